From an optimization exercise on the open Yosys and OpenROAD flow, aimed at small area; shortcuts taken in it are not production practice. Function was checked by simulation only, so behaviour that the tests miss may differ from the original. Order is by start time. A run may have started before the one above it ended, and the first run may already hold edits. Some runs may be left out. An edit can pass the tests and still lose a function that they never use. Power is estimated from default activity; no workload was simulated.

$ cat flow/design.v
module regfile_sb #(
  parameter int DW   = 64,
  parameter int NREG = 32,
  parameter int AW   = 5
) (
  input  logic            clk,
  input  logic            reset,
  input  logic            wen,
  input  logic [AW-1:0]   rD,
  input  logic [DW-1:0]   din,
  input  logic [2:0]      ppp,
  input  logic [AW-1:0]   rA,
  input  logic [AW-1:0]   rB,
  output logic [DW-1:0]   doutA,
  output logic [DW-1:0]   doutB,
  output logic            rdyA,
  output logic            rdyB,
  input  logic            iss_v,
  input  logic [AW-1:0]   iss_rd,
  input  logic            clr,
  output logic            clr_busy
);
  typedef enum logic {IDLE, CLEAR} state_t;
  state_t          state_q, state_d;
  logic [AW-1:0]   cnt_q;
  logic [DW-1:0]   rf [NREG];
  logic [NREG-1:0] busy_q, busy_d;
  logic [DW-1:0]   wmask;
  logic            idle;
  logic            wr;
  logic            hitA, hitB;
  function automatic logic [DW-1:0] mask_of(
    input logic [2:0] p
  );
    logic [DW-1:0] m;
    m = '0;
    case (p)
      3'b000: m = '1;
      3'b001: m[DW-1:DW/2] = '1;
      3'b010: m[DW/2-1:0] = '1;
      3'b011,
      3'b100: begin
        for (int k = 0; k < DW/8; k++)
          if (((k % 2) == 1) == p[2])
            m[DW-1-8*k -: 8] = 8'hFF;
      end
      default: m = '0;
    endcase
    mask_of = m;
  endfunction
  assign idle  = (state_q == IDLE);
  assign wr    = idle && wen && (rD != '0);
  assign wmask = mask_of(ppp);
  assign hitA  = idle && wen && (rD == rA);
  assign hitB  = idle && wen && (rD == rB);
  always_comb begin
    state_d      = state_q;
    clr_busy = 1'b0;
    unique case (state_q)
      IDLE: begin
        if (clr)
          state_d = CLEAR;
      end
      CLEAR: begin
        clr_busy = 1'b1;
        if (cnt_q == AW'(NREG-1))
          state_d = IDLE;
      end
      default: state_d = IDLE;
    endcase
  end
  always_ff @(posedge clk) begin
    if (reset) begin
      state_q <= IDLE;
      cnt_q   <= AW'(1);
    end else begin
      state_q <= state_d;
      if (idle)
        cnt_q <= AW'(1);
      else
        cnt_q <= cnt_q + AW'(1);
    end
  end
  always_ff @(posedge clk) begin
    if (reset) begin
      for (int i = 0; i < NREG; i++)
        rf[i] <= '0;
    end else if (wr) begin
      rf[rD] <= (rf[rD] & ~wmask)
                  | (din & wmask);
    end else if (!idle) begin
      rf[cnt_q] <= '0;
    end
  end
  always_comb begin
    busy_d = busy_q;
    if (wr)
      busy_d[rD] = 1'b0;
    if (iss_v && (iss_rd != '0))
      busy_d[iss_rd] = 1'b1;
    if (clr)
      busy_d = '0;
  end
  always_ff @(posedge clk) begin
    if (reset)
      busy_q <= '0;
    else if (idle)
      busy_q <= busy_d;
  end
  always_comb begin
    doutA = '0;
    doutB = '0;
    if (rA != '0)
      doutA = hitA
        ? (rf[rA] & ~wmask) | (din & wmask)
        : rf[rA];
    if (rB != '0)
      doutB = hitB
        ? (rf[rB] & ~wmask) | (din & wmask)
        : rf[rB];
    rdyA = idle && ((rA == '0)
             || !busy_q[rA] || hitA);
    rdyB = idle && ((rB == '0)
             || !busy_q[rB] || hitB);
  end
endmodule
$ cat flow/config.mk
export PLATFORM = sky130hd
export DESIGN_NAME = regfile_sb
export DESIGN_NICKNAME = regfile_sb
export VERILOG_FILES = /design/flow/design.v
export SDC_FILE = /design/flow/constraint.sdc
export NUM_CORES = 4
export LEC_CHECK = 0
export CAP_MARGIN = 20
export CORE_MARGIN = 2
export CORE_UTILIZATION = 40
export SETUP_SLACK_MARGIN = 0.6
export SLEW_MARGIN = 20
$ cat flow/constraint.sdc
create_clock -name core_clock -period 6.5 [get_ports {clk}]
set_input_delay 1.3000 -clock core_clock [delete_from_list [all_inputs] [get_ports {clk}]]
set_output_delay 1.3000 -clock core_clock [all_outputs]
set_load 0.01 [all_outputs]
$ cat flow/run.sh
#!/bin/bash
# synth_recipe.tcl (not shown) runs the flow's synth.tcl, then flattens the netlist and writes it again
# the make line also repeats each setting of config.mk as NAME=value (left out here)
make -C /OpenROAD-flow-scripts/flow DESIGN_CONFIG=/design/flow/config.mk WORK_HOME=/design/flow/orfs CLKGATE_MAP_FILE= SYNTH_SCRIPT=/design/flow/synth_recipe.tcl finish
==> results of run 1 <==
-- layer usage --
metal | global-route usage | vias to the layer above | routed length [um]
met5 | 0.00396 | - | 516
met4 | 0.255 | 45 | 50300
met3 | 0.159 | 2782 | 106000
met2 | 0.510 | 11303 | 242000
met1 | 0.447 | 50098 | 185000
li1 | - | 35133 | -
-- registers in the layout (all words and copies together) (netlist names) --
name and cells:
busy_q 32, state_q 1, cnt_q 5, rf 2048
-- layout by cell type (no fill, tap or decap), drive strengths merged, types with 82 or more instances in the layout --
cell / netlist / layout
edfxtp: 2048 / 2048
buf: 500 / 554
clkinv: 0 / 98
nand2: 319 / 319
nand3: 82 / 82
o21ai: 101 / 101
a21oi: 96 / 96
mux2i: 94 / 94
clkbuf: 489 / 290
nor2: 1924 / 1924
nor3: 266 / 266
mux4: 1578 / 1578
a22oi: 366 / 366
o22ai: 124 / 124
clkdlybuf4s50: 0 / 205
-- how the worst max path moves through the flow --
stage            from         to  cells after the start
2_1_floorplan   rD[0]  rf[10][0]                     14
3_3_place_gp    rA[0]       rdyA                      8
3_5_place_dp    rA[0]       rdyA                      8
4_1_cts         rA[0]       rdyA                      8
5_1_grt        ppp[1]   doutB[1]                      8
6_report        rA[0]       rdyA                      8
-- metrics by stage --
step | power [mW] | setup slack, ns | hold slack [ns]
final | 35.8 | 0.371 | 0.479
after global routing | 36.3 | 0.514 | 0.506
after CTS | 35.4 | 0.536 | 0.473
after detailed placement | 21.8 | -0.414 | 0.453
after global placement | 21.7 | -0.408 | 0.449
after floorplan | 19.2 | -0.622 | 0.407
-- cells by family after synthesis --
group | synth area share
multiplexers | 0.298
flip-flops | 0.505
AND/OR/NAND/NOR | 0.0972
buffers and inverters | 0.0357
XOR/XNOR | 0.00121
AO/OA/AOI/OAI | 0.0615
adder cells (fa/ha/maj) | 0.00112
-- final cells by class --
class | count | area [um2] | area share
inverters | 26 | 100 | 0.000707
well taps | 4100 | 5130 | 0.0362
clock inverters | 141 | 1710 | 0.0121
clock buffers | 290 | 6070 | 0.0429
diodes | 59 | 148 | 0.00104
multi-input cells | 5633 | 58000 | 0.410
repair buffers | 761 | 8130 | 0.0575
flip-flops and latches | 2086 | 62300 | 0.440
-- power groups by stage --
stage                     Clock [mW]  Sequential [mW]  Combinational, mW
after floorplan                    0             15.8               3.42
after global placement             0             15.9               5.86
after detailed placement           0             15.9               5.90
after CTS                       13.9             15.6               5.92
after global routing            14.3             15.7               6.23
final                           13.9             15.7               6.18
-- timing repair --
action	CTS	global route
endpoints found under the setup margin	83	23
pin swaps	1	0
setup buffers	1	0
gates resized for setup	17	11
gates cloned	0	0
-- worst max-delay path: stages --
cell and delay, ns:
buf_12 0.36, buf_12 0.32, mux4_2 0.59, a22o_1 0.28, a221oi_4 0.48, o21ai_0 0.26
a21oi_4 0.46, clkdlybuf4s50_1 0.63
==> notes.md, run 1 <==
- The number of nets produced by synthesis is around 9,000.
- The worst pin sits at a relative slew slack of 0.188.
- Of the post-synthesis cell area, the dominant cell type holds 0.499.
- The finished layout holds about 13,000 standard cells, fillers aside.
- The sequential share of power is 0.438.
- The synthesized design spends more area on one cell type than any other, namely edfxtp_1.
- In this run the most critical hold path is launched from cnt_q[0].
- The floorplan die height is between 500 and 600 um.
- The synthesized design contains 2,048 enable-type register cells.
- The share of total power in combinational logic is 0.173.
- The number of hold buffers added after CTS was 0.
- TritonCTS built the clock tree.
- The endpoint identified for the worst register-to-register timing path is rf[14][6].
- The area growth from synthesis to layout is 14.8%.
- The total grt overflow is 0.
- The first-iteration detailed-routing DRC count is 20,991.
- Data on the critical path is required at its endpoint by 5.20 ns.
- After detailed routing, the average wire length per cell comes to between 40 and 50 um.
- The setup slack of the most critical reg-to-reg path is around 2.3 ns.
- Of the total power, the share spent switching nets is 0.287.
- The power density over the cells is around 250 nW/um2.
- The proportion of layout cells with a drive suffix above 1 is 0.303.
- The initial core utilization is 0.403.
- The routed design could run at a clock period as short as 6.13 ns.
- No sink is reached through more buffers than the 4 on the longest clock path.
- The detail route stage leaves a number of antenna-violating nets equal to 0.
- After routing the design area is approximately 140,000 um2.
- Setup repair after global routing could not meet its margin everywhere.
- The leakage component of the power is a little under 50 nW.
- The number of nets in the layout is between 8,000 and 9,000.
- The floorplan die width is 559 um.
- The post-detailed-placement cell area is between 100,000 and 150,000 um2.
- Setup violations remaining at the end of the flow were counted as 0.
- The launch instance of the worst register-to-register path is state_q.
- The clock sink count is between 2,000 and 2,500.
- The power share of the clock group is 0.389.
- Yosys attributes the largest share of cell area to edfxtp_1 (50%), mux4_2 (29%), nor2_1 (5.9%).
- The later pin in the worst-skew pair is clocked with a latency of 1.00 ns.
- The count of warnings emitted by yosys is 1.
- Summing every instance area after synthesis gives roughly 120,000 um2.
- The net switching power of the design is 10.3 mW.
- Along the worst path, the maximum fanout reaches 36.
- The tool flagged a number of max-cap violations equal to 0.
- The worst-case clock skew is around 0.083 ns.
- In the global route stage, overall resource usage came out at 0.363.
- The commonest cells after synthesis are edfxtp_1 (2,048), nor2_1 (1,924), mux4_2 (1,578).
- Entering global routing, the biggest net connects between 100 and 150 pins.
- The region available for standard cell placement spans slightly above 300,000 um2.
- During I/O placement, the number of pins put on the boundary was 223.
- The deepest level of the CTS H-tree is 4.
- After detailed routing, the number of remaining DRC violations is 0.
- Cell internal power was estimated by the tool at around 26 mW.
- At the end of routability-driven placement, the weighted congestion stood at between 0.9 and 1.
- The count of distinct cell types in the synthesized netlist is 71.
- For the final routed database, the setup TNS stands at 0 ns.
- The share of flip-flops with an asynchronous set or reset is 0.
- The initial antenna violation count came to 56.
- Clock-pin slew was measured on the worst setup and hold paths at roughly 0.06 ns.
- The end of the worst hold path is cnt_q[0].
- After detailed routing, the total wire length is 584 mm.
- The total iterations of the first detailed-routing run is 6.
- Detailed placement finished with a half-perimeter wire length of 345 mm.
- The via density per instance is ~7.6.
- The category of the worst setup path launch point is an input port.
- The via count of the routed design is between 90,000 and 100k.
- The floorplan has a little over 200 rows.
- The final standard cell utilization of the core is 0.462.
- The total of fill cells in the finished design is 26,627.
- The via count of the first global-routing pass is around 95,000.
- The area of the die is approximately 310,000 um2.
- Static timing analysis puts the maximum clock frequency at approximately 0.16 GHz.
- The number of endpoints with negative hold slack in the final report is 0.
- In the synthesized netlist the dominant register cell turns out to be edfxtp_1.
- Dividing the final minimum period by the clock period gives 0.943.
- The count of cells along the worst register-to-register path is 6.
- Along the worst hold path, the cell count comes to 1.
- The first global-routing pass estimated slightly below 800 mm of wire.
- The data arrival time of the critical path is roughly 4.8 ns.
- TritonCTS created approximately 230 clock buffers.
- The critical setup path kind is input port to output pin.
- The final count of pins violating max slew was 0.
- The clock root buffer is clkbuf_16.
- The part of the Yosys area used for sequential elements is 0.505.
- The number of instances in the placed design is 12,600.
- The number of instances in the synthesized netlist is about 8,700.
- In this run the worst hold path is classified as flop to flop.
- In this run, synthesis produced a sequential element count of between 2,000 and 2,500.
- The slew at the pin with the worst max-slew slack is 1.22 ns.
- The most instantiated library cell after synthesis is edfxtp_1.
- The run finished with no timing, DRC or antenna violations.
- The worst vdd rail ir drop is 0.000262 V.
- Input and output buffers added on the ports amount to 222.
- In this run the mean area of a mapped cell was between 10 and 15 um2.
- STA classifies the critical path endpoint as an output pin.
==> inputs of run 2 (changes only) <==
==> flow/design.v (replaced) <==
module regfile_sb #(
  parameter int DW   = 64,
  parameter int NREG = 32,
  parameter int AW   = 5
) (
  input  logic            clk,
  input  logic            reset,
  input  logic            wen,
  input  logic [AW-1:0]   rD,
  input  logic [DW-1:0]   din,
  input  logic [2:0]      ppp,
  input  logic [AW-1:0]   rA,
  input  logic [AW-1:0]   rB,
  output logic [DW-1:0]   doutA,
  output logic [DW-1:0]   doutB,
  output logic            rdyA,
  output logic            rdyB,
  input  logic            iss_v,
  input  logic [AW-1:0]   iss_rd,
  input  logic            clr,
  output logic            clr_busy
);
  logic [AW-1:0]   cnt_q;
  logic [DW-1:0]   rf [1:NREG-1];
  logic [NREG-1:1] busy_q;
  logic            idle;
  logic [3:0]      mc;        
  logic [DW-1:0]   dcol;      
  logic            hitA, hitB;
  logic [3:0]      fwdA, fwdB;
  function automatic int cls(input int k);
    cls = ((k >= 4) ? 2 : 0) + (k % 2);
  endfunction
  assign idle     = (cnt_q == '0);
  assign clr_busy = !idle;
  always_comb begin
    case (ppp)
      3'd0:    mc = 4'b1111;
      3'd1:    mc = 4'b0011;    
      3'd2:    mc = 4'b1100;    
      3'd3:    mc = 4'b0101;    
      3'd4:    mc = 4'b1010;    
      default: mc = 4'b0000;
    endcase
  end
  assign dcol = din & {DW{idle && !reset}};
  always_ff @(posedge clk) begin
    if (reset)
      cnt_q <= '0;
    else if (!idle)
      cnt_q <= cnt_q + AW'(1);
    else if (clr)
      cnt_q <= AW'(1);
  end
  always_ff @(posedge clk) begin
    for (int i = 1; i < NREG; i++)
      for (int k = 0; k < DW/8; k++)
        if (reset || (cnt_q == AW'(i))
            || (idle && wen && (rD == AW'(i)) && mc[cls(k)]))
          rf[i][DW-1-8*k -: 8] <= dcol[DW-1-8*k -: 8];
  end
  always_ff @(posedge clk) begin
    for (int i = 1; i < NREG; i++) begin
      if (reset)
        busy_q[i] <= 1'b0;
      else if (idle) begin
        if (clr)
          busy_q[i] <= 1'b0;
        else if (iss_v && (iss_rd == AW'(i)))
          busy_q[i] <= 1'b1;
        else if (wen && (rD == AW'(i)))
          busy_q[i] <= 1'b0;
      end
    end
  end
  assign hitA = idle && wen && (rD == rA) && (rA != '0);
  assign hitB = idle && wen && (rD == rB) && (rB != '0);
  assign fwdA = mc & {4{hitA}};
  assign fwdB = mc & {4{hitB}};
  always_comb begin
    for (int k = 0; k < DW/8; k++) begin
      logic [7:0] a, b;
      a = fwdA[cls(k)] ? din[DW-1-8*k -: 8] : 8'h00;
      b = fwdB[cls(k)] ? din[DW-1-8*k -: 8] : 8'h00;
      for (int i = 1; i < NREG; i++) begin
        if ((rA == AW'(i)) && !fwdA[cls(k)])
          a = a | rf[i][DW-1-8*k -: 8];
        if ((rB == AW'(i)) && !fwdB[cls(k)])
          b = b | rf[i][DW-1-8*k -: 8];
      end
      doutA[DW-1-8*k -: 8] = a;
      doutB[DW-1-8*k -: 8] = b;
    end
  end
  always_comb begin
    rdyA = idle;
    rdyB = idle;
    for (int i = 1; i < NREG; i++) begin
      if ((rA == AW'(i)) && busy_q[i] && !hitA) rdyA = 1'b0;
      if ((rB == AW'(i)) && busy_q[i] && !hitB) rdyB = 1'b0;
    end
  end
endmodule
==> run 2 against run 1 <==
Effect of this change: count of clock-buffer cells in the layout is 16 lower; largest cell class unchanged; combinational power is 22% lower; non-clock buffer count is 178 higher; highest routed layer unchanged.
==> notes.md, run 2 <==
- The upper clock frequency limit came to 0.163 GHz (about the same).
- The number of endpoints with negative hold slack in the final report is 0 (unchanged).
- The clock latency at the later pin of the worst-skew pair was 0.95 ns (was 1.00 ns).
- The average size of a mapped cell is 13.7 um2 (was 14.1 um2).
- The deepest level of the CTS H-tree is 4 (unchanged).
- The tightest hold margin is 0.521 ns (was 0.479 ns).
- The multiplexer share of the synthesized area came to 0.0490 (was 0.298).
- The overall track demand over capacity in global routing came to 0.474 (was 0.363).
- The final total power came to 34.8 mW (was 35.8 mW).
- The register bank with the most flops was rf (unchanged).
- The worst setup path startpoint was rB[2] (was rA[0]).
- The post-synthesis share of cell area spent on full adders, half adders and majority gates came to 0.000818 (was 0.00112).
- The worst hold path class was flop to flop (unchanged).
- The number of nets in the layout is 7,425 (was 8,844).
- The proportion of layout cells with a drive suffix above 1 is 0.194 (was 0.303).
- The TritonCTS clock tree is done (unchanged).
- The most instantiated library cell after synthesis is edfxtp_1 (unchanged).
- The maximum number of pins on one net before global-route repair is 68 (was 109).
- The cts-stage hold buffer count is 0 (unchanged).
- The combinational family with the most area after synthesis is compound AO/OA/AOI/OAI gates (was multiplexers).
- The predominant post-synthesis flop cell is edfxtp_1 (unchanged).
- The internal power is 24.8 mW (was 25.6 mW).
- Top cells by count, synth: edfxtp_1 (1,984), a22oi_1 (1,118), nor2_1 (305) (was edfxtp_1 (2,048), nor2_1 (1,924), mux4_2 (1,578)).
- The total DRC errors in the routed layout is 0 (unchanged).
- The final standard cell utilization of the core is 0.487 (was 0.462).
- The endpoint of the lowest-slack register-to-register path is rf[11][46] (was rf[14][6]).
- The number of setup violations in the final report is 0 (unchanged).
- The net switching power of the design is 10.1 mW (was 10.3 mW).
- The power share of the clock group is 0.370 (was 0.389).
- The critical setup path kind is input port to output pin (unchanged).
- Synth area leaders: edfxtp_1 (65%), a22oi_1 (9.1%), mux2i_1 (3.2%) (was edfxtp_1 (50%), mux4_2 (29%), nor2_1 (5.9%)).
- The endpoint kind of the worst setup timing path is an output pin (unchanged).
- The floorplan die height is 483 um (was 559 um).
- The floorplan die width was 483 um (was 559 um).
- The deepest clock path buffer count is 3 (was 4).
- The power density over the cells came to 314 nW/um2 (was 253 nW/um2).
- The category of the worst setup path launch point is an input port (unchanged).
- The setup slack of the most critical reg-to-reg path came to 2.20 ns (was 2.32 ns).
- The synthesized-area fraction occupied by ao, oa, aoi and oai cells is 0.173 (was 0.0615).
- The max capacitance violation total is 0 (unchanged).
- The required time at the endpoint of the critical path was 5.20 ns (about the same).
- Setup repair after global routing missed its margin: true (unchanged).
- The clock root buffer is clkbuf_16 (unchanged).
- The number of synthesized flops with an enable pin was 1,984 (was 2,048).
- The via count of the routed design is 84,071 (was 99,361).
- The HPWL after detailed placement came to 367 mm (was 345 mm).
- The final worst-path cycle share came to 0.945 (was 0.943).
- The number of instances in the synthesized netlist is 6,726 (was 8,734).
- The basic-gate share of the synthesized area counting and, or, nand and nor cells is 0.0914 (was 0.0972).
- The area of the die is 233,000 um2 (was 313,000 um2).
- The final worst slack was 0.356 ns (was 0.371 ns).
- The total of fill cells in the finished design came to 19,767 (was 26,627).
- The count of cells along the worst register-to-register path is 10 (was 6).
- The fraction of post-synthesis cell area in the top cell type by area is 0.649 (was 0.499).
- The initial core utilization is 0.403 (about the same).
- The fraction of synthesized cell area in xor and xnor cells is 0.000954 (was 0.00121).
- The count of boundary I/O pins is 223 (unchanged).
- The flip-flop count of the largest register after layout is 1,984 (was 2,048).
- The data arrival time of the critical path is 4.84 ns (was 4.83 ns).
- The via density per instance is 7.95 (was 7.59).
- The netlist area before placement was 91,800 um2 (was 123,000 um2).
- The first-iteration detailed-routing DRC count is 19,635 (was 20,991).
- The count of warnings emitted by yosys is 2 (was 1).
- The most frequent standard cell in the layout excluding fill and tap cells is edfxtp_1 (unchanged).
- The synthesis-to-finish area growth is 20.8% (was 14.8%).
- Leading cell types in the layout, fill and taps excluded: edfxtp_1 (1,984), a22oi_1 (1,118), buf_4 (595), mux2i_1 (296), nor2_1 (241) (was edfxtp_1 (2,048), nor2_1 (1,914), mux4_2 (1,578), buf_4 (391), a22oi_1 (366)).
- The share of total power in combinational logic is 0.139 (was 0.173).
- The clock-pin slew reported for the worst setup and hold paths after clock tree synthesis is 0.06 ns (about the same).
- The clock sink count is 2,020 (was 2,086).
- The sequential share of power is 0.492 (was 0.438).
- The final count of pins violating max slew was 0 (unchanged).
- The leading area contributor after synthesis is edfxtp_1 (unchanged).
- The CTS buffer count is 217 (was 233).
- The worst relative slew slack came to 0.208 (was 0.188).
- The cell row count is 175 (was 203).
- The worst-case clock skew is 0.0697 ns (was 0.0833 ns).
- The worst vdd rail ir drop was 0.000303 V (was 0.000262 V).
- Result of the run: finished clean (unchanged).
- The pre-CTS setup slack is 0.108 ns (was -0.414 ns).
- The via count of the first global-routing pass is 76,503 (was 94,630).
- The total grt overflow came to 0 (unchanged).
- The wire length per cell is 54.3 um (was 44.6 um).
- The critical path capture point was doutB[41] (was rdyA).
- The launch instance of the worst register-to-register path is cnt_q[0] (was state_q).
- The share of flip-flops with an asynchronous set or reset is 0 (unchanged).
- Registers with the most flip-flops: rf x1984, busy_q x31, cnt_q x5 (was rf x2048, busy_q x32, cnt_q x5).
- The total iterations of the first detailed-routing run is 12 (was 6).
- The number of storage elements in the synthesis netlist is 2,020 (was 2,086).
- The minimum period implied by the final worst setup slack is 6.14 ns (was 6.13 ns).
- The critical-path maximum fanout is 37 (was 36).
- The post-detailed-placement cell area was 103,000 um2 (was 133,000 um2).
- The initial antenna violation count is 74 (was 56).
- The number of port buffers is 222 (unchanged).
- The slew at the pin with the worst max-slew slack is 1.19 ns (was 1.22 ns).
- The antenna violation net count after detailed routing is 0 (unchanged).
- The leakage component of the power is 39.3 nW (was 49.3 nW).
- The fraction of power spent switching nets came to 0.289 (was 0.287).
- The count of distinct cell types in the synthesized netlist is 86 (was 71).
- The wire length of the first global-routing pass is 736 mm (was 787 mm).
- The cell area after layout was 111,000 um2 (was 142,000 um2).
- The core footprint came to 228,000 um2 (was 306,000 um2).
- The routed wire length is 575 mm (was 584 mm).
- The global placement routability congestion is 1.05 (was 0.950).
- The number of nets produced by synthesis is 6,824 (was 8,837).
- The part of the Yosys area used for sequential elements was 0.657 (was 0.505).
[run 2: changes by cell type after synthesis, moves of 184 or more]
cell      delta
nand4_1    +215
clkbuf_1   -200
mux2i_1    +202
nor3_1     -184
nor2_1    -1619
mux4_2    -1574
buf_2      -191
a22oi_1    +752
[run 2: power by group through the flow]
stage               sequential (mW)  combinational [mW]  clock [mW]
floorplan                      16.9                1.84           0
global placement               17.3                4.43           0
detailed placement             17.3                4.44           0
CTS                            17.0                4.49        12.8
global route                   17.2                4.72        13.3
finish                         17.1                4.83        12.9
[run 2: layer usage]
layer | part of all wire | track usage
met1 | 0.34 | 0.582
met2 | 0.39 | 0.641
met3 | 0.17 | 0.206
met4 | 0.10 | 0.388
met5 | 0.0010 | 0.00408
[run 2: how the worst min path moves through the flow]
stage | from | to | slack [ns] | cells after the start
2_1_floorplan | busy_q[12] | busy_q[12] | 0.46 | 2
3_3_place_gp | cnt_q[1] | cnt_q[1] | 0.50 | 2
3_5_place_dp | busy_q[16] | busy_q[16] | 0.51 | 2
4_1_cts | busy_q[16] | busy_q[16] | 0.51 | 2
5_1_grt | cnt_q[1] | cnt_q[1] | 0.57 | 2
6_report | cnt_q[1] | cnt_q[1] | 0.52 | 2
[run 2: logic make-up after synthesis]
group	Yosys count
adder cells (fa/ha/maj)	6
AO/OA/AOI/OAI	2144
buffers and inverters	572
AND/OR/NAND/NOR	1546
XOR/XNOR	10
flip-flops	2020
multiplexers	428
[run 2: worst max-delay path: stages]
cell and delay (ns):
buf_6 0.31, or3b_1 0.37, buf_4 0.24, nor2_4 0.07
buf_4 0.17, clkbuf_16 0.24, a2111oi_0 0.65, nand4_1 0.16
nor4_1 0.44, buf_4 0.25, nor2_1 0.06, clkdlybuf4s50_1 0.48
[run 2: per-stage QoR]
| step | std cells | setup TNS [ns] |
|---|---|---|
| floorplan | 6726 | 0 |
| finish | 10579 | 0 |
| detailed placement | 10047 | 0 |
| global placement | 10043 | -1.08 |
| global route | 10530 | 0 |
| CTS | 10502 | 0 |
[run 2: timing repair]
item	4_1_cts	5_1_grt
pin swaps	16	5
setup buffers	55	10
resized for setup	34	42
cloned	0	1
setup endpoints to repair	120	40
[run 2: layout make-up]
cell class                      count  area (um2)  share of cell area
Clock buffer                      274        5670              0.0511
Timing Repair Buffer              939        9050              0.0815
Antenna cell                       62         155             0.00140
Multi-Input combinational cell   4134       30400               0.274
Sequential cell                  2020       60300               0.543
Tap cell                         3009        3760              0.0339
Inverter                           15        56.3            0.000507
Clock inverter                    126        1580              0.0142
==> inputs of run 3 (changes only) <==
--- a/flow/design.v
+++ b/flow/design.v
@@ -27,4 +27,6 @@
   logic [3:0]      mc;        
   logic [DW-1:0]   dcol;      
+  logic [AW-1:0]   wa;        
+  logic [3:0]      wg;        
   logic            hitA, hitB;
   logic [3:0]      fwdA, fwdB;
@@ -45,4 +47,6 @@
   end
   assign dcol = din & {DW{idle && !reset}};
+  assign wa   = idle ? rD : cnt_q;
+  assign wg   = idle ? (mc & {4{wen}}) : 4'b1111;
   always_ff @(posedge clk) begin
     if (reset)
@@ -56,6 +60,5 @@
     for (int i = 1; i < NREG; i++)
       for (int k = 0; k < DW/8; k++)
-        if (reset || (cnt_q == AW'(i))
-            || (idle && wen && (rD == AW'(i)) && mc[cls(k)]))
+        if (reset || ((wa == AW'(i)) && wg[cls(k)]))
           rf[i][DW-1-8*k -: 8] <= dcol[DW-1-8*k -: 8];
   end
@@ -78,18 +81,21 @@
   assign fwdA = mc & {4{hitA}};
   assign fwdB = mc & {4{hitB}};
+  logic [NREG-2:0] decA, decB;
   always_comb begin
-    for (int k = 0; k < DW/8; k++) begin
-      logic [7:0] a, b;
-      a = fwdA[cls(k)] ? din[DW-1-8*k -: 8] : 8'h00;
-      b = fwdB[cls(k)] ? din[DW-1-8*k -: 8] : 8'h00;
-      for (int i = 1; i < NREG; i++) begin
-        if ((rA == AW'(i)) && !fwdA[cls(k)])
-          a = a | rf[i][DW-1-8*k -: 8];
-        if ((rB == AW'(i)) && !fwdB[cls(k)])
-          b = b | rf[i][DW-1-8*k -: 8];
-      end
-      doutA[DW-1-8*k -: 8] = a;
-      doutB[DW-1-8*k -: 8] = b;
+    for (int i = 1; i < NREG; i++) begin
+      decA[i-1] = (rA == AW'(i));
+      decB[i-1] = (rB == AW'(i));
     end
+  end
+  for (genvar b = 0; b < DW; b++) begin : g_rd
+    localparam int C = cls((DW-1-b)/8);
+    logic [NREG-2:0] d;
+    for (genvar i = 1; i < NREG; i++) begin : g_in
+      assign d[i-1] = rf[i][b];
+    end
+    regfile_sb_rdbit u_a (.d(d), .s(decA), .din(din[b]), .fwd(fwdA[C]),
+                          .nfwd(!fwdA[C]), .y(doutA[b]));
+    regfile_sb_rdbit u_b (.d(d), .s(decB), .din(din[b]), .fwd(fwdB[C]),
+                          .nfwd(!fwdB[C]), .y(doutB[b]));
   end
   always_comb begin
@@ -102,2 +108,50 @@
   end
 endmodule
+module regfile_sb_rdbit (
+  input  logic [30:0] d,
+  input  logic [30:0] s,
+  input  logic        din,
+  input  logic        fwd,
+  input  logic        nfwd,
+  output logic        y
+);
+  logic [10:0] g;
+  logic        u;
+  logic [2:0]  h;
+  for (genvar j = 0; j < 10; j++) begin : g_aoi
+    regfile_sb_aoi222 u_g (
+      .a1(d[3*j]), .b1(s[3*j]), .a2(d[3*j+1]), .b2(s[3*j+1]),
+      .a3(d[3*j+2]), .b3(s[3*j+2]), .y(g[j]));
+  end
+  regfile_sb_nand2 u_g10 (.a(d[30]), .b(s[30]), .y(g[10]));
+  regfile_sb_nand2 u_f   (.a(din), .b(fwd), .y(u));
+  regfile_sb_nand4 u_h0  (.a(g[0]), .b(g[1]), .c(g[2]), .d(g[3]), .y(h[0]));
+  regfile_sb_nand4 u_h1  (.a(g[4]), .b(g[5]), .c(g[6]), .d(g[7]), .y(h[1]));
+  regfile_sb_nand4 u_h2  (.a(g[8]), .b(g[9]), .c(g[10]), .d(u), .y(h[2]));
+  regfile_sb_o32a  u_y   (.a1(h[0]), .a2(h[1]), .a3(h[2]), .b1(nfwd), .b2(din),
+                          .y(y));
+endmodule
+module regfile_sb_aoi222 (
+  input  logic a1, b1, a2, b2, a3, b3,
+  output logic y
+);
+  assign y = !((a1 && b1) || (a2 && b2) || (a3 && b3));
+endmodule
+module regfile_sb_nand2 (
+  input  logic a, b,
+  output logic y
+);
+  assign y = !(a && b);
+endmodule
+module regfile_sb_nand4 (
+  input  logic a, b, c, d,
+  output logic y
+);
+  assign y = !(a && b && c && d);
+endmodule
+module regfile_sb_o32a (
+  input  logic a1, a2, a3, b1, b2,
+  output logic y
+);
+  assign y = (a1 || a2 || a3) && (b1 || b2);
+endmodule
==> flow/flow/run.sh (new file) <==
#!/bin/bash
# The standard layout (standard.sh: standard synthesis, then ORFS to
# finish), with one change: the port buffers that global placement inserts are
# sky130_fd_sc_hd__buf_1 instead of the cell buffer_ports picks by default.
# Every port still gets its own buffer.
set -euo pipefail
bash standard.sh "BUFFER_PORTS_ARGS=-buffer_cell sky130_fd_sc_hd__buf_1" finish \
  > standard.log 2>&1
==> flow/standard.sh (new file) <==
#!/bin/bash
# synth_recipe.tcl (not shown) runs the flow's synth.tcl, then flattens the netlist and writes it again
# the make line also repeats each setting of config.mk as NAME=value (left out here)
make -C /OpenROAD-flow-scripts/flow DESIGN_CONFIG=/design/flow/config.mk WORK_HOME=/design/flow/orfs CLKGATE_MAP_FILE= SYNTH_SCRIPT=/design/flow/synth_recipe.tcl "${@:-finish}"
--- a/flow/config.mk
+++ b/flow/config.mk
@@ -8,5 +8,9 @@
 export CAP_MARGIN = 20
 export CORE_MARGIN = 2
-export CORE_UTILIZATION = 40
-export SETUP_SLACK_MARGIN = 0.6
+export CORE_UTILIZATION = 65
+export CTS_CLUSTER_DIAMETER = 80
+export CTS_CLUSTER_SIZE = 30
+export SETUP_SLACK_MARGIN = 0
 export SLEW_MARGIN = 20
+export SYNTH_HIERARCHICAL = 1
+export SYNTH_MINIMUM_KEEP_SIZE = 0
removed: flow/run.sh
==> run 3 against run 2 <==
Effect of this change: sequential power hardly changed; combinational power decreased by 41%; area after synthesis fell by 11%; cell count is 34% lower; global-route usage grew 1.4 points; worst hold slack got worse by 0.0082 ns; via count fell by 23%; worst setup slack got worse by 0.045 ns; highest routed layer unchanged.
==> notes.md, run 3 <==
- The total iterations of the first detailed-routing run is 22 (was 12).
- The CTS buffer count was 86 (was 217).
- The antenna violation net count after detailed routing is 0 (unchanged).
- The deepest clock path buffer count is 3 (unchanged).
- The number of instances in the placed design came to 6,841 (was 10,047).
- The critical setup path kind is input port to output pin (unchanged).
- The share of flip-flops with an asynchronous set or reset is 0 (unchanged).
- The logic depth of the worst setup path including buffers is 8 (was 12).
- The number of endpoints with negative hold slack in the final report is 0 (unchanged).
- The number of nets produced by synthesis is 4,931 (was 6,824).
- The area of the die came to 129,000 um2 (was 233,000 um2).
- The HPWL after detailed placement is 186 mm (was 367 mm).
- The final standard cell utilization of the core is 0.719 (was 0.487).
- The setup slack of the most critical reg-to-reg path is 2.22 ns (was 2.20 ns).
- Registers with the most flip-flops: rf x1984, busy_q x31, cnt_q x5 (unchanged).
- The clock-pin slew reported for the worst setup and hold paths after clock tree synthesis is 0.10 ns (was 0.06 ns).
- The most instantiated library cell after synthesis is edfxtp_1 (unchanged).
- The fraction of post-synthesis cell area in the top cell type by area is 0.726 (was 0.649).
- The buffer count from post-CTS setup fixing was 0 (was 55).
- The core footprint is 125,000 um2 (was 228,000 um2).
- The total DRC errors in the routed layout is 0 (unchanged).
- The via count of the routed design came to 64,346 (was 84,071).
- The maximum number of pins on one net before global-route repair is 99 (was 68).
- The TritonCTS clock tree is done (unchanged).
- The cts-stage hold buffer count is 0 (unchanged).
- Setup repair after global routing missed its margin: false (was true).
- The global placement routability congestion is 1.00 (was 1.05).
- The netlist area before placement is 82,100 um2 (was 91,800 um2).
- The cell row count is 130 (was 175).
- The routed wire length is 323 mm (was 575 mm).
- The count of boundary I/O pins is 223 (unchanged).
- The worst setup path startpoint is rA[0] (was rB[2]).
- The number of setup violations in the final report was 0 (unchanged).
- The critical path's top delay family is buffers and inverters (unchanged).
- The worst vdd rail ir drop was 0.000313 V (was 0.000303 V).
- The first-iteration detailed-routing DRC count is 18,534 (was 19,635).
- The max capacitance violation total is 0 (unchanged).
- The area taken by multi-input logic gates is 22,000 um2 (was 30,400 um2).
- The initial antenna violation count was 25 (was 74).
- Result of the run: finished clean (unchanged).
- The minimum period implied by the final worst setup slack came to 6.19 ns (was 6.14 ns).
- The via count of the first global-routing pass was 61,434 (was 76,503).
- The filler-free cell count of the finished design is 6,984 (was 10,579).
- The endpoint of the lowest-slack register-to-register path is rf[23][31] (was rf[11][46]).
- Top cells by count, synth: edfxtp_1 (1,984), a222oi_1 (1,281), nand4_1 (394) (was edfxtp_1 (1,984), a22oi_1 (1,118), nor2_1 (305)).
- The critical-path maximum fanout is 46 (was 37).
- The part of the Yosys area used for sequential elements is 0.735 (was 0.657).
- The wire length per cell is 46.3 um (was 54.3 um).
- The initial core utilization came to 0.654 (was 0.403).
- The final worst slack is 0.310 ns (was 0.356 ns).
- The number of instances in the synthesized netlist is 4,837 (was 6,726).
- The upper clock frequency limit came to 0.162 GHz (was 0.163 GHz).
- The number of storage elements in the synthesis netlist is 2,020 (unchanged).
- The flip-flop count of the largest register after layout came to 1,984 (unchanged).
- The worst hold path class is flop to flop (unchanged).
- The most frequent cell on the critical path is buf_1 (was buf_4).
- The leading area contributor after synthesis is edfxtp_1 (unchanged).
- The count of cells along the worst register-to-register path is 7 (was 10).
- The category of the worst setup path launch point is an input port (unchanged).
- The clock sink count is 2,020 (unchanged).
- The register bank with the most flops is rf (unchanged).
- The count of distinct cell types in the synthesized netlist came to 59 (was 86).
- The total grt overflow is 0 (unchanged).
- The clock root buffer is clkbuf_16 (unchanged).
- The largest stage delay on the critical path is 0.98 ns (was 0.65 ns).
- The final worst-path cycle share came to 0.952 (was 0.945).
- The predominant post-synthesis flop cell is edfxtp_1 (unchanged).
- The final count of pins violating max slew was 0 (unchanged).
- The combined flip-flop and latch cell area came to 60,300 um2 (unchanged).
- The slew at the pin with the worst max-slew slack is 1.30 ns (was 1.19 ns).
- The count of warnings emitted by yosys is 8 (was 2).
- The worst path buffer plus inverter count is 3 (was 6).
- The number of synthesized flops with an enable pin is 1,984 (unchanged).
- The worst-case clock skew is 0.0286 ns (was 0.0697 ns).
- The critical path capture point is doutA[54] (was doutB[41]).
- The pre-CTS setup slack was 0.248 ns (was 0.108 ns).
- Synth area leaders: edfxtp_1 (73%), a222oi_1 (16%), nand4_1 (3.0%) (was edfxtp_1 (65%), a22oi_1 (9.1%), mux2i_1 (3.2%)).
- The overall track demand over capacity in global routing is 0.488 (was 0.474).
- The via density per instance was 9.21 (was 7.95).
- The clock latency at the later pin of the worst-skew pair is 0.77 ns (was 0.95 ns).
- The worst relative slew slack was 0.134 (was 0.208).
- The number of port buffers is 222 (unchanged).
- The power density over the cells is 296 nW/um2 (was 314 nW/um2).
- The total of fill cells in the finished design came to 7,966 (was 19,767).
- The most frequent standard cell in the layout excluding fill and tap cells is edfxtp_1 (unchanged).
- Cells along the critical path: buf_1 -> nand2_1 -> nor2_4 -> buf_4 -> a222oi_1 -> nand4_1 -> o32a_1 -> buf_1 (was buf_6 -> or3b_1 -> buf_4 -> nor2_4 -> buf_4 -> clkbuf_16 -> a2111oi_0 -> nand4_1 -> nor4_1 -> buf_4 -> nor2_1 -> clkdlybuf4s50_1).
- The required time at the endpoint of the critical path came to 5.20 ns (about the same).
- The final total power is 26.7 mW (was 34.8 mW).
- The number of nets in the layout was 5,377 (was 7,425).
- The total negative slack came to 0 ns (unchanged).
- The deepest level of the CTS H-tree is 3 (was 4).
- The data arrival time of the critical path was 4.89 ns (was 4.84 ns).
- The average size of a mapped cell is 17.0 um2 (was 13.7 um2).
- The synthesis-to-finish area growth is 9.90% (was 20.8%).
- Leading cell types in the layout, fill and taps excluded: edfxtp_1 (1,984), a222oi_1 (1,281), nand4_1 (394), nand2_1 (320), buf_1 (221) (was edfxtp_1 (1,984), a22oi_1 (1,118), buf_4 (595), mux2i_1 (296), nor2_1 (241)).
- The leakage component of the power is 29.5 nW (was 39.3 nW).
- The proportion of layout cells with a drive suffix above 1 is 0.0864 (was 0.194).
- The launch instance of the worst register-to-register path is cnt_q[0] (unchanged).
- The post-cts gate resize count is 0 (was 34).
- The wire length of the first global-routing pass is 443 mm (was 736 mm).
- The master of the slowest instance on the critical path was nor2_4 (was a2111oi_0).
- The floorplan die height was 359 um (was 483 um).
- The floorplan die width came to 359 um (was 483 um).
- The endpoint kind of the worst setup timing path is an output pin (unchanged).
==> run 3: cell types whose count changed after synthesis, sizes merged, moves of 124 or more <==
cell / before / now
a21oi: 196 / 69
a222oi: 6 / 1281
a22o: 171 / 0
a22oi: 1118 / 4
and3: 194 / 2
buf: 268 / 6
clkbuf: 289 / 75
mux2: 128 / 0
mux2i: 296 / 7
nand3: 143 / 19
nand4: 222 / 394
nor2: 311 / 122
o32a: 3 / 130
==> run 3: kinds of logic (layout without fill, tap and decap cells) <==
| group | after synthesis | count (layout) | synth area share |
|---|---|---|---|
| buf+inv | 95 | 584 | 0.00444 |
| compound gates | 1685 | 1685 | 0.194 |
| simple gates | 1016 | 1016 | 0.0644 |
| xor+xnor | 11 | 11 | 0.00117 |
| mux | 8 | 8 | 0.00113 |
| fa+ha+maj | 2 | 2 | 0.000305 |
| other cells | 0 | 8 | 0 |
| flops | 2020 | 2020 | 0.735 |
==> run 3: routing by layer <==
layer	routed length [um]	part of all wire	track usage	vias up
li1	-	-	-	24168
met1	97500	0.30	0.599	30979
met2	134000	0.41	0.684	7490
met3	63600	0.20	0.230	1665
met4	27300	0.084	0.332	44
met5	967	0.0030	0.0351	-
==> run 3: worst min path at each step <==
stage | startpoint | to | slack, ns | cells after the start
5_1_grt | busy_q[10] | busy_q[10] | 0.54 | 2
4_1_cts | busy_q[7] | busy_q[7] | 0.50 | 2
3_3_place_gp | busy_q[4] | busy_q[4] | 0.49 | 2
2_1_floorplan | busy_q[14] | busy_q[14] | 0.46 | 2
3_5_place_dp | busy_q[7] | busy_q[7] | 0.49 | 2
6_report | busy_q[7] | busy_q[7] | 0.51 | 2
==> run 3: where the power goes <==
| group | switching [mW] | internal, mW | leakage [nW] |
|---|---|---|---|
| Sequential | 0.769 | 16.3 | 20.7 |
| Combinational | 2.25 | 0.616 | 7.46 |
| Clock | 4.11 | 2.67 | 1.31 |
| Total | 7.12 | 19.5 | 29.5 |
==> run 3: per-stage QoR <==
stage,hold slack [ns],area (um2)
floorplan,0.455,82100
global placement,0.492,87300
detailed placement,0.490,87300
CTS,0.504,90100
global route,0.540,90200
finish,0.513,90200
==> run 3: Yosys stat by module, one instance, submodules excluded, a selection <==
module	area (um2)	cells inside	flip-flops and latches
regfile_sb_nand2	3.75	1	0
regfile_sb_o32a	10.0	1	0
regfile_sb_aoi222	10.0	1	0
regfile_sb	64600	2789	2020
regfile_sb_nand4	6.26	1	0
==> run 3: worst min-delay path, delay by kind of cell, from the launching register on <==
family         cells  cell delay [ns]
flip-flops         1             0.34
AO/OA/AOI/OAI      2             0.13
==> run 3: final cells by class <==
type	count	share of cell area
clock buffer	96	0.0245
multi-input combinational	2722	0.244
antenna	8	0.000222
timing repair buffer	439	0.0332
inverter	14	0.000583
sequential	2020	0.669
tap	1650	0.0229
clock inverter	35	0.00565
==> inputs of run 4 (changes only) <==
--- a/flow/design.v
+++ b/flow/design.v
@@ -57,8 +57,17 @@
       cnt_q <= AW'(1);
   end
+  logic [3:0] wph, wgr;
+  logic [7:0] wpl;
+  for (genvar j = 0; j < 4; j++) begin : g_wph
+    assign wph[j] = reset || (wa[AW-1:3] == 2'(j));
+  end
+  for (genvar j = 0; j < 8; j++) begin : g_wpl
+    assign wpl[j] = reset || (wa[2:0] == 3'(j));
+  end
+  assign wgr = wg | {4{reset}};
   always_ff @(posedge clk) begin
     for (int i = 1; i < NREG; i++)
       for (int k = 0; k < DW/8; k++)
-        if (reset || ((wa == AW'(i)) && wg[cls(k)]))
+        if (wph[i/8] && wpl[i%8] && wgr[cls(k)])
           rf[i][DW-1-8*k -: 8] <= dcol[DW-1-8*k -: 8];
   end
@@ -72,5 +81,5 @@
         else if (iss_v && (iss_rd == AW'(i)))
           busy_q[i] <= 1'b1;
-        else if (wen && (rD == AW'(i)))
+        else if (wen && wph[i/8] && wpl[i%8])    
           busy_q[i] <= 1'b0;
       end
@@ -82,9 +91,17 @@
   assign fwdB = mc & {4{hitB}};
   logic [NREG-2:0] decA, decB;
-  always_comb begin
-    for (int i = 1; i < NREG; i++) begin
-      decA[i-1] = (rA == AW'(i));
-      decB[i-1] = (rB == AW'(i));
-    end
+  logic [3:0] aph, bph;
+  logic [7:0] apl, bpl;
+  for (genvar j = 0; j < 4; j++) begin : g_rph
+    assign aph[j] = (rA[AW-1:3] == 2'(j));
+    assign bph[j] = (rB[AW-1:3] == 2'(j));
+  end
+  for (genvar j = 0; j < 8; j++) begin : g_rpl
+    assign apl[j] = (rA[2:0] == 3'(j));
+    assign bpl[j] = (rB[2:0] == 3'(j));
+  end
+  for (genvar i = 1; i < NREG; i++) begin : g_dec
+    assign decA[i-1] = aph[i/8] && apl[i%8];
+    assign decB[i-1] = bph[i/8] && bpl[i%8];
   end
   for (genvar b = 0; b < DW; b++) begin : g_rd
@@ -103,6 +120,6 @@
     rdyB = idle;
     for (int i = 1; i < NREG; i++) begin
-      if ((rA == AW'(i)) && busy_q[i] && !hitA) rdyA = 1'b0;
-      if ((rB == AW'(i)) && busy_q[i] && !hitB) rdyB = 1'b0;
+      if (decA[i-1] && busy_q[i] && !hitA) rdyA = 1'b0;
+      if (decB[i-1] && busy_q[i] && !hitB) rdyB = 1'b0;
     end
   end
==> run 4 against run 3 <==
Effect of this change: maximum frequency up 1.5%; worst setup slack better by 0.092 ns; critical path type unchanged; non-clock buffer count increased by 53; cell area shrank 0.13%; die area decreased by 0.88%; total power increased by 1.8%; routed wire length down 4.9%; via count shrank 3.0%.
==> notes.md, run 4 <==
- Result of the run: finished clean (unchanged).
- The flip-flop count of the largest register after layout is 1,984 (unchanged).
- The post-synthesis share of cell area spent on full adders, half adders and majority gates is 0.000308 (was 0.000305).
- The total grt overflow is 0 (unchanged).
- The worst hold path class is flop to flop (unchanged).
- The number of endpoints with negative hold slack in the final report was 0 (unchanged).
- The power density over the cells is 301 nW/um2 (was 296 nW/um2).
- The number of setup violations in the final report is 0 (unchanged).
- The critical-path maximum fanout is 33 (was 46).
- The deepest clock path buffer count is 3 (unchanged).
- The count of boundary I/O pins is 223 (unchanged).
- The endpoint kind of the worst setup timing path was an output pin (unchanged).
- Synth area leaders: edfxtp_1 (73%), a222oi_1 (16%), nand4_1 (3.0%) (unchanged).
- The fraction of synthesized cell area in xor and xnor cells is 0.00129 (was 0.00117).
- The critical path capture point is doutA[5] (was doutA[54]).
- The clock root buffer is clkbuf_16 (unchanged).
- The worst vdd rail ir drop is 0.000275 V (was 0.000313 V).
- The worst-case clock skew came to 0.0300 ns (was 0.0286 ns).
- The clock-pin slew reported for the worst setup and hold paths after clock tree synthesis was 0.11 ns (was 0.10 ns).
- The number of instances in the synthesized netlist is 4,751 (was 4,837).
- The number of nets produced by synthesis is 4,845 (was 4,931).
- The minimum period implied by the final worst setup slack came to 6.10 ns (was 6.19 ns).
- The buffer count from post-CTS setup fixing is 0 (unchanged).
- The sequential share of power is 0.630 (was 0.639).
- The number of port buffers is 222 (unchanged).
- The CTS buffer count came to 83 (was 86).
- The maximum number of pins on one net before global-route repair is 65 (was 99).
- The predominant post-synthesis flop cell is edfxtp_1 (unchanged).
- The setup slack of the most critical reg-to-reg path is 2.28 ns (was 2.22 ns).
- The initial antenna violation count is 14 (was 25).
- The cell row count is 129 (was 130).
- The final count of pins violating max slew is 0 (unchanged).
- The via count of the routed design is 62,419 (was 64,346).
- The area of the die is 128,000 um2 (was 129,000 um2).
- The initial core utilization is 0.656 (was 0.654).
- The fraction of power spent switching nets was 0.276 (was 0.267).
- The final worst slack is 0.402 ns (was 0.310 ns).
- The cts-stage hold buffer count was 0 (unchanged).
- The total DRC errors in the routed layout is 0 (unchanged).
- The average size of a mapped cell was 17.1 um2 (was 17.0 um2).
- The internal power is 19.7 mW (was 19.5 mW).
- The share of flip-flops with an asynchronous set or reset is 0 (unchanged).
- The fraction of post-synthesis cell area in the top cell type by area is 0.732 (was 0.726).
- The leakage component of the power is 28.1 nW (was 29.5 nW).
- The floorplan die width is 358 um (was 359 um).
- The via count of the first global-routing pass was 60,275 (was 61,434).
- The final standard cell utilization of the core was 0.727 (was 0.719).
- The part of the Yosys area used for sequential elements is 0.741 (was 0.735).
- The via density per instance is 8.98 (was 9.21).
- The floorplan die height is 358 um (was 359 um).
- The final worst-path cycle share came to 0.938 (was 0.952).
- The proportion of layout cells with a drive suffix above 1 came to 0.116 (was 0.0864).
- The synthesis-to-finish area growth is 10.7% (was 9.90%).
- Leading cell types in the layout, fill and taps excluded: edfxtp_1 (1,984), a222oi_1 (1,280), nand4_1 (386), nand2_1 (330), buf_4 (226) (was edfxtp_1 (1,984), a222oi_1 (1,281), nand4_1 (394), nand2_1 (320), buf_1 (221)).
- The required time at the endpoint of the critical path is 5.20 ns (about the same).
- The launch instance of the worst register-to-register path is cnt_q[0] (unchanged).
- The worst setup path startpoint is rA[2] (was rA[0]).
- The wire length of the first global-routing pass was 423 mm (was 443 mm).
- The global placement routability congestion was 0.933 (was 1.00).
- The number of nets in the layout is 5,364 (was 5,377).
- The pre-CTS setup slack came to 0.655 ns (was 0.248 ns).
- The slew at the pin with the worst max-slew slack is 1.22 ns (was 1.30 ns).
- The most frequent standard cell in the layout excluding fill and tap cells is edfxtp_1 (unchanged).
- The share of total power in combinational logic is 0.129 (was 0.107).
- The most instantiated library cell after synthesis is edfxtp_1 (unchanged).
- The post-cts gate resize count is 0 (unchanged).
- The count of cells along the worst register-to-register path is 9 (was 7).
- Top cells by count, synth: edfxtp_1 (1,984), a222oi_1 (1,280), nand4_1 (386) (was edfxtp_1 (1,984), a222oi_1 (1,281), nand4_1 (394)).
- The total iterations of the first detailed-routing run was 15 (was 22).
- The HPWL after detailed placement is 183 mm (was 186 mm).
- The count of warnings emitted by yosys is 8 (unchanged).
- The critical setup path kind is input port to output pin (unchanged).
- The leading area contributor after synthesis is edfxtp_1 (unchanged).
- The wire length per cell is 44.2 um (was 46.3 um).
- The clock sink count came to 2,020 (unchanged).
- The worst relative slew slack is 0.185 (was 0.134).
- The TritonCTS clock tree was done (unchanged).
- The category of the worst setup path launch point is an input port (unchanged).
- The upper clock frequency limit is 0.164 GHz (was 0.162 GHz).
- The clock latency at the later pin of the worst-skew pair was 0.72 ns (was 0.77 ns).
- The combinational family with the most area after synthesis is compound AO/OA/AOI/OAI gates (unchanged).
- The first-iteration detailed-routing DRC count is 17,587 (was 18,534).
- The max capacitance violation total is 0 (unchanged).
- The antenna violation net count after detailed routing is 0 (unchanged).
- The number of storage elements in the synthesis netlist is 2,020 (unchanged).
- The tightest hold margin is 0.499 ns (was 0.513 ns).
- The basic-gate share of the synthesized area counting and, or, nand and nor cells is 0.0679 (was 0.0644).
- The number of synthesized flops with an enable pin is 1,984 (unchanged).
- The core footprint came to 124,000 um2 (was 125,000 um2).
- The overall track demand over capacity in global routing was 0.471 (was 0.488).
- The count of distinct cell types in the synthesized netlist is 67 (was 59).
- The data arrival time of the critical path was 4.80 ns (was 4.89 ns).
- The synthesized-area fraction occupied by ao, oa, aoi and oai cells is 0.183 (was 0.194).
- The power share of the clock group is 0.242 (was 0.254).
- The endpoint of the lowest-slack register-to-register path was rf[8][12] (was rf[23][31]).
- The net switching power of the design is 7.49 mW (was 7.12 mW).
- The routed wire length was 307 mm (was 323 mm).
- The deepest level of the CTS H-tree is 3 (unchanged).
- The register bank with the most flops is rf (unchanged).
- The total negative slack was 0 ns (unchanged).
- The netlist area before placement is 81,300 um2 (was 82,100 um2).
- Registers with the most flip-flops: rf x1984, busy_q x31, cnt_q x5 (unchanged).
- The multiplexer share of the synthesized area is 0.00172 (was 0.00113).
- Setup repair after global routing missed its margin: false (unchanged).
-- run 4: cell count changes after synthesis, sizes merged, moves of 10 or more --
cell,change
a21o,-107
a21oi,-18
buf,+11
clkbuf,-34
nand3,-11
nor2,+89
nor2b,-10
nor3,-12
o21bai,-16
-- run 4: kinds of logic (layout without fill, tap and decap cells) --
group / after synthesis / in the layout
simple gates: 1082 / 1082
other cells: 0 / 7
compound gates: 1542 / 1542
flops: 2020 / 2020
xor+xnor: 12 / 12
mux: 12 / 12
fa+ha+maj: 2 / 2
buf+inv: 81 / 637
-- run 4: per-stage QoR --
stage | instances | power [mW] | cell area [um2]
2_1_floorplan | 4751 | 18.7 | 81300
3_3_place_gp | 6806 | 20.5 | 87200
3_5_place_dp | 6817 | 20.7 | 87400
4_1_cts | 6939 | 26.9 | 89900
5_1_grt | 6948 | 27.7 | 90100
6_report | 6951 | 27.1 | 90100
-- run 4: area by class of cell --
class,instances,area [um2]
flip-flops and latches,2020,60300
fillers,7899,33900
multi-input cells,2650,21800
repair buffers,492,3350
clock buffers,94,2180
well taps,1637,2050
clock inverters,28,320
inverters,23,86.3
diodes,7,17.5
-- run 4: modules after synthesis, one instance, submodules excluded, excerpt --
module / copies in the design / cells
regfile_sb: 1 / 2703
regfile_sb_aoi222: 1280 / 1
regfile_sb_nand2: 256 / 1
regfile_sb_nand4: 384 / 1
regfile_sb_o32a: 128 / 1
-- run 4: worst min path at each step --
stage	from	to	slack [ns]	cells past startpoint
2_1_floorplan	busy_q[2]	busy_q[2]	0.45	2
3_3_place_gp	busy_q[2]	busy_q[2]	0.46	2
3_5_place_dp	busy_q[2]	busy_q[2]	0.48	2
4_1_cts	busy_q[2]	busy_q[2]	0.49	2
5_1_grt	busy_q[22]	busy_q[22]	0.51	2
6_report	busy_q[2]	busy_q[2]	0.50	2
-- run 4: routing by layer --
| layer | up-vias | GRT usage | wire (um) |
|---|---|---|---|
| met5 | - | 0.00926 | 273 |
| met4 | 18 | 0.287 | 22700 |
| met3 | 1379 | 0.200 | 60500 |
| met2 | 6911 | 0.666 | 130000 |
| met1 | 30188 | 0.606 | 94400 |
| li1 | 23923 | - | - |
-- run 4: power groups by stage --
stage | logic, mW | clock network, mW | registers, mW
2_1_floorplan | 1.56 | 0 | 17.1
3_3_place_gp | 3.22 | 0 | 17.2
3_5_place_dp | 3.30 | 0 | 17.4
4_1_cts | 3.31 | 6.49 | 17.1
5_1_grt | 3.53 | 6.93 | 17.2
6_report | 3.49 | 6.56 | 17.1
-- run 4: critical path, stage by stage --
cell,delay (ns)
buf_1,0.61
inv_1,0.29
nand3b_1,0.43
nor2_4,0.07
buf_4,0.39
a222oi_1,0.45
nand4_1,0.55
o32a_1,0.55
buf_1,0.14
==> inputs of run 5 (changes only) <==
==> flow/flow/run.sh (replaced) <==
#!/bin/bash
# The standard layout (standard.sh: standard synthesis, then ORFS to
# finish), with two changes:
#  - the port buffers that global placement inserts are sky130_fd_sc_hd__buf_1
#    instead of the cell buffer_ports picks by default (every port still gets
#    its own buffer);
#  - clock tree synthesis runs with the same clustering as config.mk sets but
#    without dummy loads.
set -euo pipefail
bash standard.sh \
  "BUFFER_PORTS_ARGS=-buffer_cell sky130_fd_sc_hd__buf_1" \
  "CTS_ARGS=-sink_clustering_enable -repair_clock_nets -sink_clustering_size 30 -sink_clustering_max_diameter 80 -dont_use_dummy_load" \
  finish > standard.log 2>&1
==> run 5 against run 4 <==
Effect of this change: still clean; global-route usage hardly changed; first-iteration DRC count rose by 4.5%; cell count shrank 0.49%; critical path depth is the same; cell area fell by 0.46%; die area unchanged; critical path type unchanged; critical endpoint is now doutA[41]; largest power group unchanged; highest routed layer unchanged.
==> notes.md, run 5 <==
- The clock latency at the later pin of the worst-skew pair is 0.73 ns (was 0.72 ns).
- The floorplan die height is 358 um (unchanged).
- The buffer count from post-CTS setup fixing is 0 (unchanged).
- The required time at the endpoint of the critical path came to 5.20 ns (about the same).
- The first-iteration detailed-routing DRC count is 18,379 (was 17,587).
- The proportion of layout cells with a drive suffix above 1 came to 0.111 (was 0.116).
- The endpoint kind of the worst setup timing path is an output pin (unchanged).
- The worst relative slew slack is 0.181 (was 0.185).
- The netlist area before placement is 81,300 um2 (unchanged).
- The initial antenna violation count is 14 (unchanged).
- The TritonCTS clock tree is done (unchanged).
- The total grt overflow is 0 (unchanged).
- The slew at the pin with the worst max-slew slack is 1.23 ns (was 1.22 ns).
- The number of nets in the layout was 5,364 (unchanged).
- The final count of pins violating max slew came to 0 (unchanged).
- The CTS buffer count is 83 (unchanged).
- The most frequent standard cell in the layout excluding fill and tap cells is edfxtp_1 (unchanged).
- The upper clock frequency limit was 0.163 GHz (was 0.164 GHz).
- The HPWL after detailed placement is 183 mm (unchanged).
- The clock-pin slew reported for the worst setup and hold paths after clock tree synthesis is 0.10 ns (was 0.11 ns).
- The total DRC errors in the routed layout was 0 (unchanged).
- The cell row count is 129 (unchanged).
- The leakage component of the power is 27.9 nW (was 28.1 nW).
- The leading area contributor after synthesis is edfxtp_1 (unchanged).
- The deepest level of the CTS H-tree is 3 (unchanged).
- The final total power is 26.7 mW (was 27.1 mW).
- Result of the run: finished clean (unchanged).
- The via density per instance was 9.05 (was 8.98).
- The number of instances in the synthesized netlist is 4,751 (unchanged).
- The count of distinct cell types in the synthesized netlist is 67 (unchanged).
- The clock sink count was 2,020 (unchanged).
- The filler-free cell count of the finished design was 6,917 (was 6,951).
- The cts-stage hold buffer count came to 0 (unchanged).
- The synthesis-to-finish area growth is 10.2% (was 10.7%).
- The register bank with the most flops was rf (unchanged).
- The via count of the first global-routing pass came to 60,302 (was 60,275).
- Synth area leaders: edfxtp_1 (73%), a222oi_1 (16%), nand4_1 (3.0%) (unchanged).
- The flip-flop count of the largest register after layout came to 1,984 (unchanged).
- The area of the die was 128,000 um2 (unchanged).
- The deepest clock path buffer count is 3 (unchanged).
- The critical setup path kind is input port to output pin (unchanged).
- The average size of a mapped cell is 17.1 um2 (unchanged).
- The number of storage elements in the synthesis netlist is 2,020 (unchanged).
- The predominant post-synthesis flop cell is edfxtp_1 (unchanged).
- Leading cell types in the layout, fill and taps excluded: edfxtp_1 (1,984), a222oi_1 (1,280), nand4_1 (386), nand2_1 (330), buf_4 (226) (unchanged).
- Setup repair after global routing missed its margin: false (unchanged).
- The number of port buffers is 222 (unchanged).
- The category of the worst setup path launch point is an input port (unchanged).
- Top cells by count, synth: edfxtp_1 (1,984), a222oi_1 (1,280), nand4_1 (386) (unchanged).
- The total negative slack is 0 ns (unchanged).
- The initial core utilization came to 0.656 (unchanged).
- The final standard cell utilization of the core is 0.723 (was 0.727).
- The floorplan die width was 358 um (unchanged).
- The worst-case clock skew was 0.0541 ns (was 0.0300 ns).
- The number of instances in the placed design is 6,817 (unchanged).
- The part of the Yosys area used for sequential elements came to 0.741 (unchanged).
- The number of nets produced by synthesis is 4,845 (unchanged).
- The number of endpoints with negative hold slack in the final report came to 0 (unchanged).
- Registers with the most flip-flops: rf x1984, busy_q x31, cnt_q x5 (unchanged).
- The wire length of the first global-routing pass is 423 mm (about the same).
- The most instantiated library cell after synthesis is edfxtp_1 (unchanged).
- The number of setup violations in the final report is 0 (unchanged).
- The number of synthesized flops with an enable pin is 1,984 (unchanged).
- The share of flip-flops with an asynchronous set or reset came to 0 (unchanged).
- The antenna violation net count after detailed routing was 0 (unchanged).
- The routed wire length is 308 mm (was 307 mm).
- The post-cts gate resize count was 0 (unchanged).
- The max capacitance violation total was 0 (unchanged).
- The overall track demand over capacity in global routing came to 0.471 (about the same).
- The core footprint is 124,000 um2 (unchanged).
- The power density over the cells came to 297 nW/um2 (was 301 nW/um2).
- The fraction of post-synthesis cell area in the top cell type by area is 0.732 (unchanged).
- The data arrival time of the critical path is 4.85 ns (was 4.80 ns).
- The worst vdd rail ir drop is 0.000300 V (was 0.000275 V).
- The maximum number of pins on one net before global-route repair is 65 (unchanged).
- The count of boundary I/O pins is 223 (unchanged).
- The count of warnings emitted by yosys came to 8 (unchanged).
- The critical-path maximum fanout came to 31 (was 33).
- The minimum period implied by the final worst setup slack is 6.15 ns (was 6.10 ns).
- The final worst-path cycle share was 0.945 (was 0.938).
- The worst hold path class was flop to flop (unchanged).
- The clock root buffer is clkbuf_16 (unchanged).
- The wire length per cell came to 44.5 um (was 44.2 um).
- The total iterations of the first detailed-routing run is 15 (unchanged).
- The via count of the routed design came to 62,632 (was 62,419).
- The global placement routability congestion is 0.933 (unchanged).
[run 5: cell counts after synthesis]
Identical to the previous run, type by type.
[run 5: critical path, stage by stage]
cell and delay (ns):
buf_1 0.36, inv_1 0.33, nand3b_1 0.36, nor2_4 1.01
buf_4 0.65, a222oi_1 0.16, nand4_1 0.15, o32a_1 0.28
buf_1 0.19
[run 5: routing by layer]
| metal | vias to the layer above | GRT usage | share of wire |
|---|---|---|---|
| met1 | 30375 | 0.607 | 0.31 |
| met2 | 6944 | 0.666 | 0.42 |
| met5 | - | 0.00926 | 0.0010 |
| li1 | 23877 | - | - |
| met4 | 22 | 0.290 | 0.074 |
| met3 | 1414 | 0.196 | 0.20 |
[run 5: layout make-up]
class / instances / area [um2]
Sequential cell: 2020 / 60300
Clock buffer: 83 / 2080
Tap cell: 1637 / 2050
Multi-Input combinational cell: 2650 / 21800
Timing Repair Buffer: 492 / 3350
Antenna cell: 12 / 30.0
Fill cell: 7934 / 34300
Inverter: 23 / 86.3
[run 5: logic make-up (layout without fill, tap and decap cells)]
| kind of cell | Yosys count | after routing | synth area share |
|---|---|---|---|
| other cells | 0 | 12 | 0 |
| flops | 2020 | 2020 | 0.741 |
| xor+xnor | 12 | 12 | 0.00129 |
| compound gates | 1542 | 1542 | 0.183 |
| buf+inv | 81 | 598 | 0.00405 |
| mux | 12 | 12 | 0.00172 |
| simple gates | 1082 | 1082 | 0.0679 |
| fa+ha+maj | 2 | 2 | 0.000308 |
[run 5: worst paths after layout]
kind,from,cells after the start,slack [ns],endpoint
worst min register to register,busy_q[2],2,0.50,busy_q[2]
worst min-delay path,busy_q[2],2,0.50,busy_q[2]
worst max register to register,cnt_q[0],9,2.29,rf[9][30]
worst max-delay path,rA[2],9,0.35,doutA[41]
[run 5: where the power goes]
group / switching (mW) / internal, mW
Sequential: 0.745 / 16.4
Clock: 3.76 / 2.31
Combinational: 2.77 / 0.729
[run 5: per-module statistics from Yosys, one instance, submodules excluded, excerpt]
module | times used | flip-flops and latches | cells inside | area (um2)
regfile_sb | 1 | 2020 | 2703 | 63900
regfile_sb_aoi222 | 1280 | 0 | 1 | 10.0
regfile_sb_o32a | 128 | 0 | 1 | 10.0
regfile_sb_nand4 | 384 | 0 | 1 | 6.26
regfile_sb_nand2 | 256 | 0 | 1 | 3.75
[run 5: through the flow]
step                      cell area [um2]  setup WS (ns)  hold WS [ns]
after floorplan                     81300          0.500         0.454
after global placement              87200          0.727         0.465
after detailed placement            87400          0.655         0.477
after CTS                           89500          0.659         0.490
after global routing                89600          0.301         0.511
final                               89600          0.354         0.498
==> inputs of run 6 (changes only) <==
--- a/flow/flow/run.sh
+++ b/flow/flow/run.sh
@@ -10,4 +10,4 @@
 bash standard.sh \
   "BUFFER_PORTS_ARGS=-buffer_cell sky130_fd_sc_hd__buf_1" \
-  "CTS_ARGS=-sink_clustering_enable -repair_clock_nets -sink_clustering_size 30 -sink_clustering_max_diameter 80 -dont_use_dummy_load" \
+  "CTS_ARGS=-sink_clustering_enable -repair_clock_nets -sink_clustering_size 26 -sink_clustering_max_diameter 70 -dont_use_dummy_load" \
   finish > standard.log 2>&1
--- a/flow/config.mk
+++ b/flow/config.mk
@@ -8,7 +8,7 @@
 export CAP_MARGIN = 20
 export CORE_MARGIN = 2
-export CORE_UTILIZATION = 65
-export CTS_CLUSTER_DIAMETER = 80
-export CTS_CLUSTER_SIZE = 30
+export CORE_UTILIZATION = 70
+export CTS_CLUSTER_DIAMETER = 70
+export CTS_CLUSTER_SIZE = 26
 export SETUP_SLACK_MARGIN = 0
 export SLEW_MARGIN = 20
==> run 6 against run 5 <==
Effect of this change: still clean on timing, DRC and antenna; flip-flop and latch count unchanged; worst hold slack improved by 0.027 ns; non-clock buffer count decreased by 18; clock power increased by about 10%; clock skew increased by 0.0028 ns; worst setup slack improved by 0.048 ns; critical path type unchanged.
==> notes.md, run 6 <==
- The final standard cell utilization of the core is 0.777 (was 0.723).
- The final count of pins violating max slew is 0 (unchanged).
- The deepest level of the CTS H-tree came to 3 (unchanged).
- The overall track demand over capacity in global routing is 0.512 (was 0.471).
- The register bank with the most flops was rf (unchanged).
- The number of synthesized flops with an enable pin is 1,984 (unchanged).
- The total iterations of the first detailed-routing run was 15 (unchanged).
- The combinational family with the most area after synthesis is compound AO/OA/AOI/OAI gates (unchanged).
- Setup repair after global routing missed its margin: false (unchanged).
- The initial antenna violation count is 13 (was 14).
- The total DRC errors in the routed layout is 0 (unchanged).
- The worst hold path class is flop to flop (unchanged).
- The count of distinct cell types in the synthesized netlist is 67 (unchanged).
- The number of nets in the layout is 5,366 (was 5,364).
- The required time at the endpoint of the critical path is 5.20 ns (about the same).
- The synthesized-area fraction occupied by ao, oa, aoi and oai cells is 0.183 (unchanged).
- The floorplan die height came to 345 um (was 358 um).
- Result of the run: finished clean (unchanged).
- Registers with the most flip-flops: rf x1984, busy_q x31, cnt_q x5 (unchanged).
- The maximum number of pins on one net before global-route repair was 65 (unchanged).
- The synthesis-to-finish area growth came to 10.6% (was 10.2%).
- The upper clock frequency limit is 0.164 GHz (was 0.163 GHz).
- The global placement routability congestion was 0.989 (was 0.933).
- The share of flip-flops with an asynchronous set or reset is 0 (unchanged).
- The number of cells on the worst hold path is 2 (unchanged).
- The proportion of layout cells with a drive suffix above 1 is 0.109 (was 0.111).
- Synth area leaders: edfxtp_1 (73%), a222oi_1 (16%), nand4_1 (3.0%) (unchanged).
- The setup slack of the most critical reg-to-reg path came to 2.12 ns (was 2.29 ns).
- The TritonCTS clock tree is done (unchanged).
- The final worst slack is 0.402 ns (was 0.354 ns).
- The slew at the pin with the worst max-slew slack came to 1.25 ns (was 1.23 ns).
- The pre-CTS setup slack is 0.766 ns (was 0.655 ns).
- The final worst-path cycle share is 0.938 (was 0.945).
- The number of instances in the synthesized netlist is 4,751 (unchanged).
- The antenna violation net count after detailed routing is 0 (unchanged).
- The count of warnings emitted by yosys is 8 (unchanged).
- The leading area contributor after synthesis is edfxtp_1 (unchanged).
- The core footprint is 116,000 um2 (was 124,000 um2).
- The clock root buffer is clkbuf_16 (unchanged).
- The post-synthesis share of cell area spent on full adders, half adders and majority gates is 0.000308 (unchanged).
- The endpoint kind of the worst setup timing path is an output pin (unchanged).
- The number of port buffers was 222 (unchanged).
- The final total power is 27.4 mW (was 26.7 mW).
- The flip-flop count of the largest register after layout is 1,984 (unchanged).
- The count of boundary I/O pins is 223 (unchanged).
- The number of storage elements in the synthesis netlist is 2,020 (unchanged).
- The deepest clock path buffer count is 3 (unchanged).
- Top cells by count, synth: edfxtp_1 (1,984), a222oi_1 (1,280), nand4_1 (386) (unchanged).
- The max capacitance violation total is 0 (unchanged).
- The number of setup violations in the final report is 0 (unchanged).
- The average size of a mapped cell is 17.1 um2 (unchanged).
- The total grt overflow is 0 (unchanged).
- The number of endpoints with negative hold slack in the final report is 0 (unchanged).
- The HPWL after detailed placement is 182 mm (was 183 mm).
- The fraction of synthesized cell area in xor and xnor cells was 0.00129 (unchanged).
- The clock latency at the later pin of the worst-skew pair was 0.73 ns (about the same).
- The worst-case clock skew is 0.0569 ns (was 0.0541 ns).
- The critical setup path kind is input port to output pin (unchanged).
- The number of nets produced by synthesis was 4,845 (unchanged).
- The floorplan die width is 345 um (was 358 um).
- The clock sink count came to 2,020 (unchanged).
- The worst vdd rail ir drop came to 0.000291 V (was 0.000300 V).
- The routed wire length is 310 mm (was 308 mm).
- The fraction of post-synthesis cell area in the top cell type by area is 0.732 (unchanged).
- The buffer count from post-CTS setup fixing came to 0 (unchanged).
- The total negative slack is 0 ns (unchanged).
- The count of cells along the worst register-to-register path came to 9 (unchanged).
- The power density over the cells was 304 nW/um2 (was 297 nW/um2).
- Leading cell types in the layout, fill and taps excluded: edfxtp_1 (1,984), a222oi_1 (1,280), nand4_1 (386), nand2_1 (330), buf_1 (220) (was edfxtp_1 (1,984), a222oi_1 (1,280), nand4_1 (386), nand2_1 (330), buf_4 (226)).
- The data arrival time of the critical path is 4.80 ns (was 4.85 ns).
- The basic-gate share of the synthesized area counting and, or, nand and nor cells is 0.0679 (unchanged).
- The worst relative slew slack is 0.168 (was 0.181).
- The wire length of the first global-routing pass is 428 mm (was 423 mm).
- The leakage component of the power is 28.1 nW (was 27.9 nW).
- The most frequent standard cell in the layout excluding fill and tap cells is edfxtp_1 (unchanged).
- The clock-pin slew reported for the worst setup and hold paths after clock tree synthesis came to 0.09 ns (was 0.10 ns).
- The netlist area before placement is 81,300 um2 (unchanged).
- The wire length per cell is 45.6 um (was 44.5 um).
- The initial core utilization is 0.703 (was 0.656).
- The via count of the first global-routing pass was 62,117 (was 60,302).
- The cell row count came to 125 (was 129).
- The via count of the routed design is 64,202 (was 62,632).
- The critical-path maximum fanout is 42 (was 31).
- The cts-stage hold buffer count was 0 (unchanged).
- The part of the Yosys area used for sequential elements is 0.741 (unchanged).
- The multiplexer share of the synthesized area was 0.00172 (unchanged).
- The CTS buffer count is 103 (was 83).
- The first-iteration detailed-routing DRC count is 18,564 (was 18,379).
- The most instantiated library cell after synthesis was edfxtp_1 (unchanged).
- The via density per instance came to 9.43 (was 9.05).
- The minimum period implied by the final worst setup slack is 6.10 ns (was 6.15 ns).
- The category of the worst setup path launch point is an input port (unchanged).
- The area of the die came to 119,000 um2 (was 128,000 um2).
- The post-cts gate resize count is 0 (unchanged).
- The predominant post-synthesis flop cell is edfxtp_1 (unchanged).
-- run 6: modules after synthesis, one instance, submodules excluded, excerpt --
module	cells	cell area, um2	times used	flops+latches
regfile_sb	2703	63900	1	2020
regfile_sb_nand4	1	6.26	384	0
regfile_sb_o32a	1	10.0	128	0
regfile_sb_aoi222	1	10.0	1280	0
regfile_sb_nand2	1	3.75	256	0
-- run 6: area by class of cell --
class	count	area [um2]
Sequential cell	2020	60300
Fill cell	6725	25800
Multi-Input combinational cell	2650	21800
Timing Repair Buffer	474	3320
Clock buffer	103	2580
Tap cell	1524	1910
Inverter	23	86.3
Antenna cell	11	27.5
-- run 6: through the flow --
stage / hold slack, ns / std cells / instance area, um2
global placement: 0.492 / 6670 / 86900
CTS: 0.513 / 6783 / 89700
finish: 0.525 / 6805 / 90000
global route: 0.540 / 6796 / 90000
floorplan: 0.454 / 4751 / 81300
detailed placement: 0.502 / 6680 / 87200
-- run 6: layer usage --
layer  global-route usage  up-vias  share of wire
li1                     -    23898              -
met1                0.643    30522           0.30
met2                0.704     7992           0.41
met3                0.268     1764           0.21
met4                0.306       26          0.074
met5               0.0236        -         0.0016
-- run 6: cell families after synthesis --
logic type	Yosys count
adder cells (fa/ha/maj)	2
flip-flops	2020
AO/OA/AOI/OAI	1542
XOR/XNOR	12
multiplexers	12
AND/OR/NAND/NOR	1082
buffers and inverters	81
-- run 6: worst paths after layout --
kind / endpoint / startpoint
worst min-delay path: busy_q[22] / busy_q[22]
worst max-delay path: doutA[21] / rA[3]
worst min register to register: busy_q[22] / busy_q[22]
worst max register to register: rf[26][22] / cnt_q[0]
-- run 6: where the power goes --
part           leakage, nW  switching [mW]  total [mW]  internal, mW
registers             19.5           0.781        17.1          16.4
logic                 7.26            2.80        3.55         0.749
clock network         1.27            3.86        6.68          2.81
-- run 6: critical path, cell delays in order --
cell	delay, ns
buf_1	0.13
or2_2	0.50
nor2_4	0.95
buf_4	0.84
a222oi_1	0.27
nand4_1	0.38
o32a_1	0.23
buf_1	0.15

[what the ideal ports hide]
The flow's constraints put no driver on any port. The routed layouts listed below were extracted and timed again, unchanged, in two steps.
Step 1, drivers: a clkbuf_16 drives clk and a buf_2 each remaining input, both assumed.
Step 2 moves the port delays by t, midway between the first and last clock arrival at a register: inputs arrive t later, outputs are due t later. That takes back most of the time a late clock gives input paths.
Three values: ideal ports, drivers, drivers and shift; two values: the first two.
| run | shift t [ns] | slack for setup (ns) | hold WS [ns] |
|---|---|---|---|
| run 1 | 1.070 | 0.371 / 0.243 / 0.243 | 0.479 / 0.479 / 0.479 |
| run 2 | 1.012 | 0.356 / 0.220 / 0.220 | 0.521 / 0.521 / 0.521 |
| run 3 | 0.830 | 0.310 / 0.251 / 0.251 | 0.513 / 0.513 / 0.513 |
| run 4 | 0.792 | 0.402 / 0.257 / 0.257 | 0.499 / 0.499 / 0.499 |
| run 5 | 0.779 | 0.354 / 0.238 / 0.238 | 0.498 / 0.498 / 0.498 |
| run 6 | 0.802 | 0.402 / 0.371 / 0.371 | 0.525 / 0.525 / 0.525 |
After both steps setup and hold are still met in every run listed. The setup slack of run 4, which loses most, moves by -0.145 ns with the drivers and by -0.145 ns with both steps.
